Context: an optimization exercise on an open-source flow, tuned for small area, a short achievable clock period and few clock cycles per item. The choices shown serve that exercise and are no tape-out recipe.
In this exercise RTL edits were held to simulation tests only and were not proved equivalent to the original.
Runs are listed by start time; runs that overlapped did not see each other's results, and the first one shown may already differ from the original design.
Some runs may be left out. An edit can pass the tests and still lose a function that they never use.
Power and IR drop assume default switching activity.

**flow/config.mk**
```make
export PLATFORM = sky130hd
export DESIGN_NAME = integer_alu
export DESIGN_NICKNAME = integer_alu
export VERILOG_FILES = /design/flow/design.v
export SDC_FILE = /design/flow/constraint.sdc
export NUM_CORES = 4
export LEC_CHECK = 0
export CAP_MARGIN = 20
export CORE_MARGIN = 2
export CORE_UTILIZATION = 35
export SLEW_MARGIN = 20
```
**flow/constraint.sdc**
```tcl
create_clock -name core_clock -period 5.5 [get_ports {Clk}]
set_input_delay 1.1000 -clock core_clock [delete_from_list [all_inputs] [get_ports {Clk}]]
set_output_delay 1.1000 -clock core_clock [all_outputs]
set_load 0.01 [all_outputs]
```
**flow/design.v**
```verilog
module integer_alu #(
    parameter int UNIT_ID = 3,
    parameter int OPW     = 32
) (
    input  logic         Clk,
    input  logic         Reset,
    input  logic [15:0]  address,
    input  logic         nRead,
    input  logic         nWrite,
    input  logic [255:0] ExeDataOut,
    output logic [255:0] IntDataOut,
    output logic         IntErr
);
    localparam int         CW     = $clog2(OPW + 1);
    localparam logic [7:0] OP_ADD = 8'h10;
    localparam logic [7:0] OP_SUB = 8'h11;
    localparam logic [7:0] OP_MUL = 8'h12;
    localparam logic [7:0] OP_DIV = 8'h13;
    typedef enum logic [1:0] {IDLE, CALC, FINISH} state_t;
    state_t           state_q, state_d;
    logic [255:0]     src1_q, src1_d, src2_q, src2_d, result_q, result_d;
    logic [7:0]       status_in_q, status_in_d;
    logic             status_out_q, status_out_d;
    logic             int_err_q, int_err_d;
    logic [OPW-1:0]   work_a_q, work_a_d;
    logic [2*OPW-1:0] work_p_q, work_p_d;
    logic [CW-1:0]    count_q, count_d;
    logic             unit_sel, wr_en, rd_en;
    logic [4:0]       idx_hit;
    assign unit_sel = (address[15:12] == UNIT_ID[3:0]);
    assign wr_en    = unit_sel && !nWrite;
    assign rd_en    = unit_sel && !nRead;
    for (genvar gi = 0; gi < 5; gi++) begin : g_idx
        assign idx_hit[gi] = (address[11:0] == 12'(gi));
    end
    always_comb begin
        IntDataOut = '0;
        if (rd_en) begin
            if (idx_hit[0]) IntDataOut = src1_q;
            if (idx_hit[1]) IntDataOut = src2_q;
            if (idx_hit[2]) IntDataOut = result_q;
            if (idx_hit[3]) IntDataOut = {248'b0, status_in_q};
            if (idx_hit[4]) IntDataOut = {255'b0, status_out_q};
        end
    end
    assign IntErr = int_err_q;
    logic [OPW:0] sum_ext, diff_ext, mul_sum, div_shift, div_trial;
    always_comb begin
        sum_ext   = {1'b0, work_a_q} + {1'b0, work_p_q[OPW-1:0]};
        diff_ext  = {1'b0, work_a_q} - {1'b0, work_p_q[OPW-1:0]};
        mul_sum   = {1'b0, work_p_q[2*OPW-1:OPW]} + (work_p_q[0] ? {1'b0, work_a_q} : '0);
        div_shift = work_p_q[2*OPW-1:OPW-1];
        div_trial = div_shift - {1'b0, work_a_q};
    end
    always_comb begin
        state_d      = state_q;
        src1_d       = src1_q;
        src2_d       = src2_q;
        result_d     = result_q;
        status_in_d  = status_in_q;
        status_out_d = status_out_q;
        int_err_d    = int_err_q;
        work_a_d     = work_a_q;
        work_p_d     = work_p_q;
        count_d      = count_q;
        case (state_q)
            IDLE: begin
                if (wr_en && idx_hit[0]) src1_d = ExeDataOut;
                if (wr_en && idx_hit[1]) src2_d = ExeDataOut;
                if (wr_en && idx_hit[3]) begin
                    status_in_d  = ExeDataOut[7:0];
                    status_out_d = 1'b0;
                    int_err_d    = 1'b0;
                    count_d      = '0;
                    state_d      = CALC;
                    if (ExeDataOut[7:0] == OP_DIV) begin
                        work_a_d = src2_q[OPW-1:0];
                        work_p_d = {{OPW{1'b0}}, src1_q[OPW-1:0]};
                    end else begin
                        work_a_d = src1_q[OPW-1:0];
                        work_p_d = {{OPW{1'b0}}, src2_q[OPW-1:0]};
                    end
                end
            end
            CALC: begin
                case (status_in_q)
                    OP_ADD: begin
                        work_p_d = {{(OPW-1){1'b0}}, sum_ext};
                        state_d  = FINISH;
                    end
                    OP_SUB: begin
                        work_p_d = {{(OPW-1){1'b0}}, diff_ext};
                        state_d  = FINISH;
                    end
                    OP_MUL, OP_DIV: begin
                        if (count_q == OPW[CW-1:0]) begin
                            state_d = FINISH;
                        end else begin
                            count_d = count_q + CW'(1);
                            if (status_in_q == OP_MUL)
                                work_p_d = {mul_sum, work_p_q[OPW-1:1]};
                            else
                                work_p_d = {div_trial[OPW] ? div_shift[OPW-1:0] : div_trial[OPW-1:0],
                                            work_p_q[OPW-2:0], ~div_trial[OPW]};
                        end
                    end
                    default: begin
                        work_p_d = '0;
                        state_d  = FINISH;
                    end
                endcase
            end
            FINISH: begin
                result_d     = {{(256-2*OPW){1'b0}}, work_p_q};
                status_out_d = 1'b1;
                int_err_d    = !(status_in_q == OP_ADD || status_in_q == OP_SUB ||
                                 status_in_q == OP_MUL || status_in_q == OP_DIV) ||
                               (status_in_q == OP_DIV && work_a_q == '0);
                state_d      = IDLE;
            end
            default: state_d = IDLE;
        endcase
    end
    always_ff @(posedge Clk) begin
        if (Reset) begin
            state_q      <= IDLE;
            src1_q       <= '0;
            src2_q       <= '0;
            result_q     <= '0;
            status_in_q  <= '0;
            status_out_q <= 1'b0;
            int_err_q    <= 1'b0;
            work_a_q     <= '0;
            work_p_q     <= '0;
            count_q      <= '0;
        end else begin
            state_q      <= state_d;
            src1_q       <= src1_d;
            src2_q       <= src2_d;
            result_q     <= result_d;
            status_in_q  <= status_in_d;
            status_out_q <= status_out_d;
            int_err_q    <= int_err_d;
            work_a_q     <= work_a_d;
            work_p_q     <= work_p_d;
            count_q      <= count_d;
        end
    end
endmodule
```
**flow/run.sh**
```bash
#!/bin/bash
# synth_recipe.tcl (not shown) runs the flow's synth.tcl, then flattens the netlist and writes it again
# the make line also repeats each setting of config.mk as NAME=value (left out here)
make -C /OpenROAD-flow-scripts/flow DESIGN_CONFIG=/design/flow/config.mk WORK_HOME=/design/flow/orfs CLKGATE_MAP_FILE= SYNTH_SCRIPT=/design/flow/synth_recipe.tcl finish
```
==> out/results.ini, run 1 <==
[yosys]
synth_common_cells = nand2_1, a21oi_1, dfxtp_1
async_flop_share_pct = 0
synth_warnings = 1
syn-instance-count = 4950
syn_area_per_cell_sq_um = 7.22
ys.flop_type = dfxtp_1
synth_most_common_cell = nand2_1
synth_area_leaders = dfxtp_1, nand2_1, a21oi_1
yosysUniqueCellTypes = 87
synth_edf_count = 0
syn_area_sq_um = 35800
yosysSeqAreaShare_pct = 38.6
synth-seq-cells = 690
synth_top_area_share_pct = 38.6
synth_top_area_cell = dfxtp_1
synth_fp_nets = 5329

[die]
io_pins = 533
start_util_pct = 35.2
core_sq_um = 102000
die_x_microns = 324
fp.dieArea_sq_um = 105000
rows = 117
fp.dieH_microns = 324

[global_route]
first_global_vias = 33500
antenna_found_initial = 22
grt-ovfl-total = 0
grt_start_max_net_pins = 226
grt_use_total_pct = 24.3
grt_first_pass_wirelength_microns = 201000

[clock_network]
clkTransAtPathRegs_ns = 0.05
numCtsBuffers = 81
cts_tree = built
postCtsHoldBufs = 0
clock-sinks = 690
root_buffer = clkbuf_16
htree_levels = 3
clock_latency_ns = 0.66
cts_max_path_buffers = 3

[worst_setup_path]
cpMaxStageDelayCell = or4b_2
r2r_start = status_in_q[3]
critPathLaunchType = primary input
critical_path_arrival_ns = 4.18
cp.buffers_inverters = 5
r2r_cells = 17
r2r_slack_ns = 0.63
cpPeakStageDelay_ns = 0.64
criticalPathCategory = primary input to primary output
cp-end-kind = primary output
cp_top_family = simple AND/OR/NAND/NOR gates
worstReg2RegEnd = work_p_q[28]
crit_path_frequent_cell = clkdlybuf4s50_1
crit_path_cell_trace = clkdlybuf4s50_1, nor4_1, nand3_1, or4b_2, inv_1, or3_1, a21o_4, buf_12, clkbuf_16, nor2_1, clkdlybuf4s50_1
critPathMaxFanout = 53
critPathRequiredTime_ns = 4.40

[routing]
drt_iter0_drc = 3008
drcViolationCount = 0
wirelength_microns = 133000
first_pass_iters = 8
via_count = 35800
ant_nets = 0
wl_per_cell_microns = 19.8
viasPerCell = 5.33

[place]
dpl.hpwl_microns = 93200
place.gp.congestion = 0.916
port_buffers = 532
placed_area_sq_um = 42400

[timing]
worstMarginPinSlew_ns = 1.21
tns_ns = 0
rsz0062_at_grt = false
period_minus_slack_ns = 5.28
finalClockSkew_ns = 0.0309
finalMaxSlewViolations = 0
clock.fmax_mhz = 190
fin_crit_sh_pct = 95.9
hold_viol = 0
setup_viol = 0
relSlewSlack_pct = 19.0

[final_layout]
layout.nets = 5658
drive_above_1_share_pct = 5.51
area.growth.synth_to_final_pct = 26.4
seq_area_sq_um = 13800
fin_area_sq_um = 45200
post-route-util_pct = 44.5
fillers = 10400
multi_input_area_sq_um = 20200

[power_and_ir_drop]
power_density_nw_per_um2 = 242
cellLeakagePower_nw = 15.1
ir_drop_mv = 0.197

[hold_path]
hold_end = src1_q[46]
min_from = src1_q[46]
hp-class = flip-flop to flip-flop
hold_depth = 2

[outcome]
outcome = timing/DRC/antenna clean

[flow_run]
drv_cap = 0

[flip-flops by register name, summed over array words and instances (netlist names)]
| register | cells |
|---|---|
| count_q | 6 |
| int_err_q | 1 |
| result_q | 64 |
| src1_q | 256 |
| src2_q | 256 |
| state_q | 2 |
| status_in_q | 8 |
| status_out_q | 1 |
| work_a_q | 32 |
| work_p_q | 64 |
[worst register-to-register path, delay by kind of cell (launching register included)]
family	cells	cell delay, ns
buffers and inverters	1	0.24
adders and majority gates	1	0.42
DFF	1	0.32
AOI/OAI and AO/OA	7	1.65
and+or+nand+nor	6	1.56
muxes	2	0.53
[stage by stage]
stage | worst slack [ns] | hold WS [ns] | std cells | power [W]
floorplan | 1.24 | 0.436 | 4950 | 0.00522
global placement | 0.173 | 0.441 | 6561 | 0.00550
detailed placement | 0.130 | 0.446 | 6561 | 0.00550
CTS | 0.118 | 0.454 | 6698 | 0.0111
global route | 0.0422 | 0.465 | 6705 | 0.0113
finish | 0.223 | 0.451 | 6711 | 0.0109
[worst max path at each step]
stage,slack (ns),depth (start not counted),endpoint,from
final,0.22,11,IntDataOut[73],address[9]
after global placement,0.17,10,IntDataOut[172],address[9]
after detailed placement,0.13,10,IntDataOut[193],address[9]
after global routing,0.04,11,IntDataOut[125],address[9]
after floorplan,1.24,17,work_p_q[28],status_in_q[0]
after CTS,0.12,10,IntDataOut[190],address[9]
[area by class of cell]
cell class / instances / area share, %
Tap cell: 1368 / 3.79
Clock buffer: 111 / 5.15
Sequential cell: 690 / 30.6
Multi-Input combinational cell: 3798 / 44.6
Antenna cell: 10 / 0.0553
Clock inverter: 26 / 0.891
Timing Repair Buffer: 644 / 14.4
Inverter: 64 / 0.531
[what timing repair did]
| item | 4_1_cts | 5_1_grt |
|---|---|---|
| setup buffers | 0 | 2 |
| endpoints found under the setup margin | 0 | 107 |
| resized for setup | 0 | 1 |
[where the power goes]
part	total [W]	internal, W	switching (W)
registers	0.00500	0.00500	0.0000000320
clock network	0.00555	0.00330	0.00225
logic	0.000398	0.000201	0.000197
[per-layer routing]
layer / up-vias / routed length (microns) / global-route usage, % / part of all wire [%]
li1: 17500 / - / - / -
met1: 17000 / 57100 / 31.2 / 43
met2: 1047 / 63000 / 40.3 / 47
met3: 237 / 8280 / 5.28 / 6.2
met4: 32 / 4460 / 8.32 / 3.4
met5: - / 218 / 0 / 0.16
[placed cells by master, fill, tap and decap left out, types with 13 or more instances in the layout]
cell type        instances
xnor2_1                 61
nand2b_1                13
ha_1                   100
a21oi_1                794
o21a_1                  20
dfxtp_1                689
clkdlybuf4s50_1        529
a22oi_1                211
buf_4                   86
a211oi_1                21
nand4_1                 18
mux2i_1                118
a31oi_1                 22
a21o_1                  46
buf_12                  25
o21bai_1                14
nor4_1                  16
a311oi_1                36
clkbuf_16               82
nand2_1               1399
inv_1                   62
nand3_1                 37
o31ai_1                 14
clkbuf_8                19
or3_1                   13
nor2_1                 475
o21ai_0                100
xor2_1                  50
nor3_1                  37
[kinds of logic (layout without fill, tap and decap cells)]
family          count (synthesis)  count (layout)  synth area share, %
xor+xnor                      111             111                 2.72
simple gates                 2087            2087                 23.4
buf+inv                       462             845                 5.14
fa+ha+maj                     103             103                 3.67
mux                           121             121                 3.40
other cells                     0              10                    0
flops                         690             690                 38.6
compound gates               1376            1376                 23.1
Testbench counts, summed over its fixed seeds: cycles 49,216, ops 2,400.
==> run 2, diff against run 1 <==
==> flow/design.v (replaced) <==
module integer_alu #(
    parameter int UNIT_ID = 3,
    parameter int OPW     = 32
) (
    input  logic         Clk,
    input  logic         Reset,
    input  logic [15:0]  address,
    input  logic         nRead,
    input  logic         nWrite,
    input  logic [255:0] ExeDataOut,
    output logic [255:0] IntDataOut,
    output logic         IntErr
);
    localparam logic [7:0] OP_ADD = 8'h10;
    localparam logic [7:0] OP_SUB = 8'h11;
    localparam logic [7:0] OP_MUL = 8'h12;
    localparam logic [7:0] OP_DIV = 8'h13;
    logic [255:32] src1_hi_q, src2_hi_q;
    logic [31:0]   a, b;
    logic          v1_q, v2_q;
    logic [63:0]   res_q;
    logic [7:0]    op_q;
    logic          done_q, err_q, busy_q, mul_q;
    logic [3:0]    cnt_q;
    logic [3:0]    dig_q;
    logic       unit_sel, wr_en, rd_en, start;
    logic [4:0] idx_hit;
    logic [7:0] wop;
    assign unit_sel = (address[15:12] == UNIT_ID[3:0]);
    assign wr_en    = unit_sel && !nWrite;
    assign rd_en    = unit_sel && !nRead;
    for (genvar gi = 0; gi < 5; gi++) begin : g_idx
        assign idx_hit[gi] = (address[11:0] == 12'(gi));
    end
    assign start = wr_en && idx_hit[3] && !busy_q;
    assign wop   = ExeDataOut[7:0];
    always_comb begin
        IntDataOut = '0;
        if (rd_en) begin
            if (idx_hit[0]) IntDataOut = {v1_q ? src1_hi_q : 224'b0, a};
            if (idx_hit[1]) IntDataOut = {v2_q ? src2_hi_q : 224'b0, b};
            if (idx_hit[2]) IntDataOut = {192'b0, res_q};
            if (idx_hit[3]) IntDataOut = {248'b0, op_q};
            if (idx_hit[4]) IntDataOut = {255'b0, done_q};
        end
    end
    assign IntErr = err_q;
    logic [32:0] sum33, dif33;
    assign sum33 = {1'b0, a} + {1'b0, b};
    assign dif33 = {1'b0, a} - {1'b0, b};
    logic [7:0] nz;
    logic [2:0] tdm;
    logic       a_zero, b_zero;
    always_comb begin
        for (int k = 0; k < 8; k++) nz[k] = |a[4*k +: 4];
        tdm[2] = |nz[7:4];
        tdm[1] = tdm[2] ? |nz[7:6] : |nz[3:2];
        tdm[0] = tdm[2] ? (tdm[1] ? nz[7] : nz[5]) : (tdm[1] ? nz[3] : nz[1]);
        a_zero = ~|nz;
        b_zero = ~|b;
    end
    function automatic [4:0] lzc32(input [31:0] x);
        logic [15:0] x16;
        logic [7:0]  x8;
        logic [3:0]  x4;
        logic [1:0]  x2;
        logic [4:0]  z;
        z[4] = ~|x[31:16];
        x16  = z[4] ? x[15:0] : x[31:16];
        z[3] = ~|x16[15:8];
        x8   = z[3] ? x16[7:0] : x16[15:8];
        z[2] = ~|x8[7:4];
        x4   = z[2] ? x8[3:0] : x8[7:4];
        z[1] = ~|x4[3:2];
        x2   = z[1] ? x4[1:0] : x4[3:2];
        z[0] = ~x2[1];
        lzc32 = z;
    endfunction
    logic [31:0] fa, fb;
    logic        a_lt;
    logic [4:0]  za, zb, s5;
    logic [3:0]  k0;
    logic [31:0] r0;
    always_comb begin
        fa[31] = a[31];
        fb[31] = b[31];
        for (int k = 30; k >= 0; k--) begin
            fa[k] = fa[k+1] | a[k];
            fb[k] = fb[k+1] | b[k];
        end
    end
    assign a_lt = |(fb & ~fa);
    assign za   = lzc32(a);
    assign zb   = lzc32(b);
    assign s5   = zb - za;
    assign k0   = s5[4:1];
    assign r0   = a >> ({k0, 1'b0} + 6'd2);
    logic [33:0] b3_q;
    logic [33:0] m1, m2, m3;
    assign m1 = {2'b0, b};
    assign m2 = {1'b0, b, 1'b0};
    assign m3 = b3_q;
    function automatic [33:0] mult(input [1:0] d, input [33:0] x1, input [33:0] x2, input [33:0] x3);
        mult = ({34{d == 2'd1}} & x1) | ({34{d == 2'd2}} & x2) | ({34{d == 2'd3}} & x3);
    endfunction
    logic [33:0] mh, ml;
    logic [63:0] mul_next;
    assign mh       = mult(dig_q[3:2], m1, m2, m3);
    assign ml       = mult(dig_q[1:0], m1, m2, m3);
    assign mul_next = {res_q[59:0], 4'b0} + {28'b0, mh, 2'b0} + {30'b0, ml};
    logic [33:0] xd;
    logic [34:0] t1, t2, t3;
    logic [31:0] rn;
    logic [1:0]  qd;
    always_comb begin
        xd = {res_q[63:32], dig_q[1:0]};
        t1 = {1'b0, xd} - {1'b0, m1};
        t2 = {1'b0, xd} - {1'b0, m2};
        t3 = {1'b0, xd} - {1'b0, m3};
        if (!t3[34])      begin qd = 2'd3; rn = t3[31:0]; end
        else if (!t2[34]) begin qd = 2'd2; rn = t2[31:0]; end
        else if (!t1[34]) begin qd = 2'd1; rn = t1[31:0]; end
        else              begin qd = 2'd0; rn = xd[31:0]; end
    end
    logic [63:0] div_next;
    assign div_next = {rn, res_q[29:0], qd};
    logic [3:0] cnt_m1;
    assign cnt_m1 = cnt_q - 4'd1;
    logic is_add, is_sub, is_mul, is_div;
    assign is_add = (wop == OP_ADD);
    assign is_sub = (wop == OP_SUB);
    assign is_mul = (wop == OP_MUL);
    assign is_div = (wop == OP_DIV);
    logic [63:0] res_start, res_busy;
    logic        div_go, mul_go;
    assign div_go = is_div && !b_zero && !a_lt;
    assign mul_go = is_mul && !a_zero && !b_zero;
    always_comb begin
        res_start = ({64{is_add}} & {31'b0, sum33})
                  | ({64{is_sub}} & {31'b0, dif33})
                  | ({64{is_div}} & (b_zero ? {a, 32'hFFFF_FFFF} : a_lt ? {a, 32'b0} : {r0, 32'b0}));
        res_busy  = mul_q ? mul_next : div_next;
    end
    always_ff @(posedge Clk) b3_q <= {2'b0, b} + {1'b0, b, 1'b0};
    always_ff @(posedge Clk) begin
        if (wr_en && idx_hit[0] && !busy_q) src1_hi_q <= ExeDataOut[255:32];
        if (wr_en && idx_hit[1] && !busy_q) src2_hi_q <= ExeDataOut[255:32];
    end
    always_ff @(posedge Clk) begin
        if (Reset) begin
            a      <= '0;
            b      <= '0;
            v1_q   <= 1'b0;
            v2_q   <= 1'b0;
            res_q  <= '0;
            op_q   <= '0;
            done_q <= 1'b0;
            err_q  <= 1'b0;
            busy_q <= 1'b0;
            mul_q  <= 1'b0;
            cnt_q  <= '0;
            dig_q  <= '0;
        end else begin
            if (wr_en && idx_hit[0] && !busy_q) begin
                a    <= ExeDataOut[31:0];
                v1_q <= 1'b1;
            end
            if (wr_en && idx_hit[1] && !busy_q) begin
                b    <= ExeDataOut[31:0];
                v2_q <= 1'b1;
            end
            if (start) begin
                op_q   <= wop;
                res_q  <= res_start;
                done_q <= !(div_go || mul_go);
                busy_q <= div_go || mul_go;
                mul_q  <= is_mul;
                err_q  <= !(is_add || is_sub || is_mul || is_div) || (is_div && b_zero);
                cnt_q  <= is_mul ? {1'b0, tdm} : k0;
                dig_q  <= is_mul ? a[4*tdm +: 4] : {2'b0, a[2*k0 +: 2]};
            end else if (busy_q) begin
                res_q <= res_busy;
                cnt_q <= cnt_m1;
                dig_q <= mul_q ? a[4*cnt_m1[2:0] +: 4] : {2'b0, a[2*cnt_m1 +: 2]};
                if (cnt_q == 4'd0) begin
                    busy_q <= 1'b0;
                    done_q <= 1'b1;
                end
            end
        end
    end
endmodule
==> flow/flow/run.sh (new file) <==
#!/bin/bash
set -euo pipefail
export BUFFER_PORTS_ARGS="-buffer_cell sky130_fd_sc_hd__buf_2"
bash standard.sh > standard.log 2>&1
==> flow/standard.sh (new file) <==
#!/bin/bash
# synth_recipe.tcl (not shown) runs the flow's synth.tcl, then flattens the netlist and writes it again
# the make line also repeats each setting of config.mk as NAME=value (left out here)
make -C /OpenROAD-flow-scripts/flow DESIGN_CONFIG=/design/flow/config.mk WORK_HOME=/design/flow/orfs CLKGATE_MAP_FILE= SYNTH_SCRIPT=/design/flow/synth_recipe.tcl "${@:-finish}"
--- a/flow/config.mk
+++ b/flow/config.mk
@@ -10,2 +10,3 @@
 export CORE_UTILIZATION = 35
+export SETUP_SLACK_MARGIN = 1.0
 export SLEW_MARGIN = 20
removed: flow/run.sh
==> run 2 against run 1 <==
Compared with the run above:
- still clean on timing, DRC and antenna
- clock-buffer cell count is 24 lower
- non-clock buffer count increased by 240
- register-to-register slack improved by 0.25 ns
- wire length is 38% higher
- first-iteration DRC count is 36% higher
- cell area rose by 17%
- maximum frequency up 14%
- hold slack worse by 0.0095 ns
- final cell count is 3.3% higher
- global-route usage up 3.6 points
- setup slack better by 0.65 ns
- synthesized cell count decreased by 7.3%
- critical endpoint is now res_q[59]
==> out/results.ini, run 2 <==
[yosys]
synth_common_cells = nor2_1, edfxtp_1, nand2_1
synth_fp_nets = 5158
synth_area_leaders = edfxtp_1, dfxtp_1, ha_1
syn_area_sq_um = 42400
synth-seq-cells = 632
async_flop_share_pct = 0
syn_area_per_cell_sq_um = 9.23
synth_top_area_cell = edfxtp_1
yosysSeqAreaShare_pct = 40.4
synth_most_common_cell = nor2_1
synth_top_area_share_pct = 31.7
yosysUniqueCellTypes = 101
ys.flop_type = edfxtp_1
syn-instance-count = 4590
synth_edf_count = 448
synth_warnings = 1

[worst_setup_path]
cp-end-kind = flip-flop
r2r_cells = 18
critPathRequiredTime_ns = 6.07
crit_path_frequent_cell = a21o_1
r2r_slack_ns = 0.88
critPathMaxFanout = 6
critPathLaunchType = flip-flop
critical_path_arrival_ns = 5.20
crit_path_cell_trace = buf_8, mux2i_2, o21ai_2, fa_1, fa_2, a21o_1, a21o_1, a2111oi_4, o21a_2, o2111ai_4, a31oi_1, buf_4, o21ai_4, a22oi_2, nor2_1, xnor2_1, a22o_1, o32ai_2
cp_top_family = compound AO/OA/AOI/OAI gates
cpMaxStageDelayCell = fa_1
worstReg2RegEnd = res_q[59]
cp.buffers_inverters = 2
criticalPathCategory = flip-flop to flip-flop
r2r_start = dig_q[1]
cpPeakStageDelay_ns = 0.48

[place]
port_buffers = 532
dpl.hpwl_microns = 135000
placed_area_sq_um = 48300
place.gp.congestion = 1.03

[die]
rows = 127
fp.dieH_microns = 352
io_pins = 533
fp.dieArea_sq_um = 124000
start_util_pct = 35.3
core_sq_um = 120000
die_x_microns = 352

[routing]
viasPerCell = 5.87
via_count = 40700
ant_nets = 0
drcViolationCount = 0
first_pass_iters = 6
wl_per_cell_microns = 26.4
wirelength_microns = 183000
drt_iter0_drc = 4096

[clock_network]
root_buffer = clkbuf_16
cts_max_path_buffers = 3
numCtsBuffers = 75
clkTransAtPathRegs_ns = 0.06
htree_levels = 3
cts_tree = built
clock-sinks = 632
clock_latency_ns = 0.69

[final_layout]
layout.nets = 5820
mostFrequentLayoutCells = buf_2, nor2_1, edfxtp_1, nand2_1, a21oi_1
multi_input_area_sq_um = 24900
drive_above_1_share_pct = 24.3
layout_commonest_cell = buf_2
reg.largest.list = src1_hi_q (224), src2_hi_q (224), res_q (64)
fin_area_sq_um = 53100
seq_area_sq_um = 17200
fillers = 11700
area.growth.synth_to_final_pct = 25.3

[timing]
relSlewSlack_pct = 18.8
hold_viol = 0
finalMaxSlewViolations = 0
worstMarginPinSlew_ns = 1.21
finalClockSkew_ns = 0.0417
setup_viol = 0
fin_crit_sh_pct = 84.0
period_minus_slack_ns = 4.62
rsz0062_at_grt = true
clock.fmax_mhz = 216

[hold_path]
min_from = b[0]
hold_depth = 0
hold_end = b3_q[0]
hp-class = flip-flop to flip-flop

[flow_run]
drv_cap = 0

[global_route]
grt-ovfl-total = 0
antenna_found_initial = 35
grt_use_total_pct = 28.0
grt_first_pass_wirelength_microns = 262000
first_global_vias = 39100
grt_start_max_net_pins = 94

[outcome]
outcome = timing/DRC/antenna clean

[run 2: cell types whose count changed after synthesis, sizes merged, moves of 62 or more]
cell,before,now
a21o,47,117
dfxtp,690,184
inv,64,156
xnor2,61,123
a21oi,797,408
nand2,1402,423
o21ai,108,272
edfxtp,0,448
ha,100,254
[run 2: metal layers]
layer | vias to the layer above | wire (microns) | GRT usage (%)
li1 | 18500 | - | -
met1 | 19700 | 71000 | 34.3
met2 | 2048 | 82600 | 44.7
met3 | 497 | 16800 | 7.05
met4 | 28 | 12400 | 16.0
met5 | - | 173 | 0
[run 2: what timing repair did]
action,in CTS,in global routing
resized for setup,107,239
pin swaps,22,88
hold buffers,0,0
gates cloned,3,4
setup buffers,29,47
endpoints found under the setup margin,281,223
[run 2: cell type report]
| type | count | share of cell area, % |
|---|---|---|
| sequential | 632 | 32.3 |
| tap | 1612 | 3.80 |
| timing repair buffer | 884 | 11.1 |
| clock buffer | 87 | 3.64 |
| antenna | 13 | 0.0613 |
| inverter | 159 | 1.16 |
| multi-input combinational | 3500 | 46.8 |
| clock inverter | 47 | 1.06 |
[run 2: worst max-delay path by stage]
| stage | from | end | slack, ns | cells past startpoint |
|---|---|---|---|---|
| after CTS | a[24] | res_q[42] | 0.92 | 22 |
| after floorplan | address[10] | src2_hi_q[100] | -2.45 | 5 |
| after detailed placement | dig_q[1] | res_q[42] | 0.17 | 19 |
| after global routing | dig_q[1] | res_q[59] | 0.73 | 21 |
| final | dig_q[1] | res_q[59] | 0.88 | 18 |
| after global placement | dig_q[1] | res_q[48] | 0.26 | 19 |
[run 2: per-stage QoR]
step                      utilization [%]  hold WS (ns)  cells  setup slack, ns  TNS (ns)
after floorplan                         -         0.431   4590            -2.45  -1024.41
after global placement               40.3         0.438   6704            0.257         0
after detailed placement             40.3         0.447   6704            0.174         0
after CTS                            43.0         0.453   6870            0.918         0
after global routing                 44.2         0.447   6928            0.728         0
final                                44.2         0.442   6934            0.878         0
[run 2: kinds of logic (layout without fill, tap and decap cells)]
| group | Yosys count | in the layout | share of synthesized area (%) |
|---|---|---|---|
| other cells | 0 | 13 | 0 |
| fa+ha+maj | 292 | 292 | 9.30 |
| xor+xnor | 179 | 179 | 3.70 |
| compound gates | 1493 | 1493 | 23.4 |
| flops | 632 | 632 | 40.4 |
| simple gates | 1366 | 1367 | 14.4 |
| mux | 169 | 169 | 4.65 |
| buf+inv | 459 | 1177 | 4.17 |
Testbench counts for the RTL of run 2, summed over its fixed seeds: cycles 13,392, ops 2,400.
Power of run 2 is not shown: the default activity estimate is doubtful for this run.
==> run 3, diff against run 2 <==
==> flow/design.v (replaced) <==
module integer_alu #(
    parameter int UNIT_ID = 3,
    parameter int OPW     = 32
) (
    input  logic         Clk,
    input  logic         Reset,
    input  logic [15:0]  address,
    input  logic         nRead,
    input  logic         nWrite,
    input  logic [255:0] ExeDataOut,
    output logic [255:0] IntDataOut,
    output logic         IntErr
);
    localparam logic [7:0] OP_ADD = 8'h10;
    localparam logic [7:0] OP_SUB = 8'h11;
    localparam logic [7:0] OP_MUL = 8'h12;
    localparam logic [7:0] OP_DIV = 8'h13;
    logic [255:32] src1_hi_q, src2_hi_q;
    logic [31:0]   a, b;             
    logic          v1_q, v2_q;
    logic [5:0]    za_q, zb_q;       
    logic [63:0]   res_q;
    logic [7:0]    op_q;
    logic          done_q, err_q;
    logic          mb_q, db_q;       
    logic [3:0]    cnt_q;
    logic [3:0]    dig_q;
    logic [33:0]   b3_q;
    logic       busy;
    logic       unit_sel, wr_en, rd_en, start, wr1, wr2;
    logic [4:0] idx_hit;
    logic [7:0] wop;
    assign busy     = mb_q | db_q;
    assign unit_sel = (address[15:12] == UNIT_ID[3:0]);
    assign wr_en    = unit_sel && !nWrite && !busy;
    assign rd_en    = unit_sel && !nRead;
    for (genvar gi = 0; gi < 5; gi++) begin : g_idx
        assign idx_hit[gi] = (address[11:0] == 12'(gi));
    end
    assign wr1   = wr_en && idx_hit[0];
    assign wr2   = wr_en && idx_hit[1];
    assign start = wr_en && idx_hit[3];
    assign wop   = ExeDataOut[7:0];
    always_comb begin
        IntDataOut = '0;
        if (rd_en) begin
            if (idx_hit[0]) IntDataOut = {v1_q ? src1_hi_q : 224'b0, a};
            if (idx_hit[1]) IntDataOut = {v2_q ? src2_hi_q : 224'b0, b};
            if (idx_hit[2]) IntDataOut = {192'b0, res_q};
            if (idx_hit[3]) IntDataOut = {248'b0, op_q};
            if (idx_hit[4]) IntDataOut = {255'b0, done_q};
        end
    end
    assign IntErr = err_q;
    logic [31:0] wx;
    logic [15:0] v1l, z1l;
    logic [7:0]  v2l;
    logic [15:0] z2l;
    logic [3:0]  v3l;
    logic [11:0] z3l;
    logic [1:0]  v4l;
    logic [7:0]  z4l;
    logic [4:0]  z5l;
    logic [5:0]  wlz;
    assign wx = ExeDataOut[31:0];
    always_comb begin
        for (int g = 0; g < 16; g++) begin
            v1l[g] = wx[2*g+1] | wx[2*g];
            z1l[g] = ~wx[2*g+1];
        end
        for (int g = 0; g < 8; g++) begin
            v2l[g]       = v1l[2*g+1] | v1l[2*g];
            z2l[2*g +: 2] = v1l[2*g+1] ? {1'b0, z1l[2*g+1]} : {1'b1, z1l[2*g]};
        end
        for (int g = 0; g < 4; g++) begin
            v3l[g]       = v2l[2*g+1] | v2l[2*g];
            z3l[3*g +: 3] = v2l[2*g+1] ? {1'b0, z2l[2*(2*g+1) +: 2]} : {1'b1, z2l[2*(2*g) +: 2]};
        end
        for (int g = 0; g < 2; g++) begin
            v4l[g]       = v3l[2*g+1] | v3l[2*g];
            z4l[4*g +: 4] = v3l[2*g+1] ? {1'b0, z3l[3*(2*g+1) +: 3]} : {1'b1, z3l[3*(2*g) +: 3]};
        end
        z5l = v4l[1] ? {1'b0, z4l[7:4]} : {1'b1, z4l[3:0]};
        wlz = (v4l[1] | v4l[0]) ? {1'b0, z5l} : 6'd32;
    end
    logic       a_zero, b_zero, a_lt;
    logic [2:0] tdm;             
    logic [4:0] s5;
    logic [3:0] k0;
    logic [31:0] r0;
    assign a_zero = za_q[5];
    assign b_zero = zb_q[5];
    assign a_lt   = za_q > zb_q;           
    assign tdm    = ~za_q[4:2];
    assign s5     = zb_q[4:0] - za_q[4:0];
    assign k0     = s5[4:1];
    assign r0     = a >> ({k0, 1'b0} + 6'd2);
    logic [33:0] m1, m2, m3, xd, in3;
    logic [34:0] op2, op3, t1, t2, t3;
    assign m1  = {2'b0, b};
    assign m2  = {1'b0, b, 1'b0};
    assign m3  = b3_q;
    assign xd  = db_q ? {res_q[63:32], dig_q[1:0]} : {2'b0, a};
    assign in3 = db_q ? {res_q[63:32], dig_q[1:0]} : m2;
    assign op2 = db_q ? ~{1'b0, m2} : {1'b0, m1};
    assign op3 = db_q ? ~{1'b0, m3} : {1'b0, m1};
    assign t1  = {1'b0, xd} + ~{1'b0, m1} + 35'd1;
    assign t2  = {1'b0, xd} + op2 + {34'd0, db_q};
    assign t3  = {1'b0, in3} + op3 + {34'd0, db_q};
    logic [31:0] rn;
    logic [1:0]  qd;
    always_comb begin
        if (!t3[34])      begin qd = 2'd3; rn = t3[31:0]; end
        else if (!t2[34]) begin qd = 2'd2; rn = t2[31:0]; end
        else if (!t1[34]) begin qd = 2'd1; rn = t1[31:0]; end
        else              begin qd = 2'd0; rn = xd[31:0]; end
    end
    logic [63:0] div_next;
    assign div_next = {rn, res_q[29:0], qd};
    function automatic [33:0] mult(input [1:0] d, input [33:0] x1, input [33:0] x2, input [33:0] x3);
        mult = ({34{d == 2'd1}} & x1) | ({34{d == 2'd2}} & x2) | ({34{d == 2'd3}} & x3);
    endfunction
    logic [33:0] mh, ml;
    logic [35:0] r0w, r1w, r2w, cs_s;
    logic [36:0] cs_c, low;
    logic [27:0] hi_inc, hi;
    logic [63:0] mul_next;
    assign mh       = mult(dig_q[3:2], m1, m2, m3);
    assign ml       = mult(dig_q[1:0], m1, m2, m3);
    assign r0w      = {res_q[31:0], 4'b0};
    assign r1w      = {mh, 2'b0};
    assign r2w      = {2'b0, ml};
    assign cs_s     = r0w ^ r1w ^ r2w;
    assign cs_c     = {(r0w & r1w) | (r0w & r2w) | (r1w & r2w), 1'b0};
    assign low      = {1'b0, cs_s} + cs_c;
    assign hi_inc   = res_q[59:32] + 28'd1;
    assign hi       = low[36] ? hi_inc : res_q[59:32];
    assign mul_next = {hi, low[35:0]};
    logic is_add, is_sub, is_mul, is_div, div_go, mul_go;
    assign is_add = (wop == OP_ADD);
    assign is_sub = (wop == OP_SUB);
    assign is_mul = (wop == OP_MUL);
    assign is_div = (wop == OP_DIV);
    assign div_go = is_div && !b_zero && !a_lt;
    assign mul_go = is_mul && !a_zero && !b_zero;
    logic [63:0] res_div0, res_start, res_d;
    assign res_div0  = b_zero ? {a, 32'hFFFF_FFFF} : a_lt ? {a, 32'b0} : {r0, 32'b0};
    assign res_start = ({64{is_add}} & {31'b0, t2[32:0]})
                     | ({64{is_sub}} & {31'b0, t1[32:0]})
                     | ({64{is_div}} & res_div0);
    always_comb begin
        res_d = res_q;
        if (start) res_d = res_start;
        if (mb_q)  res_d = mul_next;
        if (db_q)  res_d = div_next;
    end
    logic [3:0] cnt_m1;
    assign cnt_m1 = cnt_q - 4'd1;
    always_ff @(posedge Clk) begin
        if (!busy) b3_q <= t3[33:0];
        if (wr1) src1_hi_q <= ExeDataOut[255:32];
        if (wr2) src2_hi_q <= ExeDataOut[255:32];
    end
    always_ff @(posedge Clk) begin
        if (Reset) begin
            a      <= '0;
            b      <= '0;
            v1_q   <= 1'b0;
            v2_q   <= 1'b0;
            za_q   <= 6'd32;
            zb_q   <= 6'd32;
            res_q  <= '0;
            op_q   <= '0;
            done_q <= 1'b0;
            err_q  <= 1'b0;
            mb_q   <= 1'b0;
            db_q   <= 1'b0;
            cnt_q  <= '0;
            dig_q  <= '0;
        end else begin
            res_q <= res_d;
            if (wr1) begin
                a    <= wx;
                v1_q <= 1'b1;
                za_q <= wlz;
            end
            if (wr2) begin
                b    <= wx;
                v2_q <= 1'b1;
                zb_q <= wlz;
            end
            if (start) begin
                op_q   <= wop;
                done_q <= !(div_go || mul_go);
                mb_q   <= mul_go;
                db_q   <= div_go;
                err_q  <= !(is_add || is_sub || is_mul || is_div) || (is_div && b_zero);
                cnt_q  <= is_mul ? {1'b0, tdm} : k0;
                dig_q  <= is_mul ? a[4*tdm +: 4] : {2'b0, a[2*k0 +: 2]};
            end else if (busy) begin
                cnt_q <= cnt_m1;
                dig_q <= mb_q ? a[4*cnt_m1[2:0] +: 4] : {2'b0, a[2*cnt_m1 +: 2]};
                if (cnt_q == 4'd0) begin
                    mb_q   <= 1'b0;
                    db_q   <= 1'b0;
                    done_q <= 1'b1;
                end
            end
        end
    end
endmodule
==> run 3 against run 2 <==
Compared with the run above:
- still clean on timing, DRC and antenna
- setup slack improved by 0.022 ns
- synthesized cell count fell by 8.8%
- via count fell by 6.2%
- critical path type unchanged
- largest cell class unchanged
==> out/results.ini, run 3 <==
[hold_path]
hp-class = flip-flop to flip-flop
hold_depth = 2
hold_end = op_q[3]
min_from = op_q[3]

[place]
placed_area_sq_um = 44900
port_buffers = 532
dpl.cell_count = 6155
place.gp.congestion = 1.08
dpl.hpwl_microns = 138000

[worst_setup_path]
cp.buffers_inverters = 3
startpoint = dig_q[3]
critPathMaxFanout = 7
cpPeakStageDelay_ns = 0.44
r2r_cells = 17
criticalPathCategory = flip-flop to flip-flop
cp.depth = 17
critical_path_arrival_ns = 5.16
critPathLaunchType = flip-flop
crit_path_cell_trace = nor2b_4, buf_12, clkbuf_16, a22o_1, fa_2, ha_2, a21o_1, a2111o_1, a21oi_4, a211oi_2, buf_4, o21a_4, or2_4, or4_4, or3_1, a311o_1, a311oi_2
r2r_slack_ns = 0.90
cpMaxStageDelayCell = fa_2
critPathRequiredTime_ns = 6.06
cp_top_family = compound AO/OA/AOI/OAI gates
r2r_start = dig_q[3]
cp-end-kind = flip-flop
worstReg2RegEnd = res_q[47]

[final_layout]
multi_input_area_sq_um = 20500
fin_cells = 6341
seq_area_sq_um = 17700
layout_commonest_cell = buf_2
fillers = 10800
fin_area_sq_um = 48600
mostFrequentLayoutCells = buf_2, nand2_1, nor2_1, edfxtp_1, a21oi_1
area.growth.synth_to_final_pct = 24.0
layout.nets = 5247
reg.largest.list = src1_hi_q (224), src2_hi_q (224), res_q (64)
drive_above_1_share_pct = 22.8

[die]
rows = 122
fp.dieH_microns = 339
io_pins = 533
core_sq_um = 111000
die_x_microns = 339
start_util_pct = 35.3
fp.dieArea_sq_um = 115000

[yosys]
synth_area_leaders = edfxtp_1, dfxtp_1, nand2_1
synth_common_cells = nand2_1, nor2_1, edfxtp_1
synth_top_area_cell = edfxtp_1
synth-seq-cells = 644
ys.flop_type = edfxtp_1
synth_most_common_cell = nand2_1
yosysSeqAreaShare_pct = 45.2
synth_warnings = 1
async_flop_share_pct = 0
synth_fp_nets = 4643
syn_area_per_cell_sq_um = 9.36
synth_edf_count = 482
syn-instance-count = 4184
syn_area_sq_um = 39200
yosysUniqueCellTypes = 78
synth_top_area_share_pct = 37.0

[global_route]
antenna_found_initial = 35
grt-ovfl-total = 0
grt_start_max_net_pins = 120
first_global_vias = 35800
grt_use_total_pct = 30.1
grt_first_pass_wirelength_microns = 254000

[timing]
period_minus_slack_ns = 4.60
finalMaxSlewViolations = 0
fin_crit_sh_pct = 83.6
tns_ns = 0
relSlewSlack_pct = 31.4
hold_viol = 0
clock.fmax_mhz = 217
rsz0062_at_grt = true
setup_viol = 0
worstMarginPinSlew_ns = 1.02
finalClockSkew_ns = 0.0411

[routing]
drcViolationCount = 0
drt_iter0_drc = 4973
via_count = 38200
wl_per_cell_microns = 28.9
ant_nets = 0
wirelength_microns = 183000
viasPerCell = 6.02
first_pass_iters = 8

[outcome]
outcome = timing/DRC/antenna clean

[clock_network]
clock_latency_ns = 0.65
clkTransAtPathRegs_ns = 0.07
postCtsHoldBufs = 0
cts_tree = built
htree_levels = 3
cts_max_path_buffers = 3
clock-sinks = 644
numCtsBuffers = 72
root_buffer = clkbuf_16

[flow_run]
drv_cap = 0

-- run 3: changes by cell type after synthesis, moves of 23 or more --
cell / before / now
ha_1: 254 / 146
inv_1: 155 / 128
a21o_1: 117 / 63
a21oi_1: 406 / 343
edfxtp_1: 448 / 482
a211oi_1: 48 / 85
nand2b_1: 44 / 18
nand2_1: 422 / 518
xnor2_1: 123 / 76
nand3_1: 68 / 45
mux2i_1: 126 / 66
nor3_1: 87 / 54
-- run 3: area by class of cell --
class	instances	area share, %
multi-input combinational	3116	42.3
sequential	644	36.5
timing repair buffer	824	11.3
clock buffer	90	3.87
tap	1488	3.83
clock inverter	38	1.08
inverter	130	1.05
antenna	11	0.0567
-- run 3: kinds of logic (layout without fill, tap and decap cells) --
logic type / Yosys count / after routing / synth area share (%)
simple gates: 1300 / 1301 / 14.0
mux: 103 / 103 / 3.53
buf+inv: 425 / 1082 / 4.10
compound gates: 1386 / 1386 / 23.4
other cells: 0 / 11 / 0
fa+ha+maj: 183 / 183 / 6.55
flops: 644 / 644 / 45.2
xor+xnor: 143 / 143 / 3.20
-- run 3: worst register-to-register path: stages (launching register included) --
cell and delay, ns:
dfxtp_4 0.37, nor2b_4 0.26, buf_12 0.15, clkbuf_16 0.15, a22o_1 0.18, fa_2 0.44
ha_2 0.20, a21o_1 0.21, a2111o_1 0.34, a21oi_4 0.17, a211oi_2 0.09, buf_4 0.17
o21a_4 0.26, or2_4 0.27, or4_4 0.42, or3_1 0.32, a311o_1 0.33, a311oi_2 0.22
-- run 3: what timing repair did --
action | in CTS | in global routing
pin swaps | 5 | 27
cloned | 1 | 12
endpoints found under the setup margin | 230 | 153
setup buffers | 8 | 26
gates resized for setup | 33 | 127
-- run 3: through the flow --
step | worst slack [ns] | hold WS [ns] | utilization [%]
2_1_floorplan | 1.00 | 0.432 | -
3_3_place_gp | 0.443 | 0.443 | 40.5
3_5_place_dp | 0.418 | 0.448 | 40.5
4_1_cts | 0.866 | 0.458 | 42.9
5_1_grt | 0.830 | 0.478 | 43.8
6_report | 0.900 | 0.456 | 43.8
-- run 3: worst max path at each step --
stage / slack (ns) / to
5_1_grt: 0.83 / res_q[47]
2_1_floorplan: 1.00 / res_q[32]
4_1_cts: 0.87 / res_q[47]
3_3_place_gp: 0.44 / res_q[47]
6_report: 0.90 / res_q[47]
3_5_place_dp: 0.42 / res_q[47]
-- run 3: per-layer routing --
layer / up-vias / GRT usage (%) / part of all wire [%]
li1: 16800 / - / -
met1: 18400 / 37.6 / 38
met2: 2376 / 46.7 / 44
met3: 511 / 8.11 / 11
met4: 46 / 17.5 / 7.2
met5: - / 0 / 0.15
Testbench counts for the RTL of run 3, summed over its fixed seeds: cycles 13,392, ops 2,400.
Power of run 3 is not shown: the default activity estimate is doubtful for this run.
==> run 4, diff against run 3 <==
--- a/flow/design.v
+++ b/flow/design.v
@@ -26,3 +26,3 @@
     logic [3:0]    cnt_q;
-    logic [3:0]    dig_q;
+    logic [1:0]    dig_q;            
     logic [33:0]   b3_q;
@@ -43,12 +43,17 @@
     assign wop   = ExeDataOut[7:0];
-    always_comb begin
-        IntDataOut = '0;
-        if (rd_en) begin
-            if (idx_hit[0]) IntDataOut = {v1_q ? src1_hi_q : 224'b0, a};
-            if (idx_hit[1]) IntDataOut = {v2_q ? src2_hi_q : 224'b0, b};
-            if (idx_hit[2]) IntDataOut = {192'b0, res_q};
-            if (idx_hit[3]) IntDataOut = {248'b0, op_q};
-            if (idx_hit[4]) IntDataOut = {255'b0, done_q};
-        end
-    end
+    logic        mc_q;
+    logic [63:0] res_rd;
+    logic        rs1, rs2, rs3, rs4, rs5;
+    assign res_rd = {res_q[63:36] + {27'b0, mc_q}, res_q[35:0]};
+    assign rs1 = rd_en && idx_hit[0] && v1_q;
+    assign rs2 = rd_en && idx_hit[1] && v2_q;
+    assign rs3 = rd_en && idx_hit[2];
+    assign rs4 = rd_en && idx_hit[3];
+    assign rs5 = rd_en && idx_hit[4];
+    assign IntDataOut[255:64] = ({192{rs1}} & src1_hi_q[255:64]) | ({192{rs2}} & src2_hi_q[255:64]);
+    assign IntDataOut[63:32]  = ({32{rs1}} & src1_hi_q[63:32]) | ({32{rs2}} & src2_hi_q[63:32])
+                              | ({32{rs3}} & res_rd[63:32]);
+    assign IntDataOut[31:0]   = ({32{rd_en && idx_hit[0]}} & a) | ({32{rd_en && idx_hit[1]}} & b)
+                              | ({32{rs3}} & res_rd[31:0]) | ({32{rs4}} & {24'b0, op_q})
+                              | {31'b0, rs5 & done_q};
     assign IntErr = err_q;
@@ -102,4 +107,4 @@
     assign m3  = b3_q;
-    assign xd  = db_q ? {res_q[63:32], dig_q[1:0]} : {2'b0, a};
-    assign in3 = db_q ? {res_q[63:32], dig_q[1:0]} : m2;
+    assign xd  = db_q ? {res_q[63:32], dig_q} : {2'b0, a};
+    assign in3 = db_q ? {res_q[63:32], dig_q} : m2;
     assign op2 = db_q ? ~{1'b0, m2} : {1'b0, m1};
@@ -119,5 +124,3 @@
     assign div_next = {rn, res_q[29:0], qd};
-    function automatic [33:0] mult(input [1:0] d, input [33:0] x1, input [33:0] x2, input [33:0] x3);
-        mult = ({34{d == 2'd1}} & x1) | ({34{d == 2'd2}} & x2) | ({34{d == 2'd3}} & x3);
-    endfunction
+    logic [2:0]  msh_q, msl_q;
     logic [33:0] mh, ml;
@@ -125,6 +128,6 @@
     logic [36:0] cs_c, low;
-    logic [27:0] hi_inc, hi;
+    logic [27:0] hi;
     logic [63:0] mul_next;
-    assign mh       = mult(dig_q[3:2], m1, m2, m3);
-    assign ml       = mult(dig_q[1:0], m1, m2, m3);
+    assign mh       = ({34{msh_q[0]}} & m1) | ({34{msh_q[1]}} & m2) | ({34{msh_q[2]}} & m3);
+    assign ml       = ({34{msl_q[0]}} & m1) | ({34{msl_q[1]}} & m2) | ({34{msl_q[2]}} & m3);
     assign r0w      = {res_q[31:0], 4'b0};
@@ -135,5 +138,7 @@
     assign low      = {1'b0, cs_s} + cs_c;
-    assign hi_inc   = res_q[59:32] + 28'd1;
-    assign hi       = low[36] ? hi_inc : res_q[59:32];
+    assign hi       = res_q[59:32] + {23'b0, mc_q, 4'b0};
     assign mul_next = {hi, low[35:0]};
+    function automatic [2:0] onehot3(input [1:0] d);
+        onehot3 = {d == 2'd3, d == 2'd2, d == 2'd1};
+    endfunction
     logic is_add, is_sub, is_mul, is_div, div_go, mul_go;
@@ -179,4 +184,9 @@
             dig_q  <= '0;
+            msh_q  <= '0;
+            msl_q  <= '0;
+            mc_q   <= 1'b0;
         end else begin
             res_q <= res_d;
+            if (mb_q)       mc_q <= low[36];
+            else if (start) mc_q <= 1'b0;
             if (wr1) begin
@@ -198,6 +208,10 @@
                 cnt_q  <= is_mul ? {1'b0, tdm} : k0;
-                dig_q  <= is_mul ? a[4*tdm +: 4] : {2'b0, a[2*k0 +: 2]};
+                dig_q  <= a[2*k0 +: 2];
+                msh_q  <= onehot3(a[4*tdm+2 +: 2]);
+                msl_q  <= onehot3(a[4*tdm +: 2]);
             end else if (busy) begin
                 cnt_q <= cnt_m1;
-                dig_q <= mb_q ? a[4*cnt_m1[2:0] +: 4] : {2'b0, a[2*cnt_m1 +: 2]};
+                dig_q <= a[2*cnt_m1 +: 2];
+                msh_q <= onehot3(a[4*cnt_m1[2:0]+2 +: 2]);
+                msl_q <= onehot3(a[4*cnt_m1[2:0] +: 2]);
                 if (cnt_q == 4'd0) begin
==> flow/flow/run.sh (replaced) <==
#!/bin/bash
set -euo pipefail
export BUFFER_PORTS_ARGS="-buffer_cell sky130_fd_sc_hd__buf_1"
bash standard.sh > standard.log 2>&1
--- a/flow/config.mk
+++ b/flow/config.mk
@@ -9,4 +9,6 @@
 export CORE_MARGIN = 2
-export CORE_UTILIZATION = 35
-export SETUP_SLACK_MARGIN = 1.0
+export CORE_UTILIZATION = 55
+export CTS_CLUSTER_DIAMETER = 60
+export CTS_CLUSTER_SIZE = 25
+export SETUP_SLACK_MARGIN = 1.3
 export SLEW_MARGIN = 20
==> run 4 against run 3 <==
Compared with the run above:
- first-iteration DRC count grew 30%
- critical path depth fell by 6
- hold slack improved by 0.0030 ns
==> out/results.ini, run 4 <==
[yosys]
synth_most_common_cell = edfxtp_1
yosys.area_share.simple_pct = 11.8
synth_top_area_share_pct = 36.9
ys.flop_type = edfxtp_1
muxShareOfSynthArea_pct = 4.22
syn_area_sq_um = 39200
syn-instance-count = 4001
yosysSeqAreaShare_pct = 45.4
synth_compound_area_share_pct = 23.9
synth-xor-area-share_pct = 2.88
synth_area_leaders = edfxtp_1, dfxtp_1, ha_1
synth_fp_nets = 4461
yosysUniqueCellTypes = 85
async_flop_share_pct = 0
synth_warnings = 1
synth_fa_ha_area_share_pct = 6.58
synth_comb_area_leader = compound AO/OA/AOI/OAI gates
synth-seq-cells = 649
synth_top_area_cell = edfxtp_1
synth_edf_count = 482
synth_common_cells = edfxtp_1, nand2_1, a21oi_1
syn_area_per_cell_sq_um = 9.80

[global_route]
grt_first_pass_wirelength_microns = 232000
grt_start_max_net_pins = 113
antenna_found_initial = 13
grt-ovfl-total = 0
grt_use_total_pct = 42.5
first_global_vias = 35200

[timing]
relSlewSlack_pct = 16.3
finalClockSkew_ns = 0.0332
clock.fmax_mhz = 235
setup_viol = 0
hold_viol = 0
period_minus_slack_ns = 4.26
finalMaxSlewViolations = 0
hold_slack_ns = 0.459
worstMarginPinSlew_ns = 1.26
rsz0062_at_grt = true
fin_crit_sh_pct = 77.4
tns_ns = 0

[clock_network]
clkTransAtPathRegs_ns = 0.10
numCtsBuffers = 49
postCtsHoldBufs = 0
cts_tree = built
clock_latency_ns = 0.65
clock-sinks = 649
root_buffer = clkbuf_16
cts_max_path_buffers = 3
htree_levels = 2

[worst_setup_path]
r2r_start = db_q
crit_path_cell_trace = buf_4, bufbuf_16, or2_1, or3_4, or3_1, buf_4, a21oi_2, o211ai_1, o211ai_1, a21oi_1, a221o_1
r2r_cells = 11
critPathLaunchType = flip-flop
critPathRequiredTime_ns = 6.02
cpPeakStageDelay_ns = 0.68
cp-end-kind = flip-flop
critical_path_arrival_ns = 4.77
criticalPathCategory = flip-flop to flip-flop
r2r_slack_ns = 1.24
cpMaxStageDelayCell = a21oi_2
worstReg2RegEnd = dig_q[1]
critPathMaxFanout = 51

[place]
port_buffers = 532
dpl.hpwl_microns = 120000
place.gp.congestion = 1.06

[routing]
ant_nets = 0
wl_per_cell_microns = 30.9
first_pass_iters = 11
wirelength_microns = 170000
drt_iter0_drc = 6467
viasPerCell = 6.88
via_count = 37900
drcViolationCount = 0

[final_layout]
drive_above_1_share_pct = 15.0
reg.largest.list = src1_hi_q (224), src2_hi_q (224), res_q (64)
mostFrequentLayoutCells = edfxtp_1, nand2_1, buf_1, a21oi_1, nor2_1
seq_area_sq_um = 17900
fillers = 5561
layout.nets = 4982
area.growth.synth_to_final_pct = 19.9
layout_commonest_cell = edfxtp_1
multi_input_area_sq_um = 20200

[hold_path]
hold_end = op_q[1]
hp-class = flip-flop to flip-flop
min_from = op_q[1]
hold_depth = 2

[die]
fp.dieArea_sq_um = 73400
start_util_pct = 55.8
rows = 97
die_x_microns = 271
io_pins = 533
fp.dieH_microns = 271
core_sq_um = 70300

[flow_run]
drv_cap = 0

[outcome]
outcome = timing/DRC/antenna clean

==> run 4: cell types whose count changed after synthesis, sizes merged, moves of 18 or more <==
| cell | before | now |
|---|---|---|
| mux2i | 66 | 125 |
| nand3 | 45 | 67 |
| a22o | 56 | 199 |
| inv | 128 | 221 |
| a222oi | 32 | 70 |
| buf | 22 | 48 |
| o21ai | 284 | 243 |
| nand2 | 518 | 428 |
| clkbuf | 273 | 250 |
| a221o | 8 | 26 |
| a21oi | 344 | 300 |
| a22oi | 208 | 30 |
| nor2 | 511 | 267 |
==> run 4: timing repair <==
| action | 4_1_cts | 5_1_grt |
|---|---|---|
| setup buffers | 22 | 41 |
| gates resized for setup | 126 | 364 |
| pin swaps | 10 | 65 |
| gates cloned | 12 | 32 |
| endpoints found under the setup margin | 282 | 286 |
==> run 4: per-layer routing <==
| layer | vias up | routed length, microns | track usage [%] |
|---|---|---|---|
| li1 | 16200 | - | - |
| met1 | 18100 | 62100 | 56.7 |
| met4 | 4 | 10100 | 17.8 |
| met3 | 590 | 25600 | 14.3 |
| met2 | 3051 | 72800 | 63.5 |
| met5 | - | 23 | 0 |
==> run 4: through the flow <==
stage | setup slack (ns) | utilization [%] | cell area, sq um | cells
floorplan | 1.23 | - | 39300 | 4001
global placement | 0.398 | 60.4 | 42400 | 5304
detailed placement | 0.471 | 60.4 | 42400 | 5304
CTS | 1.22 | 64.1 | 45100 | 5427
global route | 1.17 | 66.9 | 47000 | 5508
finish | 1.24 | 66.9 | 47000 | 5511
==> run 4: cells by family (layout without fill, tap and decap cells) <==
kind of cell,Yosys count,in the layout
other,0,11
DFF,649,649
xor gates and xnor gates,129,129
adders and majority gates,184,184
muxes,149,149
AOI/OAI and AO/OA,1339,1339
buffers and inverters,522,1074
and+or+nand+nor,1029,1036
==> run 4: layout make-up <==
| type | count | share of cell area, % |
|---|---|---|
| Sequential cell | 649 | 38.1 |
| Multi-Input combinational cell | 2837 | 43.0 |
| Inverter | 224 | 1.84 |
| Clock inverter | 31 | 1.00 |
| Tap cell | 940 | 2.50 |
| Clock buffer | 58 | 2.84 |
| Timing Repair Buffer | 761 | 10.7 |
| Antenna cell | 11 | 0.0586 |
==> run 4: worst max-delay path by stage <==
stage,startpoint,to,depth (start not counted),slack [ns]
floorplan,address[9],IntDataOut[205],9,1.23
global route,address[10],IntDataOut[80],12,1.17
global placement,db_q,res_q[34],16,0.40
CTS,address[14],IntDataOut[236],11,1.22
finish,db_q,dig_q[1],11,1.24
detailed placement,db_q,res_q[34],16,0.47
==> run 4: critical path, delay by kind of cell, from the launching register on <==
| kind | cells | cell delay, ns |
|---|---|---|
| and+or+nand+nor | 3 | 1.28 |
| buffers and inverters | 3 | 0.83 |
| DFF | 1 | 0.42 |
| AOI/OAI and AO/OA | 5 | 1.59 |
Testbench counts for the RTL of run 4, summed over its fixed seeds: cycles 13,392, ops 2,400.
Power of run 4 is not shown: the default activity estimate is doubtful for this run.
==> run 5, diff against run 4 <==
--- a/flow/design.v
+++ b/flow/design.v
@@ -43,2 +43,18 @@
     assign wop   = ExeDataOut[7:0];
+    function automatic [27:0] inc28(input [27:0] x, input ci);
+        reg [27:0] pp;
+        integer l, i, d;
+        pp = x;
+        for (l = 0; l < 5; l = l + 1) begin
+            d = 1 << l;
+            for (i = 0; i < 28; i = i + 1)
+                if (((i + 1) % (2 * d)) == 0) pp[i] = pp[i] & pp[i - d];
+        end
+        for (l = 3; l >= 0; l = l - 1) begin
+            d = 1 << l;
+            for (i = 0; i < 28; i = i + 1)
+                if (((i + 1) % (2 * d)) == d && i >= 2 * d) pp[i] = pp[i] & pp[i - d];
+        end
+        inc28 = x ^ ({pp[26:0], 1'b1} & {28{ci}});
+    endfunction
     logic        mc_q;
@@ -46,3 +62,5 @@
     logic        rs1, rs2, rs3, rs4, rs5;
-    assign res_rd = {res_q[63:36] + {27'b0, mc_q}, res_q[35:0]};
+    logic [27:0] rd_hi;
+    assign rd_hi  = inc28(res_q[63:36], mc_q);
+    assign res_rd = {rd_hi, res_q[35:0]};
     assign rs1 = rd_en && idx_hit[0] && v1_q;
@@ -101,3 +119,3 @@
     assign k0     = s5[4:1];
-    assign r0     = a >> ({k0, 1'b0} + 6'd2);
+    assign r0     = {2'b0, a[31:2] >> {k0, 1'b0}};
     logic [33:0] m1, m2, m3, xd, in3;
@@ -111,5 +129,35 @@
     assign op3 = db_q ? ~{1'b0, m3} : {1'b0, m1};
-    assign t1  = {1'b0, xd} + ~{1'b0, m1} + 35'd1;
-    assign t2  = {1'b0, xd} + op2 + {34'd0, db_q};
-    assign t3  = {1'b0, in3} + op3 + {34'd0, db_q};
+    assign t1  = bk35({1'b0, xd}, ~{1'b0, m1}, 1'b1);
+    assign t2  = bk35({1'b0, xd}, op2, db_q);
+    assign t3  = bk35({1'b0, in3}, op3, db_q);
+    function automatic [34:0] bk35(input [34:0] x, input [34:0] y, input ci);
+        reg [34:0] g, p, gg, pp;
+        reg [35:0] c;
+        integer l, i, d;
+        g  = x & y;
+        p  = x ^ y;
+        gg = g;
+        pp = p;
+        for (l = 0; l < 6; l = l + 1) begin
+            d = 1 << l;
+            for (i = 0; i < 35; i = i + 1) begin
+                if (((i + 1) % (2 * d)) == 0) begin
+                    gg[i] = gg[i] | (pp[i] & gg[i - d]);
+                    pp[i] = pp[i] & pp[i - d];
+                end
+            end
+        end
+        for (l = 4; l >= 0; l = l - 1) begin
+            d = 1 << l;
+            for (i = 0; i < 35; i = i + 1) begin
+                if (((i + 1) % (2 * d)) == d && i >= 2 * d) begin
+                    gg[i] = gg[i] | (pp[i] & gg[i - d]);
+                    pp[i] = pp[i] & pp[i - d];
+                end
+            end
+        end
+        c[0] = ci;
+        for (i = 0; i < 35; i = i + 1) c[i + 1] = gg[i] | (pp[i] & ci);
+        bk35 = p ^ c[34:0];
+    endfunction
     logic [31:0] rn;
@@ -138,3 +186,5 @@
     assign low      = {1'b0, cs_s} + cs_c;
-    assign hi       = res_q[59:32] + {23'b0, mc_q, 4'b0};
+    logic [27:0] hi_up;
+    assign hi_up    = inc28({4'b0, res_q[59:36]}, mc_q);
+    assign hi       = {hi_up[23:0], res_q[35:32]};
     assign mul_next = {hi, low[35:0]};
--- a/flow/config.mk
+++ b/flow/config.mk
@@ -9,6 +9,6 @@
 export CORE_MARGIN = 2
-export CORE_UTILIZATION = 55
+export CORE_UTILIZATION = 40
 export CTS_CLUSTER_DIAMETER = 60
 export CTS_CLUSTER_SIZE = 25
-export SETUP_SLACK_MARGIN = 1.3
+export SETUP_SLACK_MARGIN = 1.15
 export SLEW_MARGIN = 20
==> run 5 against run 4 <==
Compared with the run above:
- still clean
- maximum frequency fell by 3.4%
- clock-buffer cell count rose by 5
- area after synthesis fell by 5.4%
- setup slack got worse by 0.15 ns
- die area grew 30%
- critical path depth unchanged
==> out/results.ini, run 5 <==
[routing]
drt_iter0_drc = 4818
viasPerCell = 6.27
wirelength_microns = 168000
wl_per_cell_microns = 30.7
drcViolationCount = 0
ant_nets = 0
first_pass_iters = 12
via_count = 34300

[place]
place.gp.congestion = 1.05
port_buffers = 532
dpl.hpwl_microns = 119000

[clock_network]
numCtsBuffers = 58
htree_levels = 2
root_buffer = clkbuf_16
clock_latency_ns = 0.69
clkTransAtPathRegs_ns = 0.08
cts_max_path_buffers = 3
clock-sinks = 649
cts_tree = built

[worst_setup_path]
critPathRequiredTime_ns = 4.40
cp_top_family = simple AND/OR/NAND/NOR gates
critical_path_arrival_ns = 3.31
critPathMaxFanout = 4
r2r_slack_ns = 1.15
cpMaxStageDelayCell = dfxtp_1
r2r_start = b[5]
criticalPathCategory = flip-flop to primary output
worstReg2RegEnd = res_q[33]
crit_path_cell_trace = nand3_1, nor2_1, nand2_4, or3_4, nor3_4, and2_4, and3_4, nand3_4, xor2_4, o21ai_2, buf_6
cpPeakStageDelay_ns = 0.48
critPathLaunchType = flip-flop
r2r_cells = 15
cp.buffers_inverters = 1
cp-end-kind = primary output

[outcome]
outcome = timing/DRC/antenna clean

[yosys]
async_flop_share_pct = 0
ys.flop_type = edfxtp_1
synth-seq-cells = 649
synth_warnings = 1
synth_top_area_cell = edfxtp_1
synth_fp_nets = 4088
synth_top_area_share_pct = 39.0
syn_area_sq_um = 37100
synth_edf_count = 482
yosysSeqAreaShare_pct = 48.0
syn-instance-count = 3629
synth_area_leaders = edfxtp_1, dfxtp_1, ha_1
synth_most_common_cell = edfxtp_1
syn_area_per_cell_sq_um = 10.2
synth_common_cells = edfxtp_1, nand2_1, a21oi_1
yosysUniqueCellTypes = 99

[die]
io_pins = 533
fp.dieArea_sq_um = 95200
start_util_pct = 40.4
core_sq_um = 91800
die_x_microns = 308
fp.dieH_microns = 308
rows = 111

[timing]
setup_viol = 0
tns_ns = 0
hold_viol = 0
rsz0062_at_grt = true
fin_crit_sh_pct = 80.2
period_minus_slack_ns = 4.41
finalMaxSlewViolations = 0
relSlewSlack_pct = 25.9
worstMarginPinSlew_ns = 1.11
clock.fmax_mhz = 227
finalClockSkew_ns = 0.0478

[hold_path]
hold_end = op_q[1]
min_from = op_q[1]
hold_depth = 2
hp-class = flip-flop to flip-flop

[global_route]
first_global_vias = 32100
grt_use_total_pct = 32.9
grt_start_max_net_pins = 100
grt-ovfl-total = 0
antenna_found_initial = 23
grt_first_pass_wirelength_microns = 228000

[flow_run]
drv_cap = 0

[final_layout]
mostFrequentLayoutCells = edfxtp_1, nand2_1, buf_1, a21oi_1, inv_1
reg.largest.list = src1_hi_q (224), src2_hi_q (224), res_q (64)
area.growth.synth_to_final_pct = 23.1
drive_above_1_share_pct = 16.8
layout_commonest_cell = edfxtp_1
layout.nets = 4639

==> run 5: changes by cell type after synthesis, moves of 15 or more <==
cell      before  now
mux2i_1      125   50
nor2_1       265  202
clkbuf_1     250  196
a21o_1        74   39
nand3_1       67   42
a222oi_1      70   94
xnor2_1       64   86
and3_1        42   21
a22oi_1       30   50
and2_1        33   13
a21oi_1      296  278
o21ai_0      241  223
a221oi_1      35   20
inv_1        220  205
==> run 5: cells by family after synthesis <==
group / synth area share, %
XOR/XNOR: 3.53
flip-flops: 48.0
AO/OA/AOI/OAI: 23.4
AND/OR/NAND/NOR: 10.5
adder cells (fa/ha/maj): 6.86
multiplexers: 2.71
buffers and inverters: 4.98
==> run 5: worst max path at each step <==
stage / start / endpoint / slack [ns] / depth (start not counted)
6_report: res_q[48] / IntDataOut[63] / 1.09 / 11
5_1_grt: address[7] / IntDataOut[122] / 1.01 / 11
4_1_cts: address[7] / IntDataOut[161] / 1.05 / 9
3_5_place_dp: msh_q[2] / res_q[32] / 0.60 / 16
3_3_place_gp: msh_q[2] / res_q[32] / 0.70 / 16
2_1_floorplan: address[7] / IntDataOut[188] / 1.20 / 9
==> run 5: final cells by class <==
| type | instances | area (sq um) |
|---|---|---|
| fill | 8477 | 46200 |
| multi-input combinational | 2510 | 18100 |
| sequential | 649 | 17900 |
| timing repair buffer | 753 | 5090 |
| tap | 1243 | 1560 |
| clock buffer | 63 | 1510 |
| inverter | 208 | 798 |
| clock inverter | 46 | 662 |
| antenna | 9 | 22.5 |
==> run 5: timing repair <==
item | CTS | global route
setup endpoints to repair | 279 | 283
setup buffers | 19 | 24
hold buffers | 0 | 0
hold endpoints to repair | 0 | 0
pin swaps | 13 | 104
gates cloned | 4 | 35
gates resized for setup | 89 | 464
==> run 5: per-layer routing <==
metal	global-route usage [%]	wire, microns	vias to the layer above
li1	-	-	14900
met1	41.1	62500	16600
met2	50.8	75100	2265
met3	8.64	18000	529
met4	20.4	12700	20
met5	0	135	-
==> run 5: worst register-to-register path, stage by stage, from the launching register on <==
cell,delay [ns]
dfxtp_1,0.48
a222oi_1,0.50
inv_1,0.13
fa_1,0.47
ha_1,0.38
o21ai_1,0.30
o21ai_4,0.15
nand2_2,0.15
a31oi_4,0.13
o31ai_4,0.41
o21ai_4,0.12
a311oi_2,0.26
buf_4,0.22
xnor2_1,0.08
a221oi_1,0.30
o22ai_1,0.12
==> run 5: metrics by stage <==
stage	cells	worst slack (ns)	area, sq um	hold WS (ns)	util, %
after detailed placement	5281	0.595	40900	0.447	44.5
final	5481	1.09	45600	0.459	49.7
after CTS	5413	1.05	43600	0.459	47.5
after floorplan	3629	1.20	37100	0.427	-
after global routing	5476	1.01	45600	0.480	49.7
after global placement	5281	0.697	40900	0.442	44.5
Testbench counts for the RTL of run 5, summed over its fixed seeds: cycles 13,392, ops 2,400.
Power of run 5 is not shown: the default activity estimate is doubtful for this run.
==> run 6, diff against run 5 <==
--- a/flow/config.mk
+++ b/flow/config.mk
@@ -14 +14,2 @@
 export SLEW_MARGIN = 20
+export TNS_END_PERCENT = 0
==> run 6 against run 5 <==
Compared with the run above:
- still clean on timing, DRC and antenna
- via count is 2.5% lower
- non-clock buffer count is 38 lower
- sequential cell count stayed put
- wire length is 8.4% lower
- clock-buffer cell count is 3 lower
- synthesized cell count stayed put
- cell area is 3.9% lower
- first-iteration DRC count is 1.2% lower
- register-to-register slack worse by 0.14 ns
- die area stayed put
- sequential share of layout area is 1.5 points higher
- global-route usage is 1.5 points lower
==> out/results.ini, run 6 <==
[outcome]
outcome = timing/DRC/antenna clean

[timing]
finalClockSkew_ns = 0.0346
worstMarginPinSlew_ns = 1.18
relSlewSlack_pct = 19.1
finalMaxSlewViolations = 0
clock.fmax_mhz = 223
setup_viol = 0
hold_viol = 0
period_minus_slack_ns = 4.49
rsz0062_at_grt = true
tns_ns = 0
fin_crit_sh_pct = 81.5

[final_layout]
mostFrequentLayoutCells = buf_1, edfxtp_1, nand2_1, a21oi_1, o21ai_0
fillers = 8603
drive_above_1_share_pct = 11.0
reg.largest.list = src1_hi_q (224), src2_hi_q (224), res_q (64)
layout_commonest_cell = buf_1
multi_input_area_sq_um = 17700
layout.nets = 4602
seq_area_sq_um = 17800
area.growth.synth_to_final_pct = 18.3

[worst_setup_path]
cp.buffers_inverters = 2
cp-end-kind = flip-flop
cpPeakStageDelay_ns = 0.47
criticalPathCategory = flip-flop to flip-flop
critical_path_arrival_ns = 5.03
crit_path_cell_trace = buf_12, nand2_1, o21ai_1, ha_1, and3_1, and3_1, a22oi_1, a31oi_1, o31ai_2, nand3_2, buf_4, a31o_2, o21ai_0, a31oi_1
cpMaxStageDelayCell = dfxtp_4
cp_top_family = compound AO/OA/AOI/OAI gates
critPathMaxFanout = 54
critPathRequiredTime_ns = 6.04
critPathLaunchType = flip-flop

[yosys]
synth_area_leaders = edfxtp_1, dfxtp_1, ha_1
syn_area_per_cell_sq_um = 10.2
syn-instance-count = 3629
yosysUniqueCellTypes = 99
synth_fp_nets = 4088
synth_most_common_cell = edfxtp_1
synth_warnings = 1
synth_common_cells = edfxtp_1, nand2_1, a21oi_1
synth-seq-cells = 649
async_flop_share_pct = 0
yosysSeqAreaShare_pct = 48.0
syn_area_sq_um = 37100
ys.flop_type = edfxtp_1
synth_edf_count = 482
synth_top_area_share_pct = 39.0
synth_top_area_cell = edfxtp_1

[routing]
drcViolationCount = 0
via_count = 33500
first_pass_iters = 14
wirelength_microns = 154000
viasPerCell = 6.16
drt_iter0_drc = 4759
ant_nets = 0
wl_per_cell_microns = 28.4

[clock_network]
clkTransAtPathRegs_ns = 0.09
cts_max_path_buffers = 3
numCtsBuffers = 57
clock-sinks = 649
root_buffer = clkbuf_16
clock_latency_ns = 0.70
htree_levels = 2
cts_tree = built

[die]
fp.dieH_microns = 308
rows = 111
io_pins = 533
core_sq_um = 91800
start_util_pct = 40.4
fp.dieArea_sq_um = 95200
die_x_microns = 308

[global_route]
first_global_vias = 32000
grt_use_total_pct = 31.4
antenna_found_initial = 16
grt_start_max_net_pins = 87
grt_first_pass_wirelength_microns = 219000
grt-ovfl-total = 0

[place]
place.gp.congestion = 1.02
dpl.hpwl_microns = 112000
port_buffers = 532

[hold_path]
hp-class = flip-flop to flip-flop

[flow_run]
drv_cap = 0

-- run 6: cell counts after synthesis --
Identical to the previous run, type by type.
-- run 6: cell type report --
type	instances	share of cell area [%]
inverter	208	1.82
clock buffer	60	3.28
clock inverter	45	1.53
sequential	649	40.7
timing repair buffer	715	8.83
antenna	2	0.0114
multi-input combinational	2512	40.3
tap	1243	3.54
-- run 6: cell families (layout without fill, tap and decap cells) --
| family | count (synthesis) | in the layout | synth area share [%] |
|---|---|---|---|
| other cells | 0 | 2 | 0 |
| simple gates | 869 | 872 | 10.5 |
| xor+xnor | 147 | 147 | 3.53 |
| fa+ha+maj | 183 | 183 | 6.86 |
| flops | 649 | 649 | 48.0 |
| mux | 79 | 79 | 2.71 |
| buf+inv | 471 | 1028 | 4.98 |
| compound gates | 1231 | 1231 | 23.4 |
-- run 6: tightest hold or removal path, stage by stage, from the launching register on --
cell and delay [ns]:
dfxtp_1 0.32, nand2_1 0.05, a21oi_1 0.05
-- run 6: worst paths after layout --
kind | from | endpoint | slack [ns] | depth (start not counted)
hold / removal | op_q[7] | op_q[7] | 0.46 | 2
setup reg to reg | db_q | res_q[61] | 1.01 | 14
setup / recovery | db_q | res_q[61] | 1.01 | 14
hold reg to reg | op_q[7] | op_q[7] | 0.46 | 2
-- run 6: timing repair --
action                                  4_1_cts  5_1_grt
setup buffers                                18       13
endpoints found under the setup margin      287      310
pin swaps                                    11       13
cloned                                        9        2
hold buffers                                  0        0
resized for setup                            68       52
-- run 6: routing by layer --
metal | vias to the layer above | wire, microns | GRT usage (%)
li1 | 14800 | - | -
met1 | 16000 | 57800 | 39.2
met2 | 2143 | 67500 | 47.8
met3 | 511 | 17600 | 9.39
met4 | 22 | 11200 | 19.3
met5 | - | 151 | 0
-- run 6: per-stage QoR --
step                      util [%]  std cells  hold WS [ns]  worst slack (ns)  cell area [sq um]
after floorplan                  -       3629         0.427             0.110              37100
after global placement        44.5       5285         0.443             0.633              40900
after detailed placement      44.5       5285         0.446             0.611              40900
after CTS                     47.5       5417         0.459              1.04              43600
after global routing          47.8       5433         0.482             0.947              43900
final                         47.8       5434         0.465              1.01              43900
Power of run 6 is not shown: the default activity estimate is doubtful for this run.
==> run 7, diff against run 6 <==
--- a/flow/design.v
+++ b/flow/design.v
@@ -43,18 +43,2 @@
     assign wop   = ExeDataOut[7:0];
-    function automatic [27:0] inc28(input [27:0] x, input ci);
-        reg [27:0] pp;
-        integer l, i, d;
-        pp = x;
-        for (l = 0; l < 5; l = l + 1) begin
-            d = 1 << l;
-            for (i = 0; i < 28; i = i + 1)
-                if (((i + 1) % (2 * d)) == 0) pp[i] = pp[i] & pp[i - d];
-        end
-        for (l = 3; l >= 0; l = l - 1) begin
-            d = 1 << l;
-            for (i = 0; i < 28; i = i + 1)
-                if (((i + 1) % (2 * d)) == d && i >= 2 * d) pp[i] = pp[i] & pp[i - d];
-        end
-        inc28 = x ^ ({pp[26:0], 1'b1} & {28{ci}});
-    endfunction
     logic        mc_q;
@@ -62,5 +46,3 @@
     logic        rs1, rs2, rs3, rs4, rs5;
-    logic [27:0] rd_hi;
-    assign rd_hi  = inc28(res_q[63:36], mc_q);
-    assign res_rd = {rd_hi, res_q[35:0]};
+    assign res_rd = {res_q[63:36] + {27'b0, mc_q}, res_q[35:0]};
     assign rs1 = rd_en && idx_hit[0] && v1_q;
@@ -119,3 +101,3 @@
     assign k0     = s5[4:1];
-    assign r0     = {2'b0, a[31:2] >> {k0, 1'b0}};
+    assign r0     = a >> ({k0, 1'b0} + 6'd2);
     logic [33:0] m1, m2, m3, xd, in3;
@@ -186,5 +168,3 @@
     assign low      = {1'b0, cs_s} + cs_c;
-    logic [27:0] hi_up;
-    assign hi_up    = inc28({4'b0, res_q[59:36]}, mc_q);
-    assign hi       = {hi_up[23:0], res_q[35:32]};
+    assign hi       = res_q[59:32] + {23'b0, mc_q, 4'b0};
     assign mul_next = {hi, low[35:0]};
==> run 7 against run 6 <==
Compared with the run above:
- sequential cell count unchanged
- critical path type unchanged
- clock skew increased by 0.0087 ns
- global-route usage increased by 0.48 points
- synthesized cell count increased by 0.39%
- non-clock buffer count decreased by 4
- cell area increased by 0.35%
- still clean
==> out/results.ini, run 7 <==
[routing]
viasPerCell = 6.24
drt_iter0_drc = 4726
wl_per_cell_microns = 29.3
wirelength_microns = 160000
drcViolationCount = 0
via_count = 33900
first_pass_iters = 13
ant_nets = 0

[place]
dpl.cell_count = 5300
dpl.hpwl_microns = 118000
place.gp.congestion = 1.07
port_buffers = 532

[die]
io_pins = 533
fp.dieArea_sq_um = 95400
fp.dieH_microns = 309
die_x_microns = 309
core_sq_um = 91900
rows = 111
start_util_pct = 40.4

[final_layout]
post-route-util_pct = 47.9
drive_above_1_share_pct = 11.0
reg.largest.list = src1_hi_q (224), src2_hi_q (224), res_q (64)
area.growth.synth_to_final_pct = 18.4
fillers = 8727
fin_cells = 5444
mostFrequentLayoutCells = buf_1, edfxtp_1, nand2_1, a21oi_1, nor2_1
layout_commonest_cell = buf_1
layout.nets = 4607

[timing]
rsz0062_at_grt = true
tns_ns = 0
relSlewSlack_pct = 22.9
hold_viol = 0
setup_viol = 0
fin_crit_sh_pct = 80.0
finalClockSkew_ns = 0.0434
hold_slack_ns = 0.457
finalMaxSlewViolations = 0
period_minus_slack_ns = 4.40
worstMarginPinSlew_ns = 1.16
clock.fmax_mhz = 227

[yosys]
synth_fp_nets = 4103
syn-instance-count = 3643
yosysSeqAreaShare_pct = 47.9
synth_common_cells = edfxtp_1, nand2_1, a21oi_1
synth_edf_count = 482
synth_most_common_cell = edfxtp_1
async_flop_share_pct = 0
synth_area_leaders = edfxtp_1, dfxtp_1, ha_1
ys.flop_type = edfxtp_1
syn_area_per_cell_sq_um = 10.2
yosysUniqueCellTypes = 91
synth_warnings = 1
synth_top_area_cell = edfxtp_1
synth-seq-cells = 649
synth_top_area_share_pct = 38.9
syn_area_sq_um = 37200

[global_route]
grt-ovfl-total = 0
grt_first_pass_wirelength_microns = 222000
grt_start_max_net_pins = 92
first_global_vias = 31900
antenna_found_initial = 26
grt_use_total_pct = 31.9

[clock_network]
clkTransAtPathRegs_ns = 0.08
clock_latency_ns = 0.67
numCtsBuffers = 54
clock-sinks = 649
htree_levels = 2
cts_max_path_buffers = 3
cts_tree = built
postCtsHoldBufs = 0
root_buffer = clkbuf_16

[hold_path]
min_from = op_q[7]
hp-class = flip-flop to flip-flop

[outcome]
outcome = timing/DRC/antenna clean

[worst_setup_path]
criticalPathCategory = flip-flop to flip-flop
cp_top_family = compound AO/OA/AOI/OAI gates
cp.buffers_inverters = 3
critPathLaunchType = flip-flop
r2r_slack_ns = 1.10
critPathMaxFanout = 29
critPathRequiredTime_ns = 6.08
cpMaxStageDelayCell = a221o_1
r2r_start = db_q
cp-end-kind = flip-flop
startpoint = db_q
crit_path_cell_trace = buf_16, nand2_1, o21ai_1, ha_1, a21oi_1, o21ai_0, a221o_1, a21oi_1, o2111ai_1, a31oi_2, buf_4, nand2_2, buf_4, a211o_1, a31oi_1
cpPeakStageDelay_ns = 0.59
critical_path_arrival_ns = 4.98

[flow_run]
drv_cap = 0

[run 7: cell types whose count changed in the layout (fill, tap and decap cells not counted), moves of 9 or more]
cell | before | now
xnor2_1 | 85 | 70
a21oi_1 | 275 | 243
o21ai_1 | 22 | 12
nand2_1 | 414 | 385
nor2_1 | 197 | 222
dfxtp_1 | 154 | 143
mux2i_1 | 50 | 72
buf_2 | 18 | 9
buf_4 | 149 | 140
xor2_1 | 57 | 71
and2_1 | 9 | 20
dfxtp_2 | 9 | 20
mux4_2 | 4 | 13
[run 7: worst paths after layout]
check	end	cells past startpoint
worst min-delay path	op_q[7]	2
worst max register to register	res_q[32]	15
worst min register to register	op_q[7]	2
worst max-delay path	res_q[32]	15
[run 7: logic make-up (layout without fill, tap and decap cells)]
kind of cell	count (synthesis)	count (layout)	share of synthesized area, %
and+or+nand+nor	889	891	10.7
xor gates and xnor gates	144	144	3.39
DFF	649	649	47.9
buffers and inverters	476	1023	4.94
AOI/OAI and AO/OA	1197	1197	22.8
muxes	104	104	3.32
adders and majority gates	184	184	6.88
other	0	9	0
[run 7: cell type report]
class	count	area (sq um)	area share (%)
diodes	9	22.5	0.0512
clock buffers	59	1390	3.16
clock inverters	42	623	1.42
inverters	211	807	1.83
multi-input cells	2520	17900	40.6
flip-flops and latches	649	17900	40.6
well taps	1243	1560	3.53
repair buffers	711	3910	8.87
[run 7: per-stage QoR]
stage	worst slack (ns)	instance area, sq um
final	1.10	44000
after floorplan	0.341	37200
after CTS	1.09	43400
after detailed placement	0.688	41100
after global placement	0.669	41100
after global routing	1.04	44000
[run 7: tightest hold or removal path, delay by kind of cell (launching register included)]
family / cells / cell delay [ns]
AND/OR/NAND/NOR: 1 / 0.05
flip-flops: 1 / 0.31
AO/OA/AOI/OAI: 1 / 0.05
[run 7: layer usage]
metal	global-route usage [%]	vias to the layer above	share of wire, %
li1	-	14800	-
met5	0	-	0.21
met3	10.8	548	14
met2	48.4	2332	43
met1	40.4	16200	37
met4	16.3	40	6.5
[run 7: timing repair]
action | CTS | global route
gates cloned | 4 | 7
endpoints found under the setup margin | 276 | 306
setup buffers | 8 | 14
pin swaps | 9 | 31
gates resized for setup | 43 | 99
Testbench counts for the RTL of run 7, summed over its fixed seeds: cycles 13,392, ops 2,400.
Power of run 7 is not shown: the default activity estimate is doubtful for this run.
==> run 8, diff against run 7 <==
--- a/flow/config.mk
+++ b/flow/config.mk
@@ -14,2 +14,2 @@
 export SLEW_MARGIN = 20
-export TNS_END_PERCENT = 0
+export TNS_END_PERCENT = 20
==> run 8 against run 7 <==
Compared with the run above:
- wire length up 0.34%
- clock skew down 0.0038 ns
- clock-buffer cell count is the same
- global-route usage rose by 0.095 points
- setup slack gained 0.032 ns
- hold slack is essentially flat
- via count is essentially flat
- area after synthesis is the same
- synthesized cell count stayed put
- critical path depth is 1 lower
- non-clock buffer count up 25
- critical path type unchanged
==> out/results.ini, run 8 <==
[worst_setup_path]
crit_path_frequent_cell = buf_4
critPathRequiredTime_ns = 6.04
startpoint = msl_q[1]
r2r_slack_ns = 1.13
crit_path_cell_trace = buf_4, a222oi_1, inv_1, fa_1, ha_1, a211oi_1, a31oi_4, a221o_1, o41ai_2, buf_4, o211ai_1, a21oi_1, xor2_1, o22ai_1
cp-end-kind = flip-flop
cp-endpoint = res_q[33]
worstReg2RegEnd = res_q[33]
critical_path_arrival_ns = 4.91
cpMaxStageDelayCell = a222oi_1
r2r_start = msl_q[1]
r2r_cells = 14
critPathMaxFanout = 18
critPathLaunchType = flip-flop
cpPeakStageDelay_ns = 0.59
criticalPathCategory = flip-flop to flip-flop

[yosys]
synth_fp_nets = 4103
yosysSeqAreaShare_pct = 47.9
syn-instance-count = 3643
synth-seq-cells = 649
synth_area_leaders = edfxtp_1, dfxtp_1, ha_1
synth_warnings = 1
synth_most_common_cell = edfxtp_1
synth_top_area_share_pct = 38.9
syn_area_sq_um = 37200
async_flop_share_pct = 0
synth_top_area_cell = edfxtp_1
synth_common_cells = edfxtp_1, nand2_1, a21oi_1
syn_area_per_cell_sq_um = 10.2
yosysUniqueCellTypes = 91
synth_edf_count = 482
ys.flop_type = edfxtp_1

[final_layout]
layout.nets = 4632
layout_commonest_cell = buf_1
post-route-util_pct = 48.5
reg.largest.list = src1_hi_q (224), src2_hi_q (224), res_q (64)
mostFrequentLayoutCells = buf_1, edfxtp_1, nand2_1, a21oi_1, nor2_1
fin_area_sq_um = 44600
drive_above_1_share_pct = 12.6
area.growth.synth_to_final_pct = 19.9

[die]
core_sq_um = 91900
start_util_pct = 40.4
io_pins = 533
rows = 111
fp.dieArea_sq_um = 95400
fp.dieH_microns = 309
die_x_microns = 309

[routing]
wirelength_microns = 160000
first_pass_iters = 12
ant_nets = 0
wl_per_cell_microns = 29.3
via_count = 34000
drt_iter0_drc = 4717
viasPerCell = 6.21
drcViolationCount = 0

[timing]
finalWorstSetupSlack_ns = 1.13
relSlewSlack_pct = 21.4
tns_ns = 0
worstMarginPinSlew_ns = 1.18
rsz0062_at_grt = true
fin_crit_sh_pct = 79.4
finalMaxSlewViolations = 0
hold_viol = 0
clock.fmax_mhz = 229
setup_viol = 0
finalClockSkew_ns = 0.0396
period_minus_slack_ns = 4.37

[clock_network]
root_buffer = clkbuf_16
clock_latency_ns = 0.67
clock-sinks = 649
htree_levels = 2
cts_tree = built
cts_max_path_buffers = 3
clkTransAtPathRegs_ns = 0.08
numCtsBuffers = 54
postCtsHoldBufs = 0

[flow_run]
drv_cap = 0

[global_route]
grt_first_pass_wirelength_microns = 222000
antenna_found_initial = 26
grt_use_total_pct = 32.0
grt-ovfl-total = 0
grt_start_max_net_pins = 92
first_global_vias = 31900

[outcome]
outcome = timing/DRC/antenna clean

[hold_path]
hp-class = flip-flop to flip-flop

[place]
port_buffers = 532
placed_area_sq_um = 41100
place.gp.congestion = 1.07
dpl.hpwl_microns = 118000
place_ws_ns = 0.688

-- run 8: cell counts after synthesis --
Identical to the previous run, type by type.
-- run 8: how the worst min path moves through the flow --
stage	endpoint	cells after the start	slack, ns	startpoint
3_5_place_dp	dig_q[1]	2	0.45	dig_q[1]
6_report	op_q[7]	2	0.46	op_q[7]
2_1_floorplan	dig_q[0]	2	0.43	dig_q[0]
5_1_grt	dig_q[1]	2	0.47	dig_q[1]
3_3_place_gp	dig_q[1]	2	0.44	dig_q[1]
4_1_cts	op_q[7]	2	0.46	op_q[7]
-- run 8: layer usage --
metal	routed length (microns)	GRT usage (%)
met5	230	0
met4	10100	16.2
met3	20400	10.8
met2	69400	48.7
met1	60000	40.5
-- run 8: cell families (layout without fill, tap and decap cells) --
| group | count (synthesis) | after routing | synth area share, % |
|---|---|---|---|
| other | 0 | 9 | 0 |
| and+or+nand+nor | 889 | 891 | 10.7 |
| adders and majority gates | 184 | 184 | 6.88 |
| muxes | 104 | 104 | 3.32 |
| AOI/OAI and AO/OA | 1197 | 1197 | 22.8 |
| DFF | 649 | 649 | 47.9 |
| xor gates and xnor gates | 144 | 144 | 3.39 |
| buffers and inverters | 476 | 1048 | 4.94 |
-- run 8: final cells by class --
cell class                      instances  area [sq um]
Fill cell                            8651         47400
Multi-Input combinational cell       2520         18000
Sequential cell                       649         17900
Timing Repair Buffer                  736          4260
Tap cell                             1243          1560
Clock buffer                           59          1390
Inverter                              211           807
Clock inverter                         42           623
Antenna cell                            9          22.5
-- run 8: metrics by stage --
stage	hold slack, ns	cells
3_3_place_gp	0.441	5299
4_1_cts	0.457	5415
5_1_grt	0.465	5465
6_report	0.458	5469
3_5_place_dp	0.446	5300
2_1_floorplan	0.427	3643
-- run 8: worst max-delay path, delay by kind of cell (launching register included) --
| kind | cells | cell delay (ns) |
|---|---|---|
| buffers and inverters | 3 | 0.57 |
| adders and majority gates | 2 | 0.84 |
| DFF | 1 | 0.41 |
| xor gates and xnor gates | 1 | 0.23 |
| AOI/OAI and AO/OA | 8 | 2.20 |
-- run 8: repair_timing --
item	CTS	global route
setup buffers	8	35
pin swaps	12	45
setup endpoints to repair	276	285
gates resized for setup	47	172
cloned	6	9
Power of run 8 is not shown: the default activity estimate is doubtful for this run.

==> what the ideal ports hide <==
The flow's constraints put no driver on any port. The routed layouts listed below were extracted and timed again, unchanged, in two steps. Step 1, drivers: a clkbuf_16 drives Clk and a buf_2 each remaining input, both assumed. Step 2 times the ports against the registers' clock, not the clock port: input delays grow and output delays shrink by t, the midpoint of the rising clock arrivals with the driver on. Slacks: ideal / step 1 / step 2; pairs: ideal / step 1.
run | t, ns | setup slack, ns | worst hold slack (ns)
run 1 | 0.720 | 0.223 / 0.202 / 0.202 | 0.451 / 0.451 / 0.451
run 2 | 0.764 | 0.878 / 0.878 / 0.693 | 0.442 / 0.442 / 0.442
run 3 | 0.704 | 0.900 / 0.900 / 0.900 | 0.456 / 0.456 / 0.456
run 4 | 0.705 | 1.242 / 1.223 / 0.843 | 0.459 / 0.459 / 0.459
run 5 | 0.746 | 1.090 / 1.013 / 0.835 | 0.459 / 0.459 / 0.459
run 6 | 0.758 | 1.015 / 0.951 / 0.799 | 0.465 / 0.465 / 0.465
run 7 | 0.726 | 1.100 / 1.100 / 0.977 | 0.457 / 0.457 / 0.457
run 8 | 0.725 | 1.132 / 1.132 / 1.001 | 0.458 / 0.458 / 0.458
After both steps every run listed still meets setup and hold. For run 4, which loses most, drivers alone change the setup slack by -0.019 ns; drivers and shift together by -0.399 ns.
